This is an optimization exercise on Yosys and OpenROAD, whose aim is small area, a short achievable clock period and few clock cycles per item, not a production implementation.
Where RTL was checked, it was by simulation tests only, not by an equivalence proof against the original.
Order is by start time. A run may have started before the one above it ended, and the first run may already hold edits.
Some runs may be left out. An edit can pass the tests and still lose a function that they never use.
Function not checked in runs 3 and 4: the RTL went through the layout flow alone.

### flow/config.mk
export PLATFORM = sky130hd
export DESIGN_NAME = best_fit_block_allocator
export DESIGN_NICKNAME = best_fit_block_allocator
export VERILOG_FILES = /design/flow/design.v
export SDC_FILE = /design/flow/constraint.sdc
export NUM_CORES = 4
export LEC_CHECK = 0
export CAP_MARGIN = 20
export CORE_MARGIN = 2
export CORE_UTILIZATION = 40
export SLEW_MARGIN = 20
### flow/constraint.sdc
create_clock -name core_clock -period 7.0 [get_ports {clk}]
set_input_delay 1.4000 -clock core_clock [delete_from_list [all_inputs] [get_ports {clk}]]
set_output_delay 1.4000 -clock core_clock [all_outputs]
set_load 0.01 [all_outputs]
### flow/design.v
`default_nettype none
package bfa_pkg;
  localparam int ACTION_W = 2;
  localparam int FIELD_SIZE_W = 16;
  localparam int OWNER_W = 8;
  localparam int BLOCK_W = 4;
  localparam int CODE_W = 2;
  localparam logic [ACTION_W-1:0] ACT_CLEAR = 2'd0;
  localparam logic [ACTION_W-1:0] ACT_LOAD  = 2'd1;
  localparam logic [ACTION_W-1:0] ACT_ALLOC = 2'd2;
  localparam logic [ACTION_W-1:0] ACT_READ  = 2'd3;
  localparam logic [CODE_W-1:0] RES_OK    = 2'd0;
  localparam logic [CODE_W-1:0] RES_NOFIT = 2'd1;
  localparam logic [CODE_W-1:0] RES_BAD   = 2'd2;
  typedef struct packed {
    logic               clear;     
    logic               load;      
    logic               grant;     
    logic               rd_mode;   
    logic [OWNER_W-1:0] owner;     
  } cmd_t;
  typedef struct packed {
    logic               vld;
    logic               found;
    logic               is_free;
    logic [OWNER_W-1:0] owner;
  } tok_t;
endpackage
`default_nettype wire
`default_nettype none
import bfa_pkg::*;
module bfa_cell #(
  parameter int SIZE_BITS = 16,
  parameter int IDX_W     = 4,
  parameter int COUNT_W   = 5,
  parameter int CELL_IDX  = 0
) (
  input  wire logic                 clk,
  input  wire logic                 rst_n,
  input  wire bfa_pkg::cmd_t        cmd,
  input  wire logic [COUNT_W-1:0]   count,
  input  wire logic [IDX_W-1:0]     wr_idx,
  input  wire logic [SIZE_BITS-1:0] wr_size,
  input  wire logic [SIZE_BITS-1:0] req_size,
  input  wire logic [IDX_W-1:0]     rd_idx,
  input  wire bfa_pkg::tok_t        tok_i,
  input  wire logic [IDX_W-1:0]     id_i,
  input  wire logic [SIZE_BITS-1:0] size_i,
  output bfa_pkg::tok_t             tok_o,
  output logic [IDX_W-1:0]          id_o,
  output logic [SIZE_BITS-1:0]      size_o
);
  localparam logic [IDX_W-1:0]   MY_IDX = IDX_W'(CELL_IDX);
  localparam logic [COUNT_W-1:0] MY_CNT = COUNT_W'(CELL_IDX);
  logic                 free_r;
  logic [SIZE_BITS-1:0] size_r;
  logic [OWNER_W-1:0]   owner_r;
  bfa_pkg::tok_t              tok_r;
  bfa_pkg::tok_t              tok_nxt;
  logic [IDX_W-1:0]     id_r, id_nxt;
  logic [SIZE_BITS-1:0] tsize_r, tsize_nxt;
  logic loaded;
  logic fits;
  assign loaded = MY_CNT < count;
  assign fits   = free_r && (size_r >= req_size) && (!tok_i.found || (size_r < size_i));
  always_ff @(posedge clk) begin
    if (!rst_n) begin
      free_r <= 1'b1;
    end else if (cmd.clear) begin
      free_r <= 1'b1;
    end else if (cmd.load && (wr_idx == MY_IDX)) begin
      free_r <= 1'b1;
    end else if (cmd.grant && (wr_idx == MY_IDX)) begin
      free_r <= 1'b0;
    end
  end
  always_ff @(posedge clk) begin
    if (cmd.load && (wr_idx == MY_IDX)) begin
      size_r  <= wr_size;
      owner_r <= '0;
    end else if (cmd.grant && (wr_idx == MY_IDX)) begin
      size_r  <= wr_size;
      owner_r <= cmd.owner;
    end
  end
  always_comb begin
    tok_nxt   = tok_i;
    id_nxt    = id_i;
    tsize_nxt = size_i;
    if (tok_i.vld && loaded) begin
      if (cmd.rd_mode) begin
        if (rd_idx == MY_IDX) begin
          tok_nxt.found   = 1'b1;
          tok_nxt.is_free = free_r;
          tok_nxt.owner   = owner_r;
          id_nxt          = MY_IDX;
          tsize_nxt       = size_r;
        end
      end else if (fits) begin
        tok_nxt.found = 1'b1;
        id_nxt        = MY_IDX;
        tsize_nxt     = size_r;
      end
    end
  end
  always_ff @(posedge clk) begin
    if (!rst_n) begin
      tok_r <= '0;
    end else begin
      tok_r <= tok_nxt;
    end
  end
  always_ff @(posedge clk) begin
    id_r    <= id_nxt;
    tsize_r <= tsize_nxt;
  end
  assign tok_o  = tok_r;
  assign id_o   = id_r;
  assign size_o = tsize_r;
endmodule
`default_nettype wire
`default_nettype none
import bfa_pkg::*;
module best_fit_block_allocator #(
  parameter int MAX_PARTS = 16,
  parameter int SIZE_BITS = 16
) (
  input  wire logic        clk,
  input  wire logic        rst_n,
  input  wire logic        in_tvalid,
  output logic             in_tready,
  input  wire logic [31:0] in_tdata,
  output logic             out_tvalid,
  input  wire logic        out_tready,
  output logic [31:0]      out_tdata
);
  localparam int IDX_W   = (MAX_PARTS > 1) ? $clog2(MAX_PARTS) : 1;
  localparam int COUNT_W = $clog2(MAX_PARTS + 1);
  localparam int CMP_W   = (COUNT_W > BLOCK_W) ? COUNT_W : BLOCK_W;
  typedef enum logic {
    S_IDLE,
    S_SCAN
  } state_t;
  state_t                 state_r;
  logic [COUNT_W-1:0]     count_r;
  bfa_pkg::cmd_t          cmd_r;
  logic                   launch_r;
  logic [IDX_W-1:0]       wr_idx_r;
  logic [SIZE_BITS-1:0]   wr_size_r;
  logic [SIZE_BITS-1:0]   req_r;
  logic [IDX_W-1:0]       rd_idx_r;
  logic                   out_tvalid_r;
  logic [CODE_W-1:0]      out_code_r;
  logic [BLOCK_W-1:0]     out_id_r;
  logic [FIELD_SIZE_W-1:0] out_rem_r;
  logic                   out_free_r;
  logic [OWNER_W-1:0]     out_owner_r;
  logic [ACTION_W-1:0]     in_action;
  logic [FIELD_SIZE_W-1:0] in_size;
  logic [OWNER_W-1:0]      in_req;
  logic [BLOCK_W-1:0]      in_idx;
  logic                    in_fire;
  logic [SIZE_BITS-1:0]    in_size_t;
  logic [SIZE_BITS-1:0]    grant_size;
  assign in_action = in_tdata[1:0];
  assign in_size   = in_tdata[17:2];
  assign in_req    = in_tdata[25:18];
  assign in_idx    = in_tdata[29:26];
  assign in_size_t = SIZE_BITS'(in_size);
  assign in_tready = (state_r == S_IDLE) && (!out_tvalid_r || out_tready);
  assign in_fire   = in_tvalid && in_tready;
  logic [OWNER_W+2:0]    tok_c  [MAX_PARTS+1];
  bfa_pkg::tok_t        tok_last;
  logic [IDX_W-1:0]     id_c   [MAX_PARTS+1];
  logic [SIZE_BITS-1:0] size_c [MAX_PARTS+1];
  assign tok_c[0]  = {launch_r, 1'b0, 1'b0, OWNER_W'(0)};
  assign id_c[0]   = '0;
  assign size_c[0] = '0;
  for (genvar g = 0; g < MAX_PARTS; g++) begin : g_cell
    bfa_cell #(
      .SIZE_BITS (SIZE_BITS),
      .IDX_W     (IDX_W),
      .COUNT_W   (COUNT_W),
      .CELL_IDX  (g)
    ) u_cell (
      .clk      (clk),
      .rst_n    (rst_n),
      .cmd      (cmd_r),
      .count    (count_r),
      .wr_idx   (wr_idx_r),
      .wr_size  (wr_size_r),
      .req_size (req_r),
      .rd_idx   (rd_idx_r),
      .tok_i    (tok_c[g]),
      .id_i     (id_c[g]),
      .size_i   (size_c[g]),
      .tok_o    (tok_c[g+1]),
      .id_o     (id_c[g+1]),
      .size_o   (size_c[g+1])
    );
  end
  assign tok_last   = tok_c[MAX_PARTS];
  assign grant_size = size_c[MAX_PARTS] - req_r;
  always_ff @(posedge clk) begin
    if (!rst_n) begin
      state_r      <= S_IDLE;
      count_r      <= '0;
      cmd_r        <= '0;
      launch_r     <= 1'b0;
      out_tvalid_r <= 1'b0;
    end else begin
      cmd_r.clear <= 1'b0;
      cmd_r.load  <= 1'b0;
      cmd_r.grant <= 1'b0;
      launch_r    <= 1'b0;
      if (out_tvalid_r && out_tready) begin
        out_tvalid_r <= 1'b0;
      end
      unique case (state_r)
        S_IDLE: begin
          if (in_fire) begin
            out_code_r  <= RES_OK;
            out_id_r    <= '0;
            out_rem_r   <= '0;
            out_free_r  <= 1'b0;
            out_owner_r <= '0;
            unique case (in_action)
              ACT_CLEAR: begin
                count_r      <= '0;
                cmd_r.clear  <= 1'b1;
                out_tvalid_r <= 1'b1;
              end
              ACT_LOAD: begin
                out_tvalid_r <= 1'b1;
                if (count_r == COUNT_W'(MAX_PARTS)) begin
                  out_code_r <= RES_BAD;
                end else begin
                  cmd_r.load <= 1'b1;
                  wr_idx_r   <= IDX_W'(count_r);
                  wr_size_r  <= in_size_t;
                  count_r    <= count_r + COUNT_W'(1);
                  out_id_r   <= BLOCK_W'(count_r);
                  out_rem_r  <= FIELD_SIZE_W'(in_size_t);
                end
              end
              ACT_ALLOC: begin
                req_r         <= in_size_t;
                cmd_r.owner   <= in_req;
                cmd_r.rd_mode <= 1'b0;
                launch_r      <= 1'b1;
                state_r       <= S_SCAN;
              end
              ACT_READ: begin
                if (CMP_W'(in_idx) >= CMP_W'(count_r)) begin
                  out_code_r   <= RES_BAD;
                  out_tvalid_r <= 1'b1;
                end else begin
                  rd_idx_r      <= IDX_W'(in_idx);
                  cmd_r.rd_mode <= 1'b1;
                  launch_r      <= 1'b1;
                  state_r       <= S_SCAN;
                end
              end
              default: begin
                out_tvalid_r <= 1'b1;
              end
            endcase
          end
        end
        S_SCAN: begin
          if (tok_last.vld) begin
            out_tvalid_r <= 1'b1;
            state_r      <= S_IDLE;
            if (cmd_r.rd_mode) begin
              out_id_r    <= BLOCK_W'(id_c[MAX_PARTS]);
              out_rem_r   <= FIELD_SIZE_W'(size_c[MAX_PARTS]);
              out_free_r  <= tok_last.is_free;
              out_owner_r <= tok_last.owner;
            end else if (!tok_last.found) begin
              out_code_r <= RES_NOFIT;
            end else begin
              cmd_r.grant <= 1'b1;
              wr_idx_r    <= id_c[MAX_PARTS];
              wr_size_r   <= grant_size;
              out_id_r    <= BLOCK_W'(id_c[MAX_PARTS]);
              out_rem_r   <= FIELD_SIZE_W'(grant_size);
            end
          end
        end
        default: begin
          state_r <= S_IDLE;
        end
      endcase
    end
  end
  assign out_tvalid = out_tvalid_r;
  assign out_tdata  = {1'b0, out_owner_r, out_free_r, out_rem_r, out_id_r, out_code_r};
endmodule
`default_nettype wire
### flow/run.sh
#!/bin/bash
# synth_recipe.tcl (not shown) runs the flow's synth.tcl, then flattens the netlist and writes it again
# the make line also repeats each setting of config.mk as NAME=value (left out here)
make -C /OpenROAD-flow-scripts/flow DESIGN_CONFIG=/design/flow/config.mk WORK_HOME=/design/flow/orfs CLKGATE_MAP_FILE= SYNTH_SCRIPT=/design/flow/synth_recipe.tcl finish
==> results of run 1 <==
## layout by cell type, fill, tap and decap left out, types with 10 or more instances in the layout
cell	Yosys	final
dfxtp_1	645	644
nand2_1	587	587
ha_1	502	502
a21oi_1	429	423
edfxtp_1	327	327
inv_1	300	299
mux2_2	233	233
nor2_1	206	204
o21ai_0	129	123
clkbuf_16	0	107
a21o_1	86	86
mux2i_1	71	71
clkdlybuf4s50_1	0	66
buf_4	10	61
nand3_1	60	60
nand4_1	52	52
nand2b_1	39	39
and2_1	37	37
nor3_1	38	31
or2_2	29	29
a211o_1	25	25
clkinv_2	0	24
nor2b_1	23	23
clkbuf_1	77	19
clkbuf_8	0	18
and3_1	17	17
a211oi_1	16	16
or3_1	16	16
mux2_1	13	13
o21ai_1	11	11
a2111oi_0	10	10
and4_1	10	10
a31oi_1	10	10
## cell families after synthesis
logic type,after synthesis,synth area share [%]
compound gates,804,10.8
xor+xnor,16,0.317
fa+ha+maj,503,14.3
buf+inv,427,3.85
flops,972,51.5
mux,317,7.89
other cells,1,0.00850
simple gates,1134,11.4
## through the flow
stage	hold slack (ns)	cell area [um^2]	worst slack [ns]	instances	utilization [%]
2_1_floorplan	0.386	44100	2.92	4174	-
3_3_place_gp	0.397	46600	2.68	5653	42.7
3_5_place_dp	0.398	46600	2.68	5653	42.7
4_1_cts	0.394	50100	2.91	5840	45.9
5_1_grt	0.415	50100	2.83	5841	45.9
6_report	0.395	50100	2.89	5841	45.9
## state kept, by name (all words and copies together), names as in the netlist
register               count
out_id_r                   4
req_r                     16
rd_idx_r                   4
count_r                    5
out_owner_r                8
wr_idx_r                   4
out_free_r                 1
out_tvalid_r               1
launch_r                   1
state_r                    1
cmd_r                     12
out_rem_r                 16
wr_size_r                 16
g_cell.u_cell.owner_r    128
g_cell.u_cell.size_r     256
g_cell.u_cell.id_r        49
g_cell.u_cell.tsize_r    256
g_cell.u_cell.free_r      16
out_code_r                 2
g_cell.u_cell.tok_r      176
## layout make-up
type / count / area, um^2
clock buffers: 144 / 3000
clock inverters: 43 / 420
fillers: 10100 / 59000
inverters: 303 / 1140
multi-input cells: 2775 / 19800
flip-flops and latches: 972 / 22700
well taps: 1476 / 1850
repair buffers: 128 / 1150
## per-layer routing
metal	part of all wire (%)	wire (um)	global-route usage, %	vias up
li1	-	-	-	14900
met1	44	51100	26.0	14500
met2	49	56500	35.6	622
met3	4.3	5020	2.87	218
met4	3.2	3770	6.49	0
met5	0	0	0	-
## worst paths after layout
path	endpoint	slack, ns	depth (start not counted)
worst max register to register	g_cell[10].u_cell.tsize_r[4]$_DFF_P_	3.20	9
worst min-delay path	g_cell[14].u_cell.id_r[2]$_DFF_P_	0.39	1
worst max-delay path	in_tready	2.89	4
worst min register to register	g_cell[14].u_cell.id_r[2]$_DFF_P_	0.39	1
## worst max-delay path, delay by kind of cell
kind	cells	cell delay, ns
buffers and inverters	2	1.04
and+or+nand+nor	2	0.26
==> reports/summary.txt, run 1 <==
Outcome: timing/DRC/antenna clean
Clock transition at path regs: 0.06 ns
Cells after synthesis: 4174
Die Ht: 336 um
Final worst path period need: 4.11 ns
Critical path class: input pin to primary output
Syn_area_per_cell: 10.6 um^2
CTS buffer count: 99
Sum Neg Setup Slack: 0 ns
RSZ-0062 raised after global routing: false
All-Layer GR Usage: 20.4%
Total Routed Length: 116 mm
Distinct cell type count after synthesis: 66
Via Count: 30200
Commonest cells post-synth: dfxtp_1 (645), nand2_1 (587), ha_1 (502), a21oi_1 (429), edfxtp_1 (327)
Worst-path fanout max: 4
Post-route DRC: 0
Post-synth EDFFs: 327
Total Nets Final: 4818
Synth Warn #: 23
Postcts setup bufs: 0
Clock tree from TritonCTS: done
Seq/Total Area, Yosys: 51.5%
Clock Path Buffers: 3
Critical-path cell list: clkdlybuf4s50_1 -> nor2b_1 -> nor2_1 -> clkdlybuf4s50_1
HP Start: g_cell[13].u_cell.id_r[2]$_DFF_P_
PortBufs: 66
Least-Margin Pin Slew: 1.16 ns
Max Clock Skew: 0.0496 ns
Area contributors post-synth: dfxtp_1 (29%), edfxtp_1 (22%), ha_1 (14%)
Hpwl dp: 83.6 mm
Initial antenna violation count: 2
Crit-path slowest cell: clkdlybuf4s50_1
Max Freq: 243 MHz
Top-area cell type share of the netlist area: 29.3%
Top Ports: 70
Syn nets: 4713
Worst stage delay on the critical path: 0.59 ns
Crit path top cell by count: clkdlybuf4s50_1
Core ar.: 109000 um^2
Vias in the first global route: 30100
Vias/cell: 5.17
Layout cell share with drive strength beyond 1: 12.1%
# setup viols final: 0
DRT iter0 DRCs: 2027
WP data required: 5.60 ns
CP startpoint: out_tready
Cell area after synthesis: 44100 um^2
Hold Crit Class: register to register
Cell row count: 121
H-tree depth: 3
Diode count: 0
Async S/R FF share, synth: 0%
Clock Tree Root: clkbuf_16
CP endpoint kind: primary output
Hold-fix buffers, CTS: 0
Count leader, synth: dfxtp_1
Drt pass-1 iters: 6
Tcrit/Tclk final: 58.7%
Starting Density: 40.4%
Resized cells post-CTS: 0
Headroom to the max-slew limit: 22.0%
Die area: 113000 um^2
Largest net degree at the start of global routing: 56
Area delta synth->final: 13.6%
Die width: 336 um
First-pass GRT wire length: 176 mm
CP arrival: 2.71 ns
Overflow after GRT: 0
Max-cap violation count: 0
Insertion delay to the later sink of the worst-skew pair: 0.70 ns
Post-DRT Antenna Nets: 0
R2R Path Start: req_r[1]$_DFFE_PP_
Cell taking the most area after synthesis: dfxtp_1
Avg WL per Cell: 19.9 um
Main flop type after synthesis: dfxtp_1
CTS sink cnt: 972
Seq cells post-synth: 972
Final estimated routing congestion in global placement: 0.869
Slew Limit Fails: 0
Critical Path Start Type: input pin
Final Hold Vio Count: 0
Testbench counts, summed over its fixed seeds: cycles 85,574, items 7,094.
Power of run 1 is not shown: the default activity estimate is doubtful for this run.
==> run 2, diff against run 1 <==
==> flow/design.v (replaced) <==
`default_nettype none
package bfa_pkg;
  localparam int ACTION_W     = 2;
  localparam int FIELD_SIZE_W = 16;
  localparam int OWNER_W      = 8;
  localparam int BLOCK_W      = 4;
  localparam int CODE_W       = 2;
  localparam logic [ACTION_W-1:0] ACT_CLEAR = 2'd0;
  localparam logic [ACTION_W-1:0] ACT_LOAD  = 2'd1;
  localparam logic [ACTION_W-1:0] ACT_ALLOC = 2'd2;
  localparam logic [ACTION_W-1:0] ACT_READ  = 2'd3;
  localparam logic [CODE_W-1:0] RES_OK    = 2'd0;
  localparam logic [CODE_W-1:0] RES_NOFIT = 2'd1;
  localparam logic [CODE_W-1:0] RES_BAD   = 2'd2;
endpackage
`default_nettype wire
`default_nettype none
module bfa_cell #(
  parameter int SIZE_BITS = 16
) (
  input  wire logic [SIZE_BITS-1:0] size,
  input  wire logic [SIZE_BITS-1:0] x,
  input  wire logic                 ge,
  output logic                      cmp
);
  logic [SIZE_BITS:0] sum;
  assign sum = {1'b0, size} + {1'b0, ~x} + {{SIZE_BITS{1'b0}}, ge};
  assign cmp = sum[SIZE_BITS];
endmodule
`default_nettype wire
`default_nettype none
import bfa_pkg::*;
module best_fit_block_allocator (
  input  wire logic        clk,
  input  wire logic        rst_n,
  input  wire logic        in_tvalid,
  output logic             in_tready,
  input  wire logic [31:0] in_tdata,
  output logic             out_tvalid,
  input  wire logic        out_tready,
  output logic [31:0]      out_tdata
);
  localparam int N = 16;
  logic              ir_v;
  logic [29:0]       ir_d;
  logic              rdy_r;
  logic [4:0]        count_r;
  logic [N-1:0]      avail_r;       
  logic [N-1:0][15:0] size_r;
  logic [N-1:0][7:0]  owner_r;
  logic              s2_v;
  logic              s2_ld, s2_gr, s2_rd;
  logic [1:0]        s2_code;
  logic [N-1:0]      s2_sel;
  logic [15:0]       s2_val;
  logic [7:0]        s2_rid;
  logic              h_v, k_v;      
  logic [30:0]       h_d, k_d;
  logic              go;
  assign go = !k_v;
  logic [1:0]  ir_act;
  logic [15:0] ir_size;
  logic [7:0]  ir_rid;
  logic [3:0]  ir_idx;
  assign ir_act  = ir_d[1:0];
  assign ir_size = ir_d[17:2];
  assign ir_rid  = ir_d[25:18];
  assign ir_idx  = ir_d[29:26];
  logic is_clr, is_ld, is_al, is_rd;
  assign is_clr = ir_v && (ir_act == ACT_CLEAR);
  assign is_ld  = ir_v && (ir_act == ACT_LOAD);
  assign is_al  = ir_v && (ir_act == ACT_ALLOC);
  assign is_rd  = ir_v && (ir_act == ACT_READ);
  logic          cmp_ge;
  logic [N-1:0]  cmp;
  logic          cmp_f;
  logic [N-1:0]  ge;
  assign cmp_ge = ir_act[1];
  for (genvar i = 0; i < N; i++) begin : g_cmp
    bfa_cell u_cmp (.size(size_r[i]), .x(ir_size), .ge(cmp_ge), .cmp(cmp[i]));
  end
  bfa_cell u_cmp_f (.size(s2_val), .x(ir_size), .ge(cmp_ge), .cmp(cmp_f));
  assign ge = (s2_ld ? (s2_sel & {N{cmp_f}}) : '0) | (cmp & ~(s2_ld ? s2_sel : '0));
  logic [N-1:0][N-1:0] b_r;
  logic [N-1:0][N-1:0] beat;          
  for (genvar i = 0; i < N; i++) begin : g_bi
    for (genvar j = 0; j < N; j++) begin : g_bj
      if (i < j)       assign beat[i][j] = b_r[i][j];
      else if (i > j)  assign beat[i][j] = !b_r[j][i];
      else             assign beat[i][j] = 1'b1;
    end
  end
  logic [N-1:0] fits, win;
  logic         found;
  assign fits  = avail_r & ge;
  assign found = |fits;
  for (genvar i = 0; i < N; i++) begin : g_win
    assign win[i] = fits[i] && &(~fits | beat[i]);
  end
  logic         full, ld_ok, rd_ok, gr;
  logic [N-1:0] k_dec, idx_dec;
  assign full  = count_r[4];
  assign ld_ok = is_ld && !full;
  assign rd_ok = is_rd && ({1'b0, ir_idx} < count_r);
  assign gr    = is_al && found;
  for (genvar i = 0; i < N; i++) begin : g_dec
    assign k_dec[i]   = (count_r[3:0] == 4'(i));
    assign idx_dec[i] = (ir_idx == 4'(i));
  end
  logic [15:0] mux_size;
  logic [7:0]  mux_owner;
  logic        mux_free;
  logic [3:0]  id;
  always_comb begin
    mux_size  = '0;
    mux_owner = '0;
    id        = '0;
    for (int i = 0; i < N; i++) begin
      mux_size  = mux_size  | (s2_sel[i] ? size_r[i]  : 16'd0);
      mux_owner = mux_owner | (s2_sel[i] ? owner_r[i] : 8'd0);
      id        = id        | (s2_sel[i] ? 4'(i)      : 4'd0);
    end
  end
  assign mux_free = |(s2_sel & avail_r);
  logic [15:0] op_a, op_b, rem;
  logic        r_free;
  logic [7:0]  r_owner;
  assign op_a    = s2_ld ? s2_val : mux_size;
  assign op_b    = s2_gr ? s2_val : 16'd0;
  assign rem     = op_a - op_b;
  assign r_free  = s2_rd && mux_free;
  assign r_owner = (s2_rd && !mux_free) ? mux_owner : 8'd0;
  logic [30:0] res;
  assign res = {r_owner, r_free, rem, id, s2_code};
  logic push, pop;
  assign push = go && s2_v;
  assign pop  = h_v && out_tready;
  always_ff @(posedge clk) begin
    if (!rst_n) begin
      ir_v    <= 1'b0;
      rdy_r   <= 1'b1;
      count_r <= '0;
      avail_r <= '0;
      s2_v    <= 1'b0;
      h_v     <= 1'b0;
      k_v     <= 1'b0;
    end else begin
      if (rdy_r) ir_v <= in_tvalid;
      if (go) begin
        s2_v <= ir_v;
        if (is_clr) begin
          count_r <= '0;
          avail_r <= '0;
        end else if (ld_ok) begin
          count_r <= count_r + 5'd1;
          avail_r <= avail_r | k_dec;
        end else if (gr) begin
          avail_r <= avail_r & ~win;
        end
      end
      if (!k_v) begin
        if (push && h_v && !pop) k_v <= 1'b1;
        else if (push)           h_v <= 1'b1;
        else if (pop)            h_v <= 1'b0;
      end else if (pop) begin
        k_v <= 1'b0;
      end
      rdy_r <= !((rdy_r ? in_tvalid : ir_v) &&
                 (k_v ? !pop : (push && h_v && !pop)));
    end
  end
  always_ff @(posedge clk) begin
    if (rdy_r) ir_d <= in_tdata[29:0];
    if (go) begin
      s2_ld   <= ld_ok;
      s2_gr   <= gr;
      s2_rd   <= rd_ok;
      s2_code <= ((is_ld && full) || (is_rd && !rd_ok)) ? RES_BAD :
                 (is_al && !found) ? RES_NOFIT : RES_OK;
      s2_sel  <= ld_ok ? k_dec : gr ? win : rd_ok ? idx_dec : '0;
      s2_val  <= ir_size;
      s2_rid  <= ir_rid;
    end
    if (!k_v) begin
      if (push && h_v && !pop) k_d <= res;
      else if (push)           h_d <= res;
    end else if (pop) begin
      h_d <= k_d;
    end
  end
  for (genvar i = 0; i < N; i++) begin : g_ent
    always_ff @(posedge clk) begin
      if (push && (s2_ld || s2_gr) && s2_sel[i]) size_r[i] <= rem;
      if (push && s2_gr && s2_sel[i]) owner_r[i] <= s2_rid;
    end
    for (genvar j = i + 1; j < N; j++) begin : g_b
      always_ff @(posedge clk) begin
        if (go && ld_ok && k_dec[j]) b_r[i][j] <= !ge[i];
      end
    end
  end
  assign in_tready  = rdy_r;
  assign out_tvalid = h_v;
  assign out_tdata  = {1'b0, h_d};
endmodule
`default_nettype wire
==> run 2 against run 1 <==
Against the previous run:
- cell count decreased by 38%
- via count decreased by 24%
- synthesized cell count decreased by 43%
- maximum frequency decreased by 23%
- critical path type is now register to register
- highest routed layer unchanged
==> reports/summary.txt, run 2 <==
Simple-gate share of the synthesized area: 8.08% (-3.3 points)
All-Layer GR Usage: 26.1% (+5.7 points)
HP Start: ir_d[24]$_DFFE_PP_
Crit path top cell by count: o221ai_1
Main flop type after synthesis: edfxtp_1
Core ar.: 80400 um^2 (-26%)
Max Freq: 188 MHz (-23%)
Seq cells post-synth: 667 (-31%)
Slew Limit Fails: 0 (unchanged)
Die area: 83400 um^2 (-26%)
Top-area cell type share of the netlist area: 59.3% (+30 points)
Commonest cells post-synth: edfxtp_1 (641), ha_1 (294), nand2_1 (131), a21oi_1 (122)
Clock Path Buffers: 3 (unchanged)
Max Clock Skew: 0.0244 ns (-0.0252 ns)
Distinct cell type count after synthesis: 77 (+17%)
Headroom to the max-slew limit: 11.3% (-11 points)
Fillers: 7166 (-29%)
Worst-path fanout max: 17 (+13)
Via Count: 22900 (-24%)
Worst stage delay on the critical path: 0.65 ns (+0.06 ns)
Max-cap violation count: 0 (unchanged)
Area contributors post-synth: edfxtp_1 (59%), ha_1 (11%), a22oi_1 (2.1%)
Final worst path period need: 5.32 ns (+1.21 ns)
Reg2Reg Depth: 12 (+3)
Tcrit/Tclk final: 76.1% (+17 points)
Top Ports: 70 (unchanged)
Seq. cell area: 19800 um^2 (-13%)
CP endpoint kind: register
Async S/R FF share, synth: 0% (unchanged)
Max reg flops: 256
Most frequent cells in the layout: edfxtp_1 (641), ha_1 (294), nand2_1 (131)
Synth Warn #: 1 (-96%)
CP arrival: 5.62 ns (+2.91 ns)
Main combinational cell family by area after synthesis: compound AO/OA/AOI/OAI gates
Initial antenna violation count: 3 (+1)
Post-synthesis adder-cell area fraction: 11.4% (-2.9 points)
Critical Path Start Type: register
RSZ-0062 raised after global routing: false
Clock Tree Root: clkbuf_16
Most common cell after layout, fill and taps aside: edfxtp_1
Starting Density: 40.3% (-0.11 points)
Layout cell share with drive strength beyond 1: 9.38% (-2.7 points)
Die Ht: 289 um (-14%)
Hold-fix buffers, CTS: 0 (unchanged)
PortBufs: 66 (unchanged)
Buf/Inv on CP: 1 (-1)
Resized cells post-CTS: 0 (unchanged)
R2R Path Start: ir_d[2]$_DFFE_PP_
Drt pass-1 iters: 8 (+2)
Final Cell Area: 37000 um^2 (-26%)
Total Routed Length: 109 mm (-5.9%)
Outcome: timing/DRC/antenna clean
Largest net degree at the start of global routing: 60 (+7.1%)
CTS buffer count: 74 (-25%)
Syn nets: 2730 (-42%)
Least-Margin Pin Slew: 1.30 ns (+0.137 ns)
Vias in the first global route: 23200 (-23%)
Cell row count: 104 (-14%)
FF-to-FF setup slack: 1.68 ns (-1.52 ns)
Seq/Total Area, Yosys: 61.0% (+9.5 points)
Cell area after synthesis: 32400 um^2 (-27%)
Avg WL per Cell: 30.1 um (+51%)
Compound-Gate Fraction of Synth Area: 15.6% (+4.8 points)
Post-synth EDFFs: 641 (+96%)
Placed Area: 34600 um^2 (-26%)
Vias/cell: 6.30 (+22%)
Post-route DRC: 0 (unchanged)
CTS sink cnt: 667 (-31%)
Post-DRT Antenna Nets: 0 (unchanged)
Final Hold Vio Count: 0 (unchanged)
Critical path class: register to register
# setup viols final: 0 (unchanged)
H-tree depth: 3 (unchanged)
Syn_area_per_cell: 13.5 um^2 (+28%)
DRT iter0 DRCs: 2687 (+33%)
Overflow after GRT: 0 (unchanged)
Cell taking the most area after synthesis: edfxtp_1
CP startpoint: ir_d[2]$_DFFE_PP_
Cells after synthesis: 2399 (-43%)
Die width: 289 um (-14%)
Total Nets Final: 2848 (-41%)
Hold path cells: 0 (-1)
Hpwl dp: 77.7 mm (-7.1%)
Post-layout util: 45.9% (about the same)
Xor-xnor portion of the synthesized cell area: 0.459% (+0.14 points)
Crit-path slowest cell: o21ai_2
Hold Crit Class: register to register
First-pass GRT wire length: 159 mm (-9.8%)
Area delta synth->final: 13.9%
Hold EP: s2_rid[6]$_DFFE_PN_
Count leader, synth: edfxtp_1
R2r endpoint: s2_sel[12]$_DFFE_PN_
Kind of cell adding the most delay to the critical path: compound AO/OA/AOI/OAI gates
Final estimated routing congestion in global placement: 0.970 (+12%)
Critical-path cell list: inv_1 -> ha_1 -> a21oi_1 -> o221ai_1 -> a31oi_1 -> o21ai_0 -> nand3_1 -> nand4_1 -> nor4_4 -> nand2_1 -> o21ai_2 -> o221ai_1
WP data required: 7.29 ns (+1.69 ns)
Mux cell area share after synthesis: 1.17% (-6.7 points)
Clock transition at path regs: 0.06 ns (about the same)
Crit path depth: 12 (+8)
Insertion delay to the later sink of the worst-skew pair: 0.63 ns (-0.07 ns)
Multi-input gate area: 11900 um^2 (-40%)
Clock tree from TritonCTS: done
Biggest register: size_r
Leading registers by flop count: size_r x256, owner_r x128, b_r x120
Sum Neg Setup Slack: 0 ns (unchanged)
Postcts setup bufs: 0 (unchanged)
-- run 2: changes by cell type in the layout (fill, tap and decap cells not counted), moves of 143 or more --
cell	change
a21oi_1	-302
inv_1	-210
ha_1	-208
nor2_1	-143
edfxtp_1	+314
mux2_2	-203
dfxtp_1	-619
nand2_1	-456
-- run 2: how the worst max path moves through the flow --
stage / end
5_1_grt: s2_sel[15]$_DFFE_PN_
3_3_place_gp: s2_sel[15]$_DFFE_PN_
6_report: s2_sel[12]$_DFFE_PN_
4_1_cts: s2_sel[15]$_DFFE_PN_
3_5_place_dp: s2_sel[15]$_DFFE_PN_
2_1_floorplan: h_d[20]$_DFFE_PP_
-- run 2: metrics by stage --
step / cells / hold WS [ns] / worst slack (ns)
after floorplan: 2399 / 0.400 / 2.59
after global placement: 3499 / 0.413 / 1.88
after detailed placement: 3499 / 0.413 / 1.86
after CTS: 3628 / 0.426 / 1.83
after global routing: 3630 / 0.436 / 1.49
final: 3631 / 0.423 / 1.68
-- run 2: layout make-up --
type / instances / area share (%)
Tap cell: 1060 / 3.59
Timing Repair Buffer: 140 / 3.38
Inverter: 91 / 0.928
Antenna cell: 1 / 0.00677
Clock inverter: 38 / 0.948
Clock buffer: 91 / 5.36
Sequential cell: 667 / 53.5
Multi-Input combinational cell: 1543 / 32.3
-- run 2: worst reg2reg max path, cell delays in order (launching register included) --
cell	delay, ns
edfxtp_1	0.40
inv_1	0.60
ha_1	0.37
a21oi_1	0.17
o221ai_1	0.24
a31oi_1	0.48
o21ai_0	0.38
nand3_1	0.59
nand4_1	0.25
nor4_4	0.35
nand2_1	0.16
o21ai_2	0.65
o221ai_1	0.34
-- run 2: metal layers --
metal | wire length, um | share of wire, % | global-route usage [%]
met2 | 49400 | 45 | 40.5
met5 | 0 | 0 | 0
met1 | 45200 | 41 | 35.5
met3 | 9150 | 8.4 | 4.76
met4 | 5770 | 5.3 | 12.4
-- run 2: cell families (layout without fill, tap and decap cells) --
logic type,Yosys count,count (layout)
buf+inv,189,360
flops,667,667
mux,34,34
simple gates,501,501
xor+xnor,17,17
fa+ha+maj,295,295
compound gates,695,695
other cells,1,2
Testbench counts for the RTL of run 2, summed over its fixed seeds: cycles 7,118, items 7,094.
Power of run 2 is not shown: the default activity estimate is doubtful for this run.
==> run 3, diff against run 2 <==
==> flow/design.v (replaced) <==
`default_nettype none
package bfa_pkg;
  localparam int ACTION_W     = 2;
  localparam int FIELD_SIZE_W = 16;
  localparam int OWNER_W      = 8;
  localparam int BLOCK_W      = 4;
  localparam int CODE_W       = 2;
  localparam logic [ACTION_W-1:0] ACT_CLEAR = 2'd0;
  localparam logic [ACTION_W-1:0] ACT_LOAD  = 2'd1;
  localparam logic [ACTION_W-1:0] ACT_ALLOC = 2'd2;
  localparam logic [ACTION_W-1:0] ACT_READ  = 2'd3;
  localparam logic [CODE_W-1:0] RES_OK    = 2'd0;
  localparam logic [CODE_W-1:0] RES_NOFIT = 2'd1;
  localparam logic [CODE_W-1:0] RES_BAD   = 2'd2;
endpackage
`default_nettype wire
`default_nettype none
module bfa_cell #(
  parameter int SIZE_BITS = 16
) (
  input  wire logic [SIZE_BITS-1:0] size,
  input  wire logic [SIZE_BITS-1:0] x,
  input  wire logic                 ge,
  output logic                      cmp
);
  logic [SIZE_BITS-1:0] g, l;
  always_comb begin
    for (int i = 0; i < SIZE_BITS; i++) begin
      g[i] = size[i] & ~x[i];
      l[i] = ~size[i] & x[i];
    end
    for (int w = 1; w < SIZE_BITS; w = w * 2) begin
      for (int i = 0; i + w < SIZE_BITS; i = i + 2 * w) begin
        g[i] = g[i + w] | (~l[i + w] & g[i]);
        l[i] = l[i + w] | (~g[i + w] & l[i]);
      end
    end
    cmp = g[0] | (ge & ~l[0]);
  end
endmodule
module bfa_sub #(
  parameter int W = 16
) (
  input  wire logic [W-1:0] a,
  input  wire logic [W-1:0] b,
  output logic [W-1:0]      d
);
  logic [W-1:0] g, p, gg, pp, gn, pn;
  logic [W:0]   c;
  always_comb begin
    for (int i = 0; i < W; i++) begin
      g[i] = a[i] & ~b[i];
      p[i] = a[i] | ~b[i];
    end
    gg = g;
    pp = p;
    for (int s = 1; s < W; s = s * 2) begin
      gn = gg;
      pn = pp;
      for (int i = s; i < W; i++) begin
        gn[i] = gg[i] | (pp[i] & gg[i - s]);
        pn[i] = pp[i] & pp[i - s];
      end
      gg = gn;
      pp = pn;
    end
    c[0] = 1'b1;
    for (int i = 0; i < W; i++) c[i + 1] = gg[i] | pp[i];
    for (int i = 0; i < W; i++) d[i] = a[i] ^ ~b[i] ^ c[i];
  end
endmodule
`default_nettype wire
`default_nettype none
import bfa_pkg::*;
module best_fit_block_allocator (
  input  wire logic        clk,
  input  wire logic        rst_n,
  input  wire logic        in_tvalid,
  output logic             in_tready,
  input  wire logic [31:0] in_tdata,
  output logic             out_tvalid,
  input  wire logic        out_tready,
  output logic [31:0]      out_tdata
);
  localparam int N = 16;
  logic               ir_v;
  logic [29:0]        ir_d;
  logic               rdy_r;
  logic [4:0]         count_r;
  logic [N-1:0]       avail_r;      
  logic [N-1:0][15:0] size_r;
  logic [N-1:0][7:0]  owner_r;
  logic [N-1:0][N-1:0] b_r;
  logic               c_v, c_clr, c_ld, c_al, c_rd;
  logic [1:0]         c_code;
  logic [3:0]         c_id;
  logic [15:0]        c_val;
  logic [7:0]         c_rid;
  logic [N-1:0]       c_ge;
  logic               m_v, m_ld, m_gr, m_rd;
  logic [1:0]         m_code;
  logic [N-1:0]       m_sel;
  logic [15:0]        m_val;
  logic [7:0]         m_rid;
  logic               x_v, x_ld, x_gr, x_rd, x_free;
  logic [1:0]         x_code;
  logic [3:0]         x_id;
  logic [15:0]        x_a, x_b;
  logic [7:0]         x_rid;
  logic               h_v, k_v;     
  logic [30:0]        h_d, k_d;
  logic               go;
  assign go = !k_v;
  logic [1:0]  ir_act;
  logic [15:0] ir_size;
  logic [3:0]  ir_idx;
  assign ir_act  = ir_d[1:0];
  assign ir_size = ir_d[17:2];
  assign ir_idx  = ir_d[29:26];
  logic is_clr, is_ld, is_al, is_rd, full, ld_ok, rd_ok;
  assign is_clr = ir_v && (ir_act == ACT_CLEAR);
  assign is_ld  = ir_v && (ir_act == ACT_LOAD);
  assign is_al  = ir_v && (ir_act == ACT_ALLOC);
  assign is_rd  = ir_v && (ir_act == ACT_READ);
  assign full   = count_r[4];
  assign ld_ok  = is_ld && !full;
  assign rd_ok  = is_rd && ({1'b0, ir_idx} < count_r);
  logic          cmp_ge;
  logic [N-1:0]  cmp;
  logic          cmp_w, cmp_m, cmp_x;
  assign cmp_ge = ir_act[1];
  for (genvar i = 0; i < N; i++) begin : g_cmp
    bfa_cell u_cmp (.size(size_r[i]), .x(ir_size), .ge(cmp_ge), .cmp(cmp[i]));
  end
  bfa_cell u_cmp_w (.size(c_val), .x(ir_size), .ge(cmp_ge), .cmp(cmp_w));
  bfa_cell u_cmp_m (.size(m_val), .x(ir_size), .ge(cmp_ge), .cmp(cmp_m));
  bfa_cell u_cmp_x (.size(x_a),   .x(ir_size), .ge(cmp_ge), .cmp(cmp_x));
  logic [N-1:0] hit_w, hit_m, hit_x, ge;
  for (genvar i = 0; i < N; i++) begin : g_ge
    assign hit_w[i] = c_v && c_ld && (c_id == 4'(i));
    assign hit_m[i] = m_ld && m_sel[i];
    assign hit_x[i] = x_ld && (x_id == 4'(i));
    assign ge[i] = hit_w[i] ? cmp_w : hit_m[i] ? cmp_m : hit_x[i] ? cmp_x : cmp[i];
  end
  logic [N-1:0][N-1:0] beat;        
  for (genvar i = 0; i < N; i++) begin : g_bi
    for (genvar j = 0; j < N; j++) begin : g_bj
      if (i < j)       assign beat[i][j] = b_r[i][j];
      else if (i > j)  assign beat[i][j] = !b_r[j][i];
      else             assign beat[i][j] = 1'b1;
    end
  end
  logic [N-1:0] fits, win, c_dec;
  logic         found;
  assign fits  = avail_r & c_ge;
  assign found = |fits;
  for (genvar i = 0; i < N; i++) begin : g_win
    assign win[i]   = fits[i] && &(~fits | beat[i]);
    assign c_dec[i] = (c_id == 4'(i));
  end
  logic [15:0] mux_size, a_nxt;
  logic [3:0]  m_id;
  logic        m_free, fwd;
  always_comb begin
    mux_size = '0;
    m_id     = '0;
    for (int i = 0; i < N; i++) begin
      mux_size = mux_size | (m_sel[i] ? size_r[i] : 16'd0);
      m_id     = m_id     | (m_sel[i] ? 4'(i)     : 4'd0);
    end
  end
  assign m_free = m_rd && |(m_sel & avail_r);
  assign fwd    = (x_ld || x_gr) && m_sel[x_id];
  logic [15:0] rem;
  logic [7:0]  x_owner;
  bfa_sub u_sub (.a(x_a), .b(x_b), .d(rem));
  always_comb begin
    x_owner = '0;
    for (int i = 0; i < N; i++) begin
      if (x_id == 4'(i)) x_owner = owner_r[i];
    end
  end
  assign a_nxt = fwd ? rem : m_ld ? m_val : mux_size;
  logic [30:0] res;
  assign res = {(x_rd && !x_free) ? x_owner : 8'd0, x_free, rem, x_id, x_code};
  logic push, pop;
  assign push = go && x_v;
  assign pop  = h_v && out_tready;
  always_ff @(posedge clk) begin
    if (!rst_n) begin
      ir_v    <= 1'b0;
      rdy_r   <= 1'b1;
      count_r <= '0;
      avail_r <= '0;
      c_v     <= 1'b0;
      m_v     <= 1'b0;
      x_v     <= 1'b0;
      h_v     <= 1'b0;
      k_v     <= 1'b0;
    end else begin
      if (rdy_r) ir_v <= in_tvalid;
      if (go) begin
        c_v <= ir_v;
        m_v <= c_v;
        x_v <= m_v;
        if (is_clr)     count_r <= '0;
        else if (ld_ok) count_r <= count_r + 5'd1;
        if (c_v && c_clr)      avail_r <= '0;
        else if (c_v && c_ld)  avail_r <= avail_r | c_dec;
        else if (c_v && c_al)  avail_r <= avail_r & ~win;
      end
      if (!k_v) begin
        if (push && h_v && !pop) k_v <= 1'b1;
        else if (push)           h_v <= 1'b1;
        else if (pop)            h_v <= 1'b0;
      end else if (pop) begin
        k_v <= 1'b0;
      end
      rdy_r <= !((rdy_r ? in_tvalid : ir_v) &&
                 (k_v ? !pop : (push && h_v && !pop)));
    end
  end
  always_ff @(posedge clk) begin
    if (rdy_r) ir_d <= in_tdata[29:0];
    if (go) begin
      c_clr  <= is_clr;
      c_ld   <= ld_ok;
      c_al   <= is_al;
      c_rd   <= rd_ok;
      c_code <= ((is_ld && full) || (is_rd && !rd_ok)) ? RES_BAD : RES_OK;
      c_id   <= ld_ok ? count_r[3:0] : ir_idx;
      c_val  <= ir_size;
      c_rid  <= ir_d[25:18];
      c_ge   <= ge;
      m_ld   <= c_v && c_ld;
      m_gr   <= c_v && c_al && found;
      m_rd   <= c_v && c_rd;
      m_code <= (c_al && !found) ? RES_NOFIT : c_code;
      m_sel  <= (c_v && (c_ld || c_rd)) ? c_dec : (c_v && c_al) ? win : '0;
      m_val  <= c_val;
      m_rid  <= c_rid;
      x_ld   <= m_v && m_ld;
      x_gr   <= m_v && m_gr;
      x_rd   <= m_v && m_rd;
      x_free <= m_free;
      x_code <= m_code;
      x_id   <= m_id;
      x_a    <= a_nxt;
      x_b    <= m_gr ? m_val : 16'd0;
      x_rid  <= m_rid;
    end
    if (!k_v) begin
      if (push && h_v && !pop) k_d <= res;
      else if (push)           h_d <= res;
    end else if (pop) begin
      h_d <= k_d;
    end
  end
  for (genvar i = 0; i < N; i++) begin : g_ent
    always_ff @(posedge clk) begin
      if (push && (x_ld || x_gr) && (x_id == 4'(i))) size_r[i] <= rem;
      if (push && x_gr && (x_id == 4'(i))) owner_r[i] <= x_rid;
    end
    for (genvar j = i + 1; j < N; j++) begin : g_b
      always_ff @(posedge clk) begin
        if (go && c_v && c_ld && c_dec[j]) b_r[i][j] <= !c_ge[i];
      end
    end
  end
  assign in_tready  = rdy_r;
  assign out_tvalid = h_v;
  assign out_tdata  = {1'b0, h_d};
endmodule
`default_nettype wire
--- a/flow/config.mk
+++ b/flow/config.mk
@@ -8,4 +8,5 @@
 export CAP_MARGIN = 20
 export CORE_MARGIN = 2
 export CORE_UTILIZATION = 40
+export SETUP_SLACK_MARGIN = 4.4
 export SLEW_MARGIN = 20
==> run 3 against run 2 <==
Against the previous run:
- setup slack improved by 2.1 ns
- global-route usage grew 2.3 points
- via count rose by 21%
- cell count increased by 19%
- die area is 10% higher
- sequential share of layout area decreased by 2.4 points
- non-clock buffer count grew 182
- critical endpoint is now c_ge[7]$_DFFE_PN_
- largest cell class unchanged
==> reports/summary.txt, run 3 <==
Outcome: timing/DRC/antenna clean
Max Clock Skew: 0.0777 ns (+0.0534 ns)
PortBufs: 66 (unchanged)
CTS sink cnt: 768 (+15%)
Distinct cell type count after synthesis: 82 (+6.5%)
Total Nets Final: 3166 (+11%)
Via Count: 27600 (+21%)
# setup viols final: 0 (unchanged)
Insertion delay to the later sink of the worst-skew pair: 0.69 ns (+0.06 ns)
CP endpoint kind: register
Worst-path fanout max: 3 (-14)
Headroom to the max-slew limit: 23.6% (+12 points)
Top-area cell type share of the netlist area: 62.2% (+2.9 points)
Max reg flops: 256 (unchanged)
Clock tree from TritonCTS: done
Seq. cell area: 22800 um^2 (+15%)
RSZ-0062 raised after global routing: true
Avg WL per Cell: 31.2 um (+3.6%)
Main flop type after synthesis: edfxtp_1
Syn nets: 2921 (+7.0%)
Seq cells post-synth: 768 (+15%)
Seq/Total Area, Yosys: 63.8% (+2.9 points)
Vias/cell: 6.38 (+1.2%)
Clock Tree Root: clkbuf_16
First-pass GRT wire length: 189 mm (+19%)
Sum Neg Setup Slack: 0 ns (unchanged)
Syn_area_per_cell: 12.5 um^2 (-7.4%)
Cell area after synthesis: 35700 um^2 (+10%)
Post-route DRC: 0 (unchanged)
Area contributors post-synth: edfxtp_1 (62%), a22oi_1 (3.0%), a21oi_1 (2.6%)
Multi-input gate area: 13500 um^2 (+13%)
Clock transition at path regs: 0.06 ns (about the same)
Leading registers by flop count: size_r x256, owner_r x128, b_r x120
Fillers: 7600 (+6.1%)
Critical Path Start Type: register
Cell row count: 109 (+4.8%)
Die area: 91700 um^2 (+10%)
Post-DRT Antenna Nets: 0 (unchanged)
Largest net degree at the start of global routing: 89 (+48%)
CTS buffer count: 83 (+12%)
Vias in the first global route: 26600 (+15%)
Die width: 303 um (+4.9%)
Post-synth EDFFs: 740 (+15%)
Diode count: 0 (-1)
Drt pass-1 iters: 8 (unchanged)
Initial antenna violation count: 0 (-3)
Count leader, synth: edfxtp_1
Layout cell share with drive strength beyond 1: 25.0% (+16 points)
Area delta synth->final: 24.9%
CP arrival: 3.78 ns (-1.84 ns)
DRT iter0 DRCs: 3608 (+34%)
Cell taking the most area after synthesis: edfxtp_1
Hold-fix buffers, CTS: 0 (unchanged)
Async S/R FF share, synth: 0% (unchanged)
Total Routed Length: 135 mm (+23%)
Pre-CTS setup slack: 2.39 ns (+0.530 ns)
Clock Path Buffers: 3 (unchanged)
Critical path class: register to register
Final Hold Vio Count: 0 (unchanged)
Tcrit/Tclk final: 46.8% (-29 points)
H-tree depth: 3 (unchanged)
Overflow after GRT: 0 (unchanged)
Max-cap violation count: 0 (unchanged)
Hpwl dp: 85.3 mm (+9.7%)
Top Ports: 70 (unchanged)
Biggest register: size_r
Synth Warn #: 3 (+2)
Die Ht: 303 um (+4.9%)
Core ar.: 88400 um^2 (+9.9%)
Max Freq: 306 MHz (+63%)
Cells after synthesis: 2851 (+19%)
Final estimated routing congestion in global placement: 0.929 (-4.3%)
Least-Margin Pin Slew: 1.15 ns (-0.151 ns)
Slew Limit Fails: 0 (unchanged)
WP data required: 7.51 ns (+0.22 ns)
Starting Density: 40.4% (+0.072 points)
All-Layer GR Usage: 28.4% (+2.3 points)
Hold Crit Class: register to register
Post-layout util: 50.5% (+4.5 points)
Most frequent cells in the layout: edfxtp_1 (740), a21oi_1 (161), buf_4 (161)
Most common cell after layout, fill and taps aside: edfxtp_1
Final worst setup slack: 3.73 ns (+2.05 ns)
Final worst path period need: 3.27 ns (-2.05 ns)
Commonest cells post-synth: edfxtp_1 (740), a21oi_1 (183), o21ai_0 (180), nand2_1 (166), nor2_1 (155)
## run 3: changes by cell type after synthesis, sizes merged, moves of 51 or more
cell,previous run,this run
a21oi,123,183
a22oi,90,141
clkbuf,65,123
edfxtp,641,740
ha,294,34
inv,91,145
maj3,0,88
nor2,65,158
o21ai,63,186
## run 3: cell families (layout without fill, tap and decap cells)
kind of cell	after synthesis	after routing	synth area share (%)
xor+xnor	18	18	0.442
mux	40	40	1.60
buf+inv	323	634	3.56
fa+ha+maj	122	122	3.70
compound gates	935	935	18.1
flops	768	768	63.8
other cells	1	1	0.0105
simple gates	644	645	8.83
## run 3: layout make-up
type	instances	share of cell area [%]
timing repair buffer	322	7.19
sequential	768	51.1
inverter	149	1.50
clock buffer	95	4.76
tap	1165	3.27
timing repair inverter	11	0.165
clock inverter	57	1.85
multi-input combinational	1761	30.2
## run 3: path summary, 6_finish.rpt
| kind | slack, ns | end | start | depth (start not counted) |
|---|---|---|---|---|
| worst max-delay path | 3.73 | c_ge[7]$_DFFE_PN_ | ir_d[4]$_DFFE_PP_ | 12 |
| worst min-delay path | 0.42 | x_code[0]$_DFFE_PN_ | m_code[0]$_SDFFCE_PP1N_ | 0 |
| worst max register to register | 3.73 | c_ge[7]$_DFFE_PN_ | ir_d[4]$_DFFE_PP_ | 12 |
| worst min register to register | 0.42 | x_code[0]$_DFFE_PN_ | m_code[0]$_SDFFCE_PP1N_ | 0 |
## run 3: stage by stage
step | cells | instance area, um^2 | hold slack, ns
2_1_floorplan | 2851 | 35800 | 0.400
3_3_place_gp | 3972 | 37800 | 0.400
3_5_place_dp | 3972 | 37800 | 0.405
4_1_cts | 4264 | 43100 | 0.415
5_1_grt | 4328 | 44600 | 0.422
6_report | 4328 | 44600 | 0.415
## run 3: repair_timing
item / CTS / global route
gates cloned: 16 / 9
resized for setup: 457 / 188
setup buffers: 124 / 55
pin swaps: 71 / 76
setup endpoints to repair: 763 / 447
## run 3: worst max-delay path, stage by stage, from the launching register on
cell and delay (ns):
edfxtp_1 0.47, buf_12 0.17, buf_6 0.11, nor2b_4 0.13, a2111oi_4 0.34, o21ai_2 0.14, o2111ai_4 0.15, a32oi_4 0.21
maj3_2 0.35, maj3_2 0.32, maj3_2 0.33, a221oi_2 0.29, o21a_1 0.15
## run 3: routing by layer
layer | up-vias | GRT usage [%] | part of all wire, %
met5 | - | 0 | 0
met4 | 0 | 13.4 | 5.6
met3 | 353 | 4.75 | 9.0
met2 | 1694 | 44.8 | 46
met1 | 13900 | 38.3 | 40
li1 | 11700 | - | -
Power of run 3 is not shown: the default activity estimate is doubtful for this run.
==> run 4, diff against run 3 <==
--- a/flow/config.mk
+++ b/flow/config.mk
@@ -8,5 +8,5 @@
 export CAP_MARGIN = 20
 export CORE_MARGIN = 2
 export CORE_UTILIZATION = 40
-export SETUP_SLACK_MARGIN = 4.4
+export SETUP_SLACK_MARGIN = 3.8
 export SLEW_MARGIN = 20
==> run 4 against run 3 <==
Against the previous run:
- first-iteration DRC count is 1.6% lower
- register-to-register slack hardly changed
- cell count is 2.7% lower
- worst hold slack worse by 0.023 ns
- critical endpoint is now c_ge[0]$_DFFE_PN_
- die area stayed put
- maximum frequency is 0.26% lower
- largest cell class unchanged
- clock-buffer cell count is 7 higher
==> reports/summary.txt, run 4 <==
Least-Margin Pin Slew: 1.11 ns (-0.0359 ns)
Clock Tree Root: clkbuf_16
Final Hold Vio Count: 0 (unchanged)
# setup viols final: 0 (unchanged)
Worst-path fanout max: 6 (+3)
Syn nets: 2921 (unchanged)
Max Clock Skew: 0.0603 ns (-0.0174 ns)
Max-cap violation count: 0 (unchanged)
CTS sink cnt: 768 (unchanged)
Pre-CTS setup slack: 2.35 ns (-0.0407 ns)
Overflow after GRT: 0 (unchanged)
Initial antenna violation count: 0 (unchanged)
Max Freq: 305 MHz (-0.26%)
Post-synth EDFFs: 740 (unchanged)
Final estimated routing congestion in global placement: 0.953 (+2.6%)
Total Nets Final: 3044 (-3.9%)
Die width: 303 um (unchanged)
Via Count: 26800 (-3.1%)
Hold EP: c_rid[5]$_DFFE_PN_
Starting Density: 40.4% (unchanged)
RSZ-0062 raised after global routing: true
Slew Limit Fails: 0 (unchanged)
CTS buffer count: 84 (+1.2%)
Leading registers by flop count: size_r x256, owner_r x128, b_r x120
Clock transition at path regs: 0.06 ns (about the same)
Clock Path Buffers: 3 (unchanged)
Sum Neg Setup Slack: 0 ns (unchanged)
Vias/cell: 6.36 (-0.31%)
Vias in the first global route: 26000 (-2.0%)
WP data required: 7.47 ns (-0.04 ns)
Hold-fix buffers, CTS: 0 (unchanged)
Outcome: timing/DRC/antenna clean
Largest net degree at the start of global routing: 78 (-12%)
Hpwl dp: 85.2 mm (about the same)
Layout cell share with drive strength beyond 1: 16.0% (-9.1 points)
Top-area cell type share of the netlist area: 62.2% (unchanged)
Core ar.: 88400 um^2 (unchanged)
Most common cell after layout, fill and taps aside: edfxtp_1
Biggest register: size_r
Top Ports: 70 (unchanged)
Max reg flops: 256 (unchanged)
Cell area after synthesis: 35700 um^2 (unchanged)
Cells after synthesis: 2851 (unchanged)
DRT iter0 DRCs: 3549 (-1.6%)
Count leader, synth: edfxtp_1
Area delta synth->final: 17.9%
Post-route DRC: 0 (unchanged)
Avg WL per Cell: 30.4 um (-2.5%)
Cell taking the most area after synthesis: edfxtp_1
Reg2Reg Depth: 13 (+1)
H-tree depth: 3 (unchanged)
Commonest cells post-synth: edfxtp_1 (740), a21oi_1 (183), o21ai_0 (180), nand2_1 (166), nor2_1 (155)
Hold path cells: 0 (unchanged)
Tcrit/Tclk final: 46.9% (+0.12 points)
Total Routed Length: 128 mm (-5.2%)
Drt pass-1 iters: 6 (-2)
PortBufs: 66 (unchanged)
Synth Warn #: 3 (unchanged)
CP endpoint kind: register
R2R Path Start: ir_d[4]$_DFFE_PP_
Final worst setup slack: 3.72 ns (-0.00862 ns)
R2r endpoint: c_ge[0]$_DFFE_PN_
Clock tree from TritonCTS: done
CP arrival: 3.75 ns (-0.03 ns)
First-pass GRT wire length: 183 mm (-3.1%)
Die Ht: 303 um (unchanged)
All-Layer GR Usage: 27.5% (-0.86 points)
Most frequent cells in the layout: edfxtp_1 (740), a21oi_1 (175), o21ai_0 (166)
Final worst path period need: 3.28 ns (+0.00862 ns)
Area contributors post-synth: edfxtp_1 (62%), a22oi_1 (3.0%), a21oi_1 (2.6%)
Fin cells: 4209 (-2.7%)
Insertion delay to the later sink of the worst-skew pair: 0.68 ns (about the same)
Hold Crit Class: register to register
Seq/Total Area, Yosys: 63.8% (unchanged)
Critical path class: register to register
Main flop type after synthesis: edfxtp_1
Headroom to the max-slew limit: 26.0% (+2.4 points)
Seq cells post-synth: 768 (unchanged)
Cell row count: 109 (unchanged)
Placed cells: 3974 (+0.050%)
Critical Path Start Type: register
Async S/R FF share, synth: 0% (unchanged)
Post-DRT Antenna Nets: 0 (unchanged)
FF-to-FF setup slack: 3.72 ns (about the same)
Die area: 91700 um^2 (unchanged)
HP Start: ir_d[23]$_DFFE_PP_
Syn_area_per_cell: 12.5 um^2 (unchanged)
Distinct cell type count after synthesis: 82 (unchanged)
run 4: changes by cell type in the layout (fill, tap and decap cells not counted), moves of 11 or more:
cell,previous run,this run
buf_6,57,5
clkdlybuf4s50_1,33,66
buf_12,24,10
nand2_1,150,161
nor2_1,116,136
buf_4,161,120
o21ai_0,137,166
nor2_4,14,3
buf_2,31,0
o21ai_2,26,6
a21oi_1,161,175
run 4: how the worst max path moves through the flow:
| stage | start | endpoint | slack (ns) | depth (start not counted) |
|---|---|---|---|---|
| after global routing | ir_d[3]$_DFFE_PP_ | c_ge[14]$_DFFE_PN_ | 3.67 | 11 |
| after detailed placement | ir_d[10]$_DFFE_PP_ | c_ge[7]$_DFFE_PN_ | 2.35 | 10 |
| after global placement | ir_d[10]$_DFFE_PP_ | c_ge[13]$_DFFE_PN_ | 2.40 | 10 |
| after CTS | ir_d[4]$_DFFE_PP_ | c_ge[7]$_DFFE_PN_ | 3.65 | 12 |
| final | ir_d[4]$_DFFE_PP_ | c_ge[0]$_DFFE_PN_ | 3.72 | 13 |
| after floorplan | k_v$_SDFF_PN0_ | h_d[23]$_DFFE_PP_ | 4.04 | 3 |
run 4: area by class of cell:
type                       count  area [um^2]
timing repair inverter         4         30.0
clock buffer                 102         2190
tap                         1165         1460
antenna                        1         2.50
sequential                   768        22800
multi-input combinational   1760        12400
clock inverter                53          611
fill                        7786        46300
timing repair buffer         207         1960
inverter                     149          628
run 4: layer usage:
layer / track usage (%) / part of all wire [%] / up-vias
met5: 0 / 0 / -
met4: 13.4 / 5.7 / 0
met3: 4.30 / 8.3 / 349
met2: 44.4 / 47 / 1542
met1: 36.4 / 39 / 13400
li1: - / - / 11500
run 4: metrics by stage:
| stage | utilization (%) | cell area, um^2 | hold slack [ns] |
|---|---|---|---|
| after global placement | 42.7 | 37700 | 0.403 |
| after floorplan | - | 35700 | 0.400 |
| final | 47.6 | 42100 | 0.392 |
| after detailed placement | 42.7 | 37700 | 0.405 |
| after CTS | 46.9 | 41500 | 0.392 |
| after global routing | 47.6 | 42100 | 0.396 |
run 4: what timing repair did:
item                                    4_1_cts  5_1_grt
cloned                                        4        4
endpoints found under the hold margin         0        0
endpoints found under the setup margin      209      182
setup buffers                                52       19
pin swaps                                    25       39
resized for setup                           110       77
run 4: critical path, stage by stage (launching register included):
cell and delay (ns):
edfxtp_1 0.45, buf_4 0.17, buf_4 0.15, clkinvlp_4 0.15, o221ai_1 0.13, o22a_1 0.27
a311oi_1 0.35, a21oi_2 0.10, buf_6 0.17, o31ai_4 0.27, and3_1 0.27, o21a_2 0.24
a22oi_1 0.11, o21ai_1 0.25
run 4: kinds of logic after synthesis:
family                   after synthesis  share of synthesized area, %
AO/OA/AOI/OAI                        935                          18.1
XOR/XNOR                              18                         0.442
adder cells (fa/ha/maj)              122                          3.70
buffers and inverters                323                          3.56
flip-flops                           768                          63.8
multiplexers                          40                          1.60
other                                  1                        0.0105
AND/OR/NAND/NOR                      644                          8.83
Power of run 4 is not shown: the default activity estimate is doubtful for this run.
==> run 5, diff against run 4 <==
--- a/flow/design.v
+++ b/flow/design.v
@@ -101,12 +101,10 @@
   logic [1:0]         m_code;
   logic [N-1:0]       m_sel;
   logic [15:0]        m_val;
-  logic [7:0]         m_rid;
   logic               x_v, x_ld, x_gr, x_rd, x_free;
   logic [1:0]         x_code;
   logic [3:0]         x_id;
   logic [15:0]        x_a, x_b;
-  logic [7:0]         x_rid;
   logic               h_v, k_v;     
   logic [30:0]        h_d, k_d;
   logic               go;
@@ -238,7 +236,6 @@
       m_code <= (c_al && !found) ? RES_NOFIT : c_code;
       m_sel  <= (c_v && (c_ld || c_rd)) ? c_dec : (c_v && c_al) ? win : '0;
       m_val  <= c_val;
-      m_rid  <= c_rid;
       x_ld   <= m_v && m_ld;
       x_gr   <= m_v && m_gr;
       x_rd   <= m_v && m_rd;
@@ -247,7 +244,6 @@
       x_id   <= m_id;
       x_a    <= a_nxt;
       x_b    <= m_gr ? m_val : 16'd0;
-      x_rid  <= m_rid;
     end
     if (!k_v) begin
       if (push && h_v && !pop) k_d <= res;
@@ -259,7 +255,7 @@
   for (genvar i = 0; i < N; i++) begin : g_ent
     always_ff @(posedge clk) begin
       if (push && (x_ld || x_gr) && (x_id == 4'(i))) size_r[i] <= rem;
-      if (push && x_gr && (x_id == 4'(i))) owner_r[i] <= x_rid;
+      if (go && c_v && c_al && win[i]) owner_r[i] <= c_rid;
     end
     for (genvar j = i + 1; j < N; j++) begin : g_b
       always_ff @(posedge clk) begin
==> run 5 against run 4 <==
Against the previous run:
- still clean on timing, DRC and antenna
- cell count decreased by 0.21%
- clock skew shrank 0.023 ns
- register-to-register slack better by 0.05 ns
- die area is 1.2% lower
- highest routed layer unchanged
==> reports/summary.txt, run 5 <==
Outcome: timing/DRC/antenna clean
Clock Tree Root: clkbuf_16
Top-area cell type share of the netlist area: 61.6% (-0.62 points)
Cell taking the most area after synthesis: edfxtp_1
Via Count: 26900 (+0.58%)
CP endpoint kind: register
Layout cell share with drive strength beyond 1: 15.4% (-0.54 points)
Overflow after GRT: 0 (unchanged)
Die area: 90600 um^2 (-1.2%)
Sum Neg Setup Slack: 0 ns (unchanged)
Area contributors post-synth: edfxtp_1 (62%), a22oi_1 (3.1%), a21oi_1 (2.5%)
Reg2Reg Depth: 10 (-3)
CP arrival: 3.64 ns (-0.11 ns)
Total Nets Final: 3050 (+0.20%)
Cells after synthesis: 2843 (-0.28%)
Max Clock Skew: 0.0371 ns (-0.0232 ns)
Hold-fix buffers, CTS: 0 (unchanged)
R2R Path Start: ir_d[1]$_DFFE_PP_
Headroom to the max-slew limit: 25.0% (-1.0 points)
DRT iter0 DRCs: 3567 (+0.51%)
Post-synth EDFFs: 724 (-2.2%)
# setup viols final: 0 (unchanged)
Final Hold Vio Count: 0 (unchanged)
Vias/cell: 6.41 (+0.79%)
Clock Path Buffers: 3 (unchanged)
All-Layer GR Usage: 27.4% (-0.12 points)
Main flop type after synthesis: edfxtp_1
Hpwl dp: 83.6 mm (-1.8%)
Cell area after synthesis: 35300 um^2 (-1.2%)
CTS sink cnt: 752 (-2.1%)
Async S/R FF share, synth: 0% (unchanged)
Slew Limit Fails: 0 (unchanged)
Hold path cells: 0 (unchanged)
Biggest register: size_r
Most common cell after layout, fill and taps aside: edfxtp_1
Fillers: 7706 (-1.0%)
Cell row count: 108 (-0.92%)
Vias in the first global route: 26200 (+0.71%)
Least-Margin Pin Slew: 1.12 ns (+0.00666 ns)
Fin cells: 4200 (-0.21%)
PortBufs: 66 (unchanged)
Syn_area_per_cell: 12.4 um^2 (-0.90%)
Placed cells: 3970 (-0.10%)
Die width: 301 um (-0.58%)
Largest net degree at the start of global routing: 71 (-9.0%)
Avg WL per Cell: 30.4 um (-0.20%)
Diode count: 0 (-1)
Post-DRT Antenna Nets: 0 (unchanged)
WP data required: 7.41 ns (-0.06 ns)
RSZ-0062 raised after global routing: true
Initial antenna violation count: 1 (+1)
H-tree depth: 3 (unchanged)
Top Ports: 70 (unchanged)
Distinct cell type count after synthesis: 83 (+1.2%)
FF-to-FF setup slack: 3.76 ns (+0.05 ns)
Die Ht: 301 um (-0.58%)
Critical path class: register to register
Max Freq: 309 MHz (+1.4%)
CP startpoint: ir_d[1]$_DFFE_PP_
HP Start: ir_d[19]$_DFFE_PP_
Seq/Total Area, Yosys: 63.2% (-0.60 points)
Post-route DRC: 0 (unchanged)
Count leader, synth: edfxtp_1
Commonest cells post-synth: edfxtp_1 (724), a21oi_1 (175), nor2_1 (173), nand2_1 (164), o21ai_0 (161)
Seq cells post-synth: 752 (-2.1%)
Clock transition at path regs: 0.07 ns (about the same)
First-pass GRT wire length: 181 mm (-1.3%)
Insertion delay to the later sink of the worst-skew pair: 0.68 ns (about the same)
Drt pass-1 iters: 6 (unchanged)
Core ar.: 87200 um^2 (-1.4%)
Final estimated routing congestion in global placement: 0.944 (-1.0%)
Tcrit/Tclk final: 46.2% (-0.66 points)
Leading registers by flop count: size_r x256, owner_r x128, b_r x120
Critical Path Start Type: register
Synth Warn #: 3 (unchanged)
Most frequent cells in the layout: edfxtp_1 (724), a21oi_1 (169), nand2_1 (155)
Syn nets: 2913 (-0.27%)
Clock tree from TritonCTS: done
Final worst path period need: 3.24 ns (-0.0464 ns)
Starting Density: 40.5% (+0.081 points)
Max reg flops: 256 (unchanged)
Max-cap violation count: 0 (unchanged)
CTS buffer count: 83 (-1.2%)
Worst-path fanout max: 8 (+2)
Area delta synth->final: 18.2%
Total Routed Length: 128 mm (-0.41%)
Hold Crit Class: register to register
==> run 5: cell families (layout without fill, tap and decap cells) <==
logic type,Yosys count,after routing,synth area share (%)
AO/OA/AOI/OAI,911,911,17.8
XOR/XNOR,17,17,0.422
other,1,1,0.0106
multiplexers,40,40,1.61
adder cells (fa/ha/maj),128,128,3.91
flip-flops,752,752,63.2
AND/OR/NAND/NOR,686,686,9.64
buffers and inverters,308,510,3.36
==> run 5: final cells by class <==
| type | instances | area, um^2 | share of cell area [%] |
|---|---|---|---|
| sequential | 752 | 22300 | 53.5 |
| multi-input combinational | 1783 | 12500 | 30.0 |
| clock buffer | 98 | 2130 | 5.11 |
| timing repair buffer | 212 | 1980 | 4.75 |
| tap | 1155 | 1450 | 3.46 |
| clock inverter | 52 | 711 | 1.70 |
| inverter | 142 | 604 | 1.45 |
| timing repair inverter | 6 | 37.5 | 0.0900 |
==> run 5: final timing paths <==
path                   endpoint
min reg2reg  c_rid[1]$_DFFE_PN_
min          c_rid[1]$_DFFE_PN_
max           c_ge[2]$_DFFE_PN_
max reg2reg   c_ge[2]$_DFFE_PN_
==> run 5: stage by stage <==
step	hold slack, ns	utilization, %	instance area [um^2]	worst slack [ns]
global route	0.432	47.9	41700	3.66
global placement	0.404	42.9	37400	2.55
CTS	0.423	47.1	41000	3.63
finish	0.423	47.9	41700	3.76
detailed placement	0.406	42.9	37400	2.58
floorplan	0.400	-	35300	4.15
==> run 5: critical path, stage by stage, from the launching register on <==
cell and delay, ns:
edfxtp_1 0.42, buf_12 0.17, buf_4 0.16, a22oi_1 0.19, a221oi_1 0.16, o22ai_1 0.19, or4b_2 0.61, a31o_2 0.31
maj3_1 0.40, o21ai_2 0.23, a22oi_1 0.14
==> run 5: routing by layer <==
metal	up-vias	track usage [%]	part of all wire, %
li1	11400	-	-
met3	340	4.79	9.5
met2	1714	43.9	47
met5	-	0	0
met1	13400	36.4	39
met4	0	12.5	4.8
==> run 5: timing repair <==
action,in CTS,in global routing
setup buffers,48,21
hold endpoints to repair,0,0
resized for setup,78,90
gates cloned,7,4
pin swaps,22,27
endpoints found under the setup margin,169,201
Testbench counts for the RTL of run 5, summed over its fixed seeds: cycles 7,134, items 7,094.
Power of run 5 is not shown: the default activity estimate is doubtful for this run.
==> run 6, diff against run 5 <==
--- a/flow/config.mk
+++ b/flow/config.mk
@@ -8,5 +8,7 @@
 export CAP_MARGIN = 20
 export CORE_MARGIN = 2
 export CORE_UTILIZATION = 40
-export SETUP_SLACK_MARGIN = 3.8
+export SETUP_SLACK_MARGIN = 4.3
 export SLEW_MARGIN = 20
+export SYNTH_HIERARCHICAL = 1
+export SYNTH_MINIMUM_KEEP_SIZE = 0
==> run 6 against run 5 <==
Against the previous run:
- critical endpoint is now c_ge[4]$_DFFE_PN_
- non-clock buffer count is 22 higher
- first-iteration DRC count decreased by 9.0%
- register-to-register slack improved by 0.45 ns
- largest cell class unchanged
- via count hardly changed
- critical path type unchanged
- synthesized area is 5.6% higher
- synthesized cell count rose by 7.6%
==> reports/summary.txt, run 6 <==
Starting Density: 40.5% (about the same)
Top Ports: 70 (unchanged)
Drt pass-1 iters: 6 (unchanged)
Kind of cell adding the most delay to the critical path: adder cells
Outcome: timing/DRC/antenna clean
Clock transition at path regs: 0.06 ns (about the same)
Crit path top cell by count: maj3_2
Hold Crit Class: register to register
Biggest register: size_r
Cell row count: 111 (+2.8%)
Final worst path period need: 2.78 ns (-0.452 ns)
CP endpoint kind: register
Post-DRT Antenna Nets: 0 (unchanged)
Overflow after GRT: 0 (unchanged)
Max reg flops: 256 (unchanged)
Reg2Reg Depth: 11 (+1)
Seq. cell area: 22300 um^2 (about the same)
Mux cell area share after synthesis: 2.87% (+1.3 points)
Clock Tree Root: clkbuf_16
HP Start: ir_d[24]$_DFFE_PP_
Initial antenna violation count: 1 (unchanged)
Critical-path cell list: buf_12 -> inv_1 -> maj3_2 -> maj3_2 -> maj3_2 -> o21ai_1 -> o21ai_1 -> buf_6 -> nand4_1 -> a31oi_1 -> mux2_2
Top-area cell type share of the netlist area: 58.4% (-3.3 points)
All-Layer GR Usage: 25.2% (-2.2 points)
First-pass GRT wire length: 175 mm (-2.9%)
Die width: 309 um (+2.7%)
Xor-xnor portion of the synthesized cell area: 0.423% (+0.0012 points)
Distinct cell type count after synthesis: 86 (+3.6%)
R2r endpoint: c_ge[4]$_DFFE_PN_
Hold EP: c_rid[6]$_DFFE_PN_
Largest net degree at the start of global routing: 75 (+5.6%)
Main combinational cell family by area after synthesis: compound AO/OA/AOI/OAI gates
DRT iter0 DRCs: 3247 (-9.0%)
Fillers: 8164 (+5.9%)
Total Nets Final: 3341 (+9.5%)
Vias/cell: 5.87 (-8.4%)
Hpwl dp: 77.8 mm (-7.0%)
Post-route DRC: 0 (unchanged)
# setup viols final: 0 (unchanged)
Sum Neg Setup Slack: 0 ns (unchanged)
Final Hold Vio Count: 0 (unchanged)
Compound-Gate Fraction of Synth Area: 13.5% (-4.4 points)
WP data required: 7.41 ns (about the same)
Critical Path Start Type: register
Least-Margin Pin Slew: 0.963 ns (-0.154 ns)
Simple-gate share of the synthesized area: 11.6% (+2.0 points)
Clock tree from TritonCTS: done
Slew Limit Fails: 0 (unchanged)
Most frequent cells in the layout: edfxtp_1 (724), inv_1 (292), nor2_1 (204)
Vias in the first global route: 25800 (-1.5%)
Syn nets: 3131 (+7.5%)
Post-synth EDFFs: 724 (unchanged)
Most common cell after layout, fill and taps aside: edfxtp_1
Cells after synthesis: 3060 (+7.6%)
Via Count: 26900 (-0.067%)
CTS sink cnt: 752 (unchanged)
Post-layout util: 48.4% (+0.54 points)
H-tree depth: 3 (unchanged)
Async S/R FF share, synth: 0% (unchanged)
Critical path class: register to register
Die Ht: 309 um (+2.7%)
Buf/Inv on CP: 3 (+1)
Post-synthesis adder-cell area fraction: 7.37% (+3.5 points)
Final Cell Area: 44500 um^2 (+6.7%)
Insertion delay to the later sink of the worst-skew pair: 0.67 ns (about the same)
Multi-input gate area: 14100 um^2 (+13%)
Final worst setup slack: 4.22 ns (+0.452 ns)
Clock Path Buffers: 3 (unchanged)
R2R Path Start: ir_d[11]$_DFFE_PP_
Diode count: 0 (unchanged)
RSZ-0062 raised after global routing: true
Layout cell share with drive strength beyond 1: 21.1% (+5.6 points)
Final estimated routing congestion in global placement: 0.968 (+2.5%)
Placed Area: 39800 um^2 (+6.3%)
FF-to-FF setup slack: 4.22 ns (+0.45 ns)
Synth Warn #: 9 (+6)
Cell area after synthesis: 37300 um^2 (+5.6%)
Leading registers by flop count: size_r x256, owner_r x128, b_r x120
Crit-path slowest cell: edfxtp_1
Count leader, synth: edfxtp_1
Main flop type after synthesis: edfxtp_1
Max Freq: 359 MHz (+16%)
Hold path cells: 0 (unchanged)
Cell taking the most area after synthesis: edfxtp_1
Max Clock Skew: 0.0394 ns (+0.00229 ns)
CTS buffer count: 83 (unchanged)
Tcrit/Tclk final: 39.8% (-6.5 points)
Seq/Total Area, Yosys: 59.9% (-3.3 points)
PortBufs: 66 (unchanged)
Die area: 95600 um^2 (+5.5%)
Avg WL per Cell: 26.6 um (-12%)
Max-cap violation count: 0 (unchanged)
Syn_area_per_cell: 12.2 um^2 (-1.9%)
Seq cells post-synth: 752 (unchanged)
Headroom to the max-slew limit: 35.8% (+11 points)
Area contributors post-synth: edfxtp_1 (58%), maj3_2 (5.2%), inv_1 (3.0%)
Total Routed Length: 122 mm (-4.5%)
Pre-CTS setup slack: 3.48 ns (+0.897 ns)
CP arrival: 3.20 ns (-0.44 ns)
Area delta synth->final: 19.5%
Worst-path fanout max: 16 (+8)
Worst stage delay on the critical path: 0.41 ns (-0.20 ns)
Core ar.: 91900 um^2 (+5.5%)
Commonest cells post-synth: edfxtp_1 (724), inv_1 (299), nor2_1 (221), maj3_2 (171), nand2_1 (162)
==> run 6: changes by cell type after synthesis, sizes merged, moves of 54 or more <==
cell,before,now
inv,136,300
nor2b,56,138
a22oi,145,26
a21oi,175,121
maj3,94,209
==> run 6: cell families after synthesis <==
kind of cell / after synthesis
mux: 87
fa+ha+maj: 244
xor+xnor: 18
simple gates: 855
compound gates: 692
other cells: 1
flops: 752
buf+inv: 411
==> run 6: modules after synthesis, one instance, submodules excluded <==
module | flops+latches | times used
bfa_sub | 0 | 1
bfa_cell | 0 | 19
best_fit_block_allocator | 752 | 1
==> run 6: what timing repair did <==
| item | 4_1_cts | 5_1_grt |
|---|---|---|
| hold buffers | 0 | 0 |
| pin swaps | 30 | 22 |
| cloned | 13 | 4 |
| setup buffers | 57 | 14 |
| endpoints found under the setup margin | 552 | 266 |
| resized for setup | 249 | 75 |
==> run 6: cell type report <==
type                            count  area share, %
Clock buffer                       94           4.76
Clock inverter                     59           1.39
Inverter                          300           2.58
Multi-Input combinational cell   1897           31.7
Sequential cell                   752           50.1
Tap cell                         1243           3.50
Timing Repair Buffer              234           5.93
Timing Repair inverter              2         0.0309
==> run 6: metrics by stage <==
| step | hold slack (ns) | cells |
|---|---|---|
| floorplan | 0.400 | 3060 |
| global placement | 0.403 | 4339 |
| detailed placement | 0.405 | 4340 |
| CTS | 0.419 | 4563 |
| global route | 0.423 | 4581 |
| finish | 0.417 | 4581 |
==> run 6: how the worst max path moves through the flow <==
stage | startpoint | endpoint | cells after the start
floorplan | ir_d[10]$_DFFE_PP_ | c_ge[10]$_DFFE_PN_ | 11
global placement | ir_d[2]$_DFFE_PP_ | c_ge[11]$_DFFE_PN_ | 8
detailed placement | ir_d[2]$_DFFE_PP_ | c_ge[4]$_DFFE_PN_ | 8
CTS | x_a[0]$_DFFE_PN_ | h_d[18]$_DFFE_PP_ | 11
global route | ir_d[11]$_DFFE_PP_ | c_ge[4]$_DFFE_PN_ | 11
finish | ir_d[11]$_DFFE_PP_ | c_ge[4]$_DFFE_PN_ | 11
==> run 6: worst reg2reg max path, cell delays in order, from the launching register on <==
cell	delay [ns]
edfxtp_1	0.41
buf_12	0.19
inv_1	0.09
maj3_2	0.31
maj3_2	0.31
maj3_2	0.30
o21ai_1	0.14
o21ai_1	0.09
buf_6	0.18
nand4_1	0.16
a31oi_1	0.10
mux2_2	0.27
==> run 6: routing by layer <==
layer  share of wire [%]  vias up  GRT usage (%)  wire length (um)
li1                    -    12000              -                 -
met1                  41    13300           33.9             49400
met2                  47     1363           40.9             57400
met3                 8.4      259           4.49             10300
met4                 3.9        0           9.16              4790
met5                   0        -              0                 0
Power of run 6 is not shown: the default activity estimate is doubtful for this run.
==> run 7, diff against run 6 <==
--- a/flow/config.mk
+++ b/flow/config.mk
@@ -8,6 +8,9 @@
 export CAP_MARGIN = 20
 export CORE_MARGIN = 2
 export CORE_UTILIZATION = 40
+export CTS_BUF_LIST = sky130_fd_sc_hd__clkbuf_16
+export CTS_CLUSTER_DIAMETER = 60
+export CTS_CLUSTER_SIZE = 30
 export SETUP_SLACK_MARGIN = 4.3
 export SLEW_MARGIN = 20
 export SYNTH_HIERARCHICAL = 1
==> run 7 against run 6 <==
Against the previous run:
- critical path depth is 3 higher
- non-clock buffer count down 4
- setup slack worse by 0.051 ns
- maximum frequency down 1.8%
- clock skew grew 0.0036 ns
- first-iteration DRC count fell by 0.43%
- via count decreased by 1.0%
- largest cell class unchanged
- cell count decreased by 0.87%
==> reports/summary.txt, run 7 <==
Outcome: timing/DRC/antenna clean
Layout cell share with drive strength beyond 1: 21.7% (+0.60 points)
Max-cap violation count: 0 (unchanged)
Cell row count: 111 (unchanged)
Hold-fix buffers, CTS: 0 (unchanged)
Biggest register: size_r
Cell taking the most area after synthesis: edfxtp_1
Overflow after GRT: 0 (unchanged)
Xor-xnor portion of the synthesized cell area: 0.423% (unchanged)
All-Layer GR Usage: 25.1% (-0.17 points)
Via Count: 26600 (-1.0%)
Largest net degree at the start of global routing: 75 (unchanged)
Top Ports: 70 (unchanged)
Cells after synthesis: 3060 (unchanged)
Distinct cell type count after synthesis: 86 (unchanged)
Post-synth EDFFs: 724 (unchanged)
# setup viols final: 0 (unchanged)
Tcrit/Tclk final: 40.5% (+0.73 points)
Core ar.: 91900 um^2 (unchanged)
Clock transition at path regs: 0.10 ns (+0.04 ns)
Main flop type after synthesis: edfxtp_1
Avg WL per Cell: 26.6 um (-0.13%)
Headroom to the max-slew limit: 32.0% (-3.8 points)
Cell area after synthesis: 37300 um^2 (unchanged)
Hpwl dp: 77.8 mm (unchanged)
R2R Path Start: ir_d[10]$_DFFE_PP_
Max Freq: 353 MHz (-1.8%)
Die Ht: 309 um (unchanged)
Drt pass-1 iters: 6 (unchanged)
Post-synthesis adder-cell area fraction: 7.37% (unchanged)
Commonest cells post-synth: edfxtp_1 (724), inv_1 (299), nor2_1 (221), maj3_2 (171), nand2_1 (162)
Clock tree from TritonCTS: done
Area delta synth->final: 17.6%
Crit path top cell by count: maj3_2
Syn nets: 3131 (unchanged)
Vias in the first global route: 25600 (-1.0%)
CTS sink cnt: 752 (unchanged)
Worst stage delay on the critical path: 0.35 ns (-0.06 ns)
Post-DRT Antenna Nets: 0 (unchanged)
Top-area cell type share of the netlist area: 58.4% (unchanged)
Die width: 309 um (unchanged)
Least-Margin Pin Slew: 1.02 ns (+0.0567 ns)
Count leader, synth: edfxtp_1
Critical-path cell list: buf_6 -> buf_6 -> buf_16 -> buf_12 -> buf_12 -> nand2b_1 -> maj3_2 -> maj3_2 -> maj3_2 -> nand3_2 -> o21ai_4 -> mux2i_1 -> a211oi_2 -> a21o_1
Critical Path Start Type: register
Synth Warn #: 9 (unchanged)
WP data required: 7.46 ns (+0.05 ns)
Most frequent cells in the layout: edfxtp_1 (724), inv_1 (296), nor2_1 (205)
Max Clock Skew: 0.0430 ns (+0.00362 ns)
Total Routed Length: 121 mm (-1.0%)
Area contributors post-synth: edfxtp_1 (58%), maj3_2 (5.2%), inv_1 (3.0%)
Final Hold Vio Count: 0 (unchanged)
Simple-gate share of the synthesized area: 11.6% (unchanged)
Vias/cell: 5.86 (-0.16%)
Hold path cells: 0 (unchanged)
First-pass GRT wire length: 175 mm (-0.41%)
CP endpoint kind: register
Seq/Total Area, Yosys: 59.9% (unchanged)
Insertion delay to the later sink of the worst-skew pair: 0.70 ns (+0.03 ns)
Final estimated routing congestion in global placement: 0.968 (unchanged)
CP startpoint: ir_d[10]$_DFFE_PP_
Sum Neg Setup Slack: 0 ns (unchanged)
Most common cell after layout, fill and taps aside: edfxtp_1
Async S/R FF share, synth: 0% (unchanged)
RSZ-0062 raised after global routing: true
Clock Path Buffers: 3 (unchanged)
Final worst path period need: 2.84 ns (+0.0511 ns)
CTS buffer count: 61 (-27%)
HP Start: ir_d[24]$_DFFE_PP_
Critical path class: register to register
DRT iter0 DRCs: 3233 (-0.43%)
H-tree depth: 2 (-1)
Reg2Reg Depth: 14 (+3)
Compound-Gate Fraction of Synth Area: 13.5% (unchanged)
Slew Limit Fails: 0 (unchanged)
Main combinational cell family by area after synthesis: compound AO/OA/AOI/OAI gates
Crit-path slowest cell: edfxtp_1
Clock Tree Root: clkbuf_16
Max reg flops: 256 (unchanged)
CP arrival: 3.30 ns (+0.10 ns)
Initial antenna violation count: 2 (+1)
Starting Density: 40.5% (unchanged)
Die area: 95600 um^2 (unchanged)
Mux cell area share after synthesis: 2.87% (unchanged)
PortBufs: 66 (unchanged)
Worst-path fanout max: 6 (-10)
Total Nets Final: 3315 (-0.78%)
Syn_area_per_cell: 12.2 um^2 (unchanged)
Post-layout util: 47.7% (-0.74 points)
Post-route DRC: 0 (unchanged)
Leading registers by flop count: size_r x256, owner_r x128, b_r x120
Hold Crit Class: register to register
Seq cells post-synth: 752 (unchanged)
-- run 7: worst max-delay path: cells and delay by family (launching register included) --
| kind | cells | cell delay (ns) |
|---|---|---|
| DFF | 1 | 0.35 |
| AOI/OAI and AO/OA | 3 | 0.35 |
| buffers and inverters | 5 | 0.58 |
| and+or+nand+nor | 2 | 0.16 |
| adders and majority gates | 3 | 0.95 |
| muxes | 1 | 0.19 |
-- run 7: logic make-up after synthesis --
group	Yosys count
adder cells (fa/ha/maj)	244
AND/OR/NAND/NOR	855
AO/OA/AOI/OAI	692
other	1
XOR/XNOR	18
flip-flops	752
buffers and inverters	411
multiplexers	87
-- run 7: worst paths after layout --
kind,to,slack [ns]
setup / recovery,c_ge[14]$_DFFE_PN_,4.16
hold / removal,c_rid[6]$_DFFE_PN_,0.42
setup reg to reg,c_ge[14]$_DFFE_PN_,4.16
hold reg to reg,c_rid[6]$_DFFE_PN_,0.42
-- run 7: Yosys stat by module, one instance, submodules excluded --
| module | cells | copies in the design |
|---|---|---|
| best_fit_block_allocator | 1924 | 1 |
| bfa_sub | 129 | 1 |
| bfa_cell | 53 | 19 |
-- run 7: what timing repair did --
item	4_1_cts	5_1_grt
resized for setup	285	75
gates cloned	10	0
pin swaps	34	36
endpoints found under the setup margin	560	234
setup buffers	61	13
-- run 7: layout make-up --
| type | count | area (um^2) |
|---|---|---|
| fillers | 8236 | 48100 |
| flip-flops and latches | 752 | 22300 |
| multi-input cells | 1897 | 14200 |
| repair buffers | 230 | 2410 |
| well taps | 1243 | 1560 |
| clock buffers | 61 | 1530 |
| inverters | 300 | 1150 |
| clock inverters | 55 | 678 |
| repair inverters | 2 | 13.8 |
| diodes | 1 | 2.50 |
-- run 7: through the flow --
stage	cell area, um^2	std cells	hold slack, ns	setup WS (ns)
after floorplan	37300	3060	0.400	4.01
after global placement	39700	4339	0.403	3.51
after detailed placement	39800	4340	0.405	3.48
after CTS	43500	4527	0.425	4.06
after global routing	43800	4540	0.431	4.08
final	43800	4541	0.423	4.16
-- run 7: metal layers --
layer | share of wire [%] | GRT usage (%) | vias to the layer above
li1 | - | - | 11900
met1 | 41 | 34.1 | 13200
met2 | 47 | 40.5 | 1269
met3 | 8.3 | 3.72 | 232
met4 | 4.1 | 9.69 | 0
met5 | 0 | 0 | -
Power of run 7 is not shown: the default activity estimate is doubtful for this run.
==> run 8, diff against run 7 <==
--- a/flow/design.v
+++ b/flow/design.v
@@ -16,26 +16,29 @@
 `default_nettype wire
 `default_nettype none
 module bfa_cell #(
-  parameter int SIZE_BITS = 16
+  parameter int SIZE_BITS = 16,
+  parameter int K         = 19
 ) (
-  input  wire logic [SIZE_BITS-1:0] size,
-  input  wire logic [SIZE_BITS-1:0] x,
-  input  wire logic                 ge,
-  output logic                      cmp
+  input  wire logic [K-1:0][SIZE_BITS-1:0] size,
+  input  wire logic [SIZE_BITS-1:0]        x,
+  input  wire logic                        ge,
+  output logic [K-1:0]                     cmp
 );
   logic [SIZE_BITS-1:0] g, l;
   always_comb begin
-    for (int i = 0; i < SIZE_BITS; i++) begin
-      g[i] = size[i] & ~x[i];
-      l[i] = ~size[i] & x[i];
-    end
-    for (int w = 1; w < SIZE_BITS; w = w * 2) begin
-      for (int i = 0; i + w < SIZE_BITS; i = i + 2 * w) begin
-        g[i] = g[i + w] | (~l[i + w] & g[i]);
-        l[i] = l[i + w] | (~g[i + w] & l[i]);
-      end
-    end
-    cmp = g[0] | (ge & ~l[0]);
+    for (int k = 0; k < K; k++) begin
+      for (int i = 0; i < SIZE_BITS; i++) begin
+        g[i] = size[k][i] & ~x[i];
+        l[i] = ~size[k][i] & x[i];
+      end
+      for (int w = 1; w < SIZE_BITS; w = w * 2) begin
+        for (int i = 0; i + w < SIZE_BITS; i = i + 2 * w) begin
+          g[i] = g[i + w] | (~l[i + w] & g[i]);
+          l[i] = l[i + w] | (~g[i + w] & l[i]);
+        end
+      end
+      cmp[k] = g[0] | (ge & ~l[0]);
+    end
   end
 endmodule
 module bfa_sub #(
@@ -127,18 +130,21 @@
   logic [N-1:0]  cmp;
   logic          cmp_w, cmp_m, cmp_x;
   assign cmp_ge = ir_act[1];
-  for (genvar i = 0; i < N; i++) begin : g_cmp
-    bfa_cell u_cmp (.size(size_r[i]), .x(ir_size), .ge(cmp_ge), .cmp(cmp[i]));
-  end
-  bfa_cell u_cmp_w (.size(c_val), .x(ir_size), .ge(cmp_ge), .cmp(cmp_w));
-  bfa_cell u_cmp_m (.size(m_val), .x(ir_size), .ge(cmp_ge), .cmp(cmp_m));
-  bfa_cell u_cmp_x (.size(x_a),   .x(ir_size), .ge(cmp_ge), .cmp(cmp_x));
+  bfa_cell u_cmp (
+    .size ({x_a, m_val, c_val, size_r}),
+    .x    (ir_size),
+    .ge   (cmp_ge),
+    .cmp  ({cmp_x, cmp_m, cmp_w, cmp})
+  );
   logic [N-1:0] hit_w, hit_m, hit_x, ge;
   for (genvar i = 0; i < N; i++) begin : g_ge
     assign hit_w[i] = c_v && c_ld && (c_id == 4'(i));
     assign hit_m[i] = m_ld && m_sel[i];
     assign hit_x[i] = x_ld && (x_id == 4'(i));
-    assign ge[i] = hit_w[i] ? cmp_w : hit_m[i] ? cmp_m : hit_x[i] ? cmp_x : cmp[i];
+    assign ge[i] = (cmp[i] & ~(hit_w[i] | hit_m[i] | hit_x[i])) |
+                   (cmp_w & hit_w[i]) |
+                   (cmp_m & hit_m[i] & ~hit_w[i]) |
+                   (cmp_x & hit_x[i] & ~hit_w[i] & ~hit_m[i]);
   end
   logic [N-1:0][N-1:0] beat;        
   for (genvar i = 0; i < N; i++) begin : g_bi
==> run 8 against run 7 <==
Against the previous run:
- synthesized area decreased by 2.2%
- worst hold slack got worse by 0.0098 ns
- highest routed layer is now met5
- cell count decreased by 4.6%
- routed wire length increased by 8.4%
- critical path depth decreased by 2
- via count increased by 2.6%
- critical path type unchanged
- setup slack got worse by 0.089 ns
- design area decreased by 0.90%
- register-to-register slack got worse by 0.09 ns
- critical endpoint is now c_ge[0]$_DFFE_PN_
- clock skew increased by 0.0016 ns
- non-clock buffer count increased by 48
==> reports/summary.txt, run 8 <==
Outcome: timing/DRC/antenna clean
Crit path depth: 12 (-2)
Leading registers by flop count: size_r x256, owner_r x128, b_r x120
CP endpoint kind: register
CP arrival: 3.37 ns (+0.07 ns)
Post-layout util: 48.2% (+0.51 points)
Core ar.: 90100 um^2 (-1.9%)
Clock transition at path regs: 0.09 ns (about the same)
Starting Density: 40.4% (-0.11 points)
Die area: 93500 um^2 (-2.2%)
Largest net degree at the start of global routing: 74 (-1.3%)
Critical path class: register to register
Synth Warn #: 9 (unchanged)
CP startpoint: ir_d[1]$_DFFE_PP_
Insertion delay to the later sink of the worst-skew pair: 0.71 ns (about the same)
Hold Crit Class: register to register
Post-synth EDFFs: 724 (unchanged)
Top Ports: 70 (unchanged)
Max reg flops: 256 (unchanged)
WP data required: 7.45 ns (about the same)
Hold-fix buffers, CTS: 0 (unchanged)
Total Routed Length: 131 mm (+8.4%)
Least-Margin Pin Slew: 1.04 ns (+0.0172 ns)
Area contributors post-synth: edfxtp_1 (60%), maj3_1 (5.1%), a22oi_1 (2.8%)
CTS sink cnt: 752 (unchanged)
Slew Limit Fails: 0 (unchanged)
First-pass GRT wire length: 186 mm (+6.8%)
RSZ-0062 raised after global routing: true
Cell area after synthesis: 36400 um^2 (-2.2%)
Reg2Reg Depth: 12 (-2)
Main flop type after synthesis: edfxtp_1
PortBufs: 66 (unchanged)
Final estimated routing congestion in global placement: 1.04 (+7.2%)
Final worst path period need: 2.92 ns (+0.0887 ns)
Area delta synth->final: 19.2%
Buf/Inv on CP: 3 (-2)
Most common cell after layout, fill and taps aside: edfxtp_1
Clock Tree Root: clkbuf_16
Tcrit/Tclk final: 41.8% (+1.3 points)
Initial antenna violation count: 3 (+1)
Cell row count: 110 (-0.90%)
Die Ht: 306 um (-1.1%)
Commonest cells post-synth: edfxtp_1 (724), nand2_1 (197), maj3_1 (185), nor2_1 (166), o21ai_0 (139)
Vias/cell: 6.30 (+7.6%)
Avg WL per Cell: 30.2 um (+14%)
Total Nets Final: 3174 (-4.3%)
Post-DRT Antenna Nets: 0 (unchanged)
Die width: 306 um (-1.1%)
Most frequent cells in the layout: edfxtp_1 (724), nand2_1 (183), maj3_1 (173)
Clock Path Buffers: 3 (unchanged)
Sum Neg Setup Slack: 0 ns (unchanged)
Cell taking the most area after synthesis: edfxtp_1
Fillers: 7874 (-4.4%)
Clock tree from TritonCTS: done
Async S/R FF share, synth: 0% (unchanged)
Multi-input gate area: 13900 um^2 (-1.7%)
Syn_area_per_cell: 12.4 um^2 (+2.1%)
Hpwl dp: 83.0 mm (+6.8%)
Critical-path cell list: buf_12 -> nand2b_4 -> a41oi_2 -> maj3_2 -> maj3_2 -> nand3_2 -> a31oi_4 -> buf_12 -> buf_6 -> mux2i_1 -> a21oi_2 -> mux2_2
Critical Path Start Type: register
Post-route DRC: 0 (unchanged)
Worst-path fanout max: 15 (+9)
Max-cap violation count: 0 (unchanged)
CTS buffer count: 61 (unchanged)
Crit-path slowest cell: edfxtp_1
H-tree depth: 2 (unchanged)
Seq. cell area: 22300 um^2 (unchanged)
Distinct cell type count after synthesis: 90 (+4.7%)
DRT iter0 DRCs: 3806 (+18%)
Count leader, synth: edfxtp_1
Vias in the first global route: 26600 (+4.0%)
Via Count: 27300 (+2.6%)
Final Hold Vio Count: 0 (unchanged)
HP Start: ir_d[20]$_DFFE_PP_
Biggest register: size_r
All-Layer GR Usage: 27.3% (+2.2 points)
Diode count: 0 (-1)
Layout cell share with drive strength beyond 1: 19.9% (-1.8 points)
Hold path cells: 0 (unchanged)
Fin cells: 4332 (-4.6%)
Top-area cell type share of the netlist area: 59.7% (+1.3 points)
Seq/Total Area, Yosys: 61.2% (+1.3 points)
Kind of cell adding the most delay to the critical path: adder cells
Syn nets: 3001 (-4.2%)
Final worst setup slack: 4.08 ns (-0.0887 ns)
Placed cells: 4075 (-6.1%)
Max Clock Skew: 0.0446 ns (+0.00157 ns)
Cells after synthesis: 2930 (-4.2%)
Drt pass-1 iters: 8 (+2)
Seq cells post-synth: 752 (unchanged)
Worst stage delay on the critical path: 0.43 ns (+0.08 ns)
Overflow after GRT: 0 (unchanged)
R2R Path Start: ir_d[1]$_DFFE_PP_
Pre-CTS setup slack: 3.10 ns (-0.379 ns)
Headroom to the max-slew limit: 30.9% (-1.1 points)
Max Freq: 342 MHz (-3.0%)
# setup viols final: 0 (unchanged)
run 8: cell types whose count changed after synthesis, sizes merged, moves of 34 or more:
| cell | delta |
|---|---|
| a221oi | -55 |
| clkbuf | +34 |
| nand2b | +34 |
| nand2 | +34 |
| a22oi | +112 |
| nor2 | -60 |
| inv | -197 |
| a22o | -68 |
run 8: repair_timing:
item / CTS / global route
endpoints found under the setup margin: 739 / 276
gates cloned: 17 / 2
setup buffers: 97 / 25
pin swaps: 37 / 23
gates resized for setup: 350 / 48
run 8: area by class of cell:
class / count / area share [%]
timing repair buffer: 278 / 6.56
multi-input combinational: 1899 / 32.1
clock buffer: 62 / 3.57
sequential: 752 / 51.4
tap: 1176 / 3.39
inverter: 105 / 1.08
timing repair inverter: 6 / 0.107
clock inverter: 54 / 1.83
run 8: final timing paths:
kind	end	slack, ns
setup / recovery	c_ge[0]$_DFFE_PN_	4.08
hold / removal	c_rid[2]$_DFFE_PN_	0.41
setup reg to reg	c_ge[0]$_DFFE_PN_	4.08
hold reg to reg	c_rid[2]$_DFFE_PN_	0.41
run 8: metal layers:
metal | track usage (%) | part of all wire (%) | routed length [um] | vias to the layer above
met2 | 43.5 | 47 | 60800 | 1612
met1 | 36.0 | 39 | 50800 | 13700
met4 | 12.3 | 4.8 | 6260 | 2
li1 | - | - | - | 11600
met3 | 5.46 | 9.8 | 12800 | 349
met5 | 0 | 0.011 | 15 | -
run 8: through the flow:
stage / cell area (um^2) / hold WS [ns]
6_report: 43400 / 0.413
5_1_grt: 43400 / 0.426
4_1_cts: 43000 / 0.419
3_5_place_dp: 38600 / 0.408
3_3_place_gp: 38600 / 0.402
2_1_floorplan: 36600 / 0.400
run 8: logic make-up after synthesis:
kind of cell	after synthesis	synth area share, %
mux	84	2.92
flops	752	61.2
xor+xnor	19	0.457
compound gates	708	13.6
other cells	1	0.0103
buf+inv	280	3.17
fa+ha+maj	230	6.59
simple gates	856	12.0
run 8: per-module statistics from Yosys (local to each module, per instance):
module,cells inside,cell area [um^2],flops+latches,copies in the design
best_fit_block_allocator,1961,29900,752,1
bfa_cell,840,5540,0,1
bfa_sub,129,983,0,1
Testbench counts for the RTL of run 8, summed over its fixed seeds: cycles 7,134, items 7,094.
Power of run 8 is not shown: the default activity estimate is doubtful for this run.
==> run 9, diff against run 8 <==
==> flow/design.v: back to that of run 5 <==
--- a/flow/config.mk
+++ b/flow/config.mk
@@ -11,6 +11,7 @@
 export CTS_BUF_LIST = sky130_fd_sc_hd__clkbuf_16
 export CTS_CLUSTER_DIAMETER = 60
 export CTS_CLUSTER_SIZE = 30
+export PLACE_DENSITY = 0.7
 export SETUP_SLACK_MARGIN = 4.3
 export SLEW_MARGIN = 20
 export SYNTH_HIERARCHICAL = 1
==> run 9 against run 8 <==
Against the previous run:
- synthesized area is 2.3% higher
- setup slack better by 0.11 ns
- maximum frequency is 3.8% higher
- critical path type unchanged
- largest cell class unchanged
==> reports/summary.txt, run 9 <==
Crit-path slowest cell: edfxtp_1
H-tree depth: 2 (unchanged)
Vias in the first global route: 25900 (-2.5%)
Clock Tree Root: clkbuf_16
FF-to-FF setup slack: 4.18 ns (+0.11 ns)
HP Start: ir_d[22]$_DFFE_PP_
Overflow after GRT: 0 (unchanged)
Headroom to the max-slew limit: 30.7% (-0.18 points)
Fin cells: 4548 (+5.0%)
Insertion delay to the later sink of the worst-skew pair: 0.68 ns (-0.03 ns)
Mux cell area share after synthesis: 2.87% (-0.044 points)
Compound-Gate Fraction of Synth Area: 13.5% (-0.14 points)
Commonest cells post-synth: edfxtp_1 (724), inv_1 (299), nor2_1 (221), maj3_2 (171), nand2_1 (162)
Total Nets Final: 3326 (+4.8%)
Diode count: 0 (unchanged)
Final estimated routing congestion in global placement: 0.960 (-7.5%)
Critical path class: register to register
Post-synth EDFFs: 724 (unchanged)
Cell row count: 111 (+0.91%)
CTS sink cnt: 752 (unchanged)
Synth Warn #: 9 (unchanged)
Hold EP: c_rid[4]$_DFFE_PN_
Xor-xnor portion of the synthesized cell area: 0.423% (-0.034 points)
Max Clock Skew: 0.0496 ns (+0.00499 ns)
Most common cell after layout, fill and taps aside: edfxtp_1
R2r endpoint: c_ge[15]$_DFFE_PN_
Top Ports: 70 (unchanged)
Seq/Total Area, Yosys: 59.9% (-1.3 points)
Post-layout util: 47.7% (-0.48 points)
R2R Path Start: ir_d[10]$_DFFE_PP_
Area contributors post-synth: edfxtp_1 (58%), maj3_2 (5.2%), inv_1 (3.0%)
Die area: 95600 um^2 (+2.2%)
PortBufs: 66 (unchanged)
Total Routed Length: 118 mm (-9.5%)
Async S/R FF share, synth: 0% (unchanged)
Most frequent cells in the layout: edfxtp_1 (724), inv_1 (295), nor2_1 (200)
Via Count: 27300 (-0.23%)
Final Hold Vio Count: 0 (unchanged)
Reg2Reg Depth: 12 (unchanged)
Cell area after synthesis: 37300 um^2 (+2.3%)
Simple-gate share of the synthesized area: 11.6% (-0.43 points)
Post-synthesis adder-cell area fraction: 7.37% (+0.77 points)
RSZ-0062 raised after global routing: true
DRT iter0 DRCs: 3614 (-5.0%)
Seq cells post-synth: 752 (unchanged)
Area delta synth->final: 17.7%
Post-route DRC: 0 (unchanged)
Final Cell Area: 43800 um^2 (+0.97%)
CP endpoint kind: register
Drt pass-1 iters: 6 (-2)
Biggest register: size_r
First-pass GRT wire length: 170 mm (-8.7%)
Avg WL per Cell: 26.0 um (-14%)
Main combinational cell family by area after synthesis: compound AO/OA/AOI/OAI gates
Vias/cell: 5.99 (-5.0%)
Main flop type after synthesis: edfxtp_1
Clock transition at path regs: 0.08 ns (about the same)
Top-area cell type share of the netlist area: 58.4% (-1.3 points)
Die width: 309 um (+1.1%)
Tcrit/Tclk final: 40.2% (-1.5 points)
Critical Path Start Type: register
Syn nets: 3131 (+4.3%)
Max reg flops: 256 (unchanged)
CP arrival: 3.27 ns (-0.10 ns)
Least-Margin Pin Slew: 1.04 ns (+0.00277 ns)
All-Layer GR Usage: 24.1% (-3.2 points)
Max-cap violation count: 0 (unchanged)
Outcome: timing/DRC/antenna clean
Worst stage delay on the critical path: 0.45 ns (+0.02 ns)
Syn_area_per_cell: 12.2 um^2 (-2.1%)
Cells after synthesis: 3060 (+4.4%)
Hpwl dp: 76.5 mm (-7.9%)
Layout cell share with drive strength beyond 1: 21.5% (+1.7 points)
Hold path cells: 0 (unchanged)
Worst-path fanout max: 8 (-7)
Largest net degree at the start of global routing: 75 (+1.4%)
Core ar.: 91900 um^2 (+2.0%)
Clock Path Buffers: 3 (unchanged)
# setup viols final: 0 (unchanged)
CTS buffer count: 61 (unchanged)
Count leader, synth: edfxtp_1
Placed Area: 39700 um^2 (+2.7%)
Post-DRT Antenna Nets: 0 (unchanged)
Sum Neg Setup Slack: 0 ns (unchanged)
Cell taking the most area after synthesis: edfxtp_1
Leading registers by flop count: size_r x256, owner_r x128, b_r x120
Fillers: 8102 (+2.9%)
Die Ht: 309 um (+1.1%)
Final worst path period need: 2.82 ns (-0.108 ns)
Critical-path cell list: buf_12 -> nor2b_4 -> maj3_2 -> maj3_2 -> maj3_2 -> o21ai_4 -> o21ai_4 -> buf_12 -> buf_12 -> mux2i_1 -> a211oi_1 -> a21o_1
Slew Limit Fails: 0 (unchanged)
WP data required: 7.45 ns (about the same)
Clock tree from TritonCTS: done
Distinct cell type count after synthesis: 86 (-4.4%)
Buf/Inv on CP: 3 (unchanged)
Initial antenna violation count: 0 (-3)
Starting Density: 40.5% (+0.11 points)
Max Freq: 355 MHz (+3.8%)
Kind of cell adding the most delay to the critical path: adder cells
Placed cells: 4332 (+6.3%)
Hold Crit Class: register to register
Hold-fix buffers, CTS: 0 (unchanged)
-- run 9: changes by cell type after synthesis, moves of 54 or more --
cell      delta
a221oi_1    +54
nor2_1      +55
a22o_1      +68
maj3_2     +161
inv_1      +203
maj3_1     -147
o21ai_0     -56
a22oi_1    -112
-- run 9: how the worst max path moves through the flow --
stage / to / depth (start not counted) / start / slack [ns]
floorplan: c_ge[10]$_DFFE_PN_ / 11 / ir_d[10]$_DFFE_PP_ / 4.01
global placement: k_d[13]$_DFFE_PP_ / 3 / out_tready / 3.38
detailed placement: k_d[13]$_DFFE_PP_ / 3 / out_tready / 3.35
CTS: h_d[18]$_DFFE_PP_ / 11 / x_a[0]$_DFFE_PN_ / 4.09
global route: h_d[18]$_DFFE_PP_ / 12 / x_a[1]$_DFFE_PN_ / 4.05
finish: c_ge[15]$_DFFE_PN_ / 12 / ir_d[10]$_DFFE_PP_ / 4.18
-- run 9: area by class of cell --
| cell class | instances | area (um^2) | share of cell area (%) |
|---|---|---|---|
| sequential | 752 | 22300 | 50.9 |
| tap | 1243 | 1560 | 3.55 |
| inverter | 300 | 1150 | 2.62 |
| multi-input combinational | 1897 | 14100 | 32.2 |
| clock inverter | 52 | 669 | 1.53 |
| clock buffer | 61 | 1530 | 3.48 |
| timing repair buffer | 241 | 2490 | 5.68 |
| timing repair inverter | 2 | 13.8 | 0.0314 |
-- run 9: cells by family after synthesis --
group | Yosys count
and+or+nand+nor | 855
DFF | 752
AOI/OAI and AO/OA | 692
buffers and inverters | 411
adders and majority gates | 244
muxes | 87
xor gates and xnor gates | 18
other | 1
-- run 9: per-stage QoR --
stage | setup WS (ns) | hold slack (ns)
floorplan | 4.01 | 0.400
global placement | 3.38 | 0.403
detailed placement | 3.35 | 0.405
CTS | 4.09 | 0.425
global route | 4.05 | 0.428
finish | 4.18 | 0.423
-- run 9: what timing repair did --
item,CTS,global route
setup endpoints to repair,680,308
setup buffers,60,29
cloned,9,5
gates resized for setup,285,71
pin swaps,13,27
-- run 9: per-module statistics from Yosys (local to each module, per instance) --
module                    cells  flip-flops and latches  copies in the design
bfa_sub                     129                       0                     1
best_fit_block_allocator   1924                     752                     1
bfa_cell                     53                       0                    19
-- run 9: layer usage --
layer | part of all wire (%) | track usage [%] | wire (um) | vias to the layer above
met5 | 0 | 0 | 0 | -
met2 | 47 | 39.2 | 55200 | 1642
met1 | 38 | 31.6 | 45100 | 13400
li1 | - | - | - | 11900
met3 | 9.8 | 3.90 | 11500 | 320
met4 | 5.4 | 11.1 | 6380 | 0
Testbench counts for the RTL of run 9, summed over its fixed seeds: cycles 7,134, items 7,094.
Power of run 9 is not shown: the default activity estimate is doubtful for this run.
==> run 10, diff against run 9 <==
--- a/flow/config.mk
+++ b/flow/config.mk
@@ -8,11 +8,8 @@
 export CAP_MARGIN = 20
 export CORE_MARGIN = 2
 export CORE_UTILIZATION = 40
-export CTS_BUF_LIST = sky130_fd_sc_hd__clkbuf_16
-export CTS_CLUSTER_DIAMETER = 60
-export CTS_CLUSTER_SIZE = 30
 export PLACE_DENSITY = 0.7
-export SETUP_SLACK_MARGIN = 4.3
+export SETUP_SLACK_MARGIN = 4.4
 export SLEW_MARGIN = 20
 export SYNTH_HIERARCHICAL = 1
 export SYNTH_MINIMUM_KEEP_SIZE = 0
==> run 10 against run 9 <==
Against the previous run:
- highest routed layer is now met5
- non-clock buffer count increased by 32
- core utilization increased by 1.5 points
- critical path type unchanged
- register-to-register slack got worse by 0.07 ns
- cell count increased by 1.5%
- setup slack got worse by 0.070 ns
==> reports/summary.txt, run 10 <==
Outcome: timing/DRC/antenna clean
Clock Path Buffers: 3 (unchanged)
Vias/cell: 6.05 (+0.91%)
Critical Path Start Type: register
Multi-input gate area: 14600 um^2 (+3.1%)
Layout cell share with drive strength beyond 1: 23.7% (+2.2 points)
Cell taking the most area after synthesis: edfxtp_1
Worst stage delay on the critical path: 0.54 ns (+0.09 ns)
Most frequent cells in the layout: edfxtp_1 (724), inv_1 (294), nor2_1 (190)
R2r endpoint: h_d[21]$_DFFE_PP_
Distinct cell type count after synthesis: 86 (unchanged)
Reg2Reg Depth: 11 (-1)
Total Nets Final: 3379 (+1.6%)
Top Ports: 70 (unchanged)
WL met3: 13.6 mm (+18%)
Syn_area_per_cell: 12.2 um^2 (unchanged)
Placed Area: 39700 um^2 (about the same)
Post-route DRC: 0 (unchanged)
Clock transition at path regs: 0.06 ns (-0.02 ns)
Cells after synthesis: 3060 (unchanged)
Tcrit/Tclk final: 41.2% (+1.0 points)
Post-synth EDFFs: 724 (unchanged)
FF-to-FF setup slack: 4.11 ns (-0.07 ns)
CTS sink cnt: 752 (unchanged)
Clock tree from TritonCTS: done
WL met2: 55.2 mm (about the same)
Critical path class: register to register
Syn nets: 3131 (unchanged)
Die width: 309 um (unchanged)
Commonest cells post-synth: edfxtp_1 (724), inv_1 (299), nor2_1 (221), maj3_2 (171), nand2_1 (162)
CP endpoint kind: register
Met1 Wirelength: 47.0 mm (+4.2%)
Main flop type after synthesis: edfxtp_1
Area delta synth->final: 21.5%
Hold-fix buffers, CTS: 0 (unchanged)
R2R Path Start: x_b[3]$_SDFFCE_PN0N_
Post-DRT Antenna Nets: 0 (unchanged)
Top-area cell type share of the netlist area: 58.4% (unchanged)
Cell area after synthesis: 37300 um^2 (unchanged)
Hold EP: c_rid[2]$_DFFE_PN_
HP Start: ir_d[20]$_DFFE_PP_
Final Hold Vio Count: 0 (unchanged)
Die area: 95600 um^2 (unchanged)
Fillers: 7887 (-2.7%)
Vias in the first global route: 26500 (+2.2%)
PortBufs: 66 (unchanged)
Leading registers by flop count: size_r x256, owner_r x128, b_r x120
First-pass GRT wire length: 175 mm (+2.8%)
Drt pass-1 iters: 8 (+2)
Final estimated routing congestion in global placement: 0.949 (-1.1%)
Slew Limit Fails: 0 (unchanged)
Sum Neg Setup Slack: 0 ns (unchanged)
Clock Tree Root: clkbuf_16
Core ar.: 91900 um^2 (unchanged)
Overflow after GRT: 0 (unchanged)
H-tree depth: 3 (+1)
Kind of cell adding the most delay to the critical path: simple AND/OR/NAND/NOR gates
WP data required: 7.38 ns (-0.07 ns)
Worst-path fanout max: 4 (-4)
Critical-path cell list: ha_4 -> or4_4 -> nor2_4 -> nor4_4 -> buf_4 -> o41ai_4 -> buf_6 -> a221oi_4 -> xnor2_2 -> buf_12 -> mux2_4
Insertion delay to the later sink of the worst-skew pair: 0.67 ns (about the same)
Max reg flops: 256 (unchanged)
DRT iter0 DRCs: 4204 (+16%)
Crit-path slowest cell: or4_4
Least-Margin Pin Slew: 1.08 ns (+0.0369 ns)
Max Freq: 347 MHz (-2.4%)
Post-layout util: 49.2% (+1.5 points)
Max-cap violation count: 0 (unchanged)
Final worst path period need: 2.89 ns (+0.0700 ns)
Most common cell after layout, fill and taps aside: edfxtp_1
Starting Density: 40.5% (unchanged)
Area contributors post-synth: edfxtp_1 (58%), maj3_2 (5.2%), inv_1 (3.0%)
Buf/Inv on CP: 3 (unchanged)
Async S/R FF share, synth: 0% (unchanged)
Hpwl dp: 75.5 mm (-1.4%)
# setup viols final: 0 (unchanged)
Max Clock Skew: 0.0380 ns (-0.0116 ns)
Headroom to the max-slew limit: 28.0% (-2.7 points)
Die Ht: 309 um (unchanged)
Final Cell Area: 45300 um^2 (+3.2%)
Avg WL per Cell: 26.6 um (+2.4%)
RSZ-0062 raised after global routing: true
Via Count: 27900 (+2.4%)
Biggest register: size_r
Total Routed Length: 123 mm (+4.0%)
Seq. cell area: 22300 um^2 (about the same)
Largest net degree at the start of global routing: 65 (-13%)
CTS buffer count: 82 (+34%)
Synth Warn #: 9 (unchanged)
Seq cells post-synth: 752 (unchanged)
Hold path cells: 0 (unchanged)
CP arrival: 3.26 ns (about the same)
All-Layer GR Usage: 24.8% (+0.73 points)
Initial antenna violation count: 2 (+2)
Cell row count: 111 (unchanged)
Hold Crit Class: register to register
Seq/Total Area, Yosys: 59.9% (unchanged)
Count leader, synth: edfxtp_1
Highest metal used: met5
==> run 10: metal layers <==
metal	up-vias	track usage [%]
li1	12000	-
met2	1790	38.4
met5	-	0
met4	2	13.6
met3	347	5.05
met1	13800	32.7
==> run 10: metrics by stage <==
stage / instances / hold WS, ns / setup slack [ns]
3_3_place_gp: 4325 / 0.401 / 3.42
5_1_grt: 4615 / 0.427 / 4.00
2_1_floorplan: 3060 / 0.400 / 4.01
3_5_place_dp: 4326 / 0.405 / 3.37
6_report: 4617 / 0.416 / 4.11
4_1_cts: 4570 / 0.419 / 4.07
==> run 10: final cells by class <==
cell class	instances	share of cell area (%)
multi-input combinational	1897	32.2
inverter	300	2.54
antenna	2	0.0111
sequential	752	49.3
timing repair buffer	273	6.65
clock buffer	95	4.64
timing repair inverter	2	0.0359
clock inverter	53	1.23
tap	1243	3.44
==> run 10: kinds of logic after synthesis <==
family / Yosys count / share of synthesized area (%)
AND/OR/NAND/NOR: 855 / 11.6
flip-flops: 752 / 59.9
AO/OA/AOI/OAI: 692 / 13.5
buffers and inverters: 411 / 4.40
adder cells (fa/ha/maj): 244 / 7.37
multiplexers: 87 / 2.87
XOR/XNOR: 18 / 0.423
other: 1 / 0.0101
==> run 10: per-module statistics from Yosys (local to each module, per instance) <==
| module | copies in the design | flip-flops and latches |
|---|---|---|
| best_fit_block_allocator | 1 | 752 |
| bfa_cell | 19 | 0 |
| bfa_sub | 1 | 0 |
==> run 10: what timing repair did <==
item	in CTS	in global routing
endpoints found under the setup margin	716	270
cloned	10	11
resized for setup	348	124
setup buffers	86	33
pin swaps	61	45
==> run 10: how the worst max path moves through the flow <==
| stage | startpoint | endpoint | cells after the start |
|---|---|---|---|
| after global routing | x_a[2]$_DFFE_PN_ | h_d[18]$_DFFE_PP_ | 13 |
| after CTS | x_b[3]$_SDFFCE_PN0N_ | h_d[21]$_DFFE_PP_ | 11 |
| final | x_b[3]$_SDFFCE_PN0N_ | h_d[21]$_DFFE_PP_ | 11 |
| after global placement | k_v$_SDFF_PN0_ | size_r[171]$_DFFE_PP_ | 6 |
| after detailed placement | k_v$_SDFF_PN0_ | size_r[170]$_DFFE_PP_ | 6 |
| after floorplan | ir_d[10]$_DFFE_PP_ | c_ge[10]$_DFFE_PN_ | 11 |
Power of run 10 is not shown: the default activity estimate is doubtful for this run.
==> run 11, diff against run 10 <==
--- a/flow/config.mk
+++ b/flow/config.mk
@@ -8,6 +8,9 @@
 export CAP_MARGIN = 20
 export CORE_MARGIN = 2
 export CORE_UTILIZATION = 40
+export CTS_BUF_LIST = sky130_fd_sc_hd__clkbuf_16
+export CTS_CLUSTER_DIAMETER = 60
+export CTS_CLUSTER_SIZE = 30
 export PLACE_DENSITY = 0.7
 export SETUP_SLACK_MARGIN = 4.4
 export SLEW_MARGIN = 20
==> run 11 against run 10 <==
Against the previous run:
- die area stayed put
- synthesized area stayed put
- setup slack better by 0.0097 ns
- via count is 0.32% lower
- largest cell class unchanged
- highest routed layer unchanged
==> reports/summary.txt, run 11 <==
Total Nets Final: 3355 (-0.71%)
Critical path class: register to register
CTS buffer count: 60 (-27%)
Async S/R FF share, synth: 0% (unchanged)
Clock transition at path regs: 0.10 ns (+0.04 ns)
Drt pass-1 iters: 6 (-2)
Hpwl dp: 75.5 mm (unchanged)
Tcrit/Tclk final: 41.1% (-0.14 points)
Final Cell Area: 44900 um^2 (-0.84%)
Die Ht: 309 um (unchanged)
Outcome: timing/DRC/antenna clean
Placed Area: 39700 um^2 (unchanged)
Count leader, synth: edfxtp_1
Clock tree from TritonCTS: done
WP data required: 7.42 ns (+0.04 ns)
Final Hold Vio Count: 0 (unchanged)
Core ar.: 91900 um^2 (unchanged)
Layout cell share with drive strength beyond 1: 23.6% (-0.097 points)
Syn nets: 3131 (unchanged)
Final worst path period need: 2.88 ns (-0.00965 ns)
Clock Path Buffers: 3 (unchanged)
Headroom to the max-slew limit: 27.2% (-0.75 points)
Die width: 309 um (unchanged)
Slew Limit Fails: 0 (unchanged)
Largest net degree at the start of global routing: 65 (unchanged)
RSZ-0062 raised after global routing: true
Sum Neg Setup Slack: 0 ns (unchanged)
Pre-CTS setup slack: 3.37 ns (unchanged)
Final estimated routing congestion in global placement: 0.949 (unchanged)
Cells after synthesis: 3060 (unchanged)
# setup viols final: 0 (unchanged)
Biggest register: size_r
Final worst setup slack: 4.12 ns (+0.00965 ns)
Worst-path fanout max: 7 (+3)
Max-cap violation count: 0 (unchanged)
Cell area after synthesis: 37300 um^2 (unchanged)
CTS sink cnt: 752 (unchanged)
CP arrival: 3.30 ns (+0.04 ns)
Synth Warn #: 9 (unchanged)
Post-DRT Antenna Nets: 0 (unchanged)
Seq cells post-synth: 752 (unchanged)
Met2 Use GR: 37.7% (-0.66 points)
Diode count: 0 (-2)
CP endpoint kind: register
Max Clock Skew: 0.0371 ns (-0.000932 ns)
Post-route DRC: 0 (unchanged)
Top Ports: 70 (unchanged)
Main flop type after synthesis: edfxtp_1
Cell taking the most area after synthesis: edfxtp_1
Clock Tree Root: clkbuf_16
Syn_area_per_cell: 12.2 um^2 (unchanged)
Least-Margin Pin Slew: 1.09 ns (+0.0112 ns)
Area delta synth->final: 20.5%
H-tree depth: 2 (-1)
Most common cell after layout, fill and taps aside: edfxtp_1
PortBufs: 66 (unchanged)
M1 GR Usage: 32.8% (+0.057 points)
Grt peak-use layer: met2
Insertion delay to the later sink of the worst-skew pair: 0.68 ns (about the same)
Seq/Total Area, Yosys: 59.9% (unchanged)
Overflow after GRT: 0 (unchanged)
All-Layer GR Usage: 24.5% (-0.36 points)
Cell row count: 111 (unchanged)
Commonest cells post-synth: edfxtp_1 (724), inv_1 (299), nor2_1 (221), maj3_2 (171), nand2_1 (162)
M3 GR Usage: 4.67% (-0.38 points)
Hold-fix buffers, CTS: 0 (unchanged)
Max Freq: 348 MHz (+0.34%)
Total Routed Length: 121 mm (-2.0%)
Max reg flops: 256 (unchanged)
Post-synth EDFFs: 724 (unchanged)
Leading registers by flop count: size_r x256, owner_r x128, b_r x120
Initial antenna violation count: 3 (+1)
Distinct cell type count after synthesis: 86 (unchanged)
Critical Path Start Type: register
First-pass GRT wire length: 173 mm (-1.2%)
Fillers: 7910 (+0.29%)
Starting Density: 40.5% (unchanged)
Vias in the first global route: 26100 (-1.4%)
Most frequent cells in the layout: edfxtp_1 (724), inv_1 (296), nor2_1 (194)
DRT iter0 DRCs: 4053 (-3.6%)
Vias/cell: 6.08 (+0.53%)
Avg WL per Cell: 26.3 um (-1.2%)
Die area: 95600 um^2 (unchanged)
Hold Crit Class: register to register
Via Count: 27800 (-0.32%)
Area contributors post-synth: edfxtp_1 (58%), maj3_2 (5.2%), inv_1 (3.0%)
Top-area cell type share of the netlist area: 58.4% (unchanged)
## run 11: path summary, 6_finish.rpt
kind	start	to	slack, ns	cells after the start
setup reg to reg	ir_d[14]$_DFFE_PP_	c_ge[3]$_DFFE_PN_	4.12	13
setup / recovery	ir_d[14]$_DFFE_PP_	c_ge[3]$_DFFE_PN_	4.12	13
hold / removal	m_code[0]$_SDFFCE_PP1N_	x_code[0]$_DFFE_PN_	0.42	0
hold reg to reg	m_code[0]$_SDFFCE_PP1N_	x_code[0]$_DFFE_PN_	0.42	0
## run 11: metal layers
layer	wire, um	share of wire (%)
met2	54400	45
met3	12800	11
met5	13	0.011
met1	46600	39
met4	6750	5.6
## run 11: layout make-up
cell class	instances	area, um^2	share of cell area, %
timing repair buffer	271	3030	6.76
inverter	300	1150	2.56
timing repair inverter	2	13.8	0.0307
clock inverter	53	744	1.66
multi-input combinational	1897	14600	32.5
clock buffer	60	1500	3.35
tap	1243	1560	3.47
sequential	752	22300	49.7
## run 11: logic make-up after synthesis
group	synth area share [%]
adders and majority gates	7.37
DFF	59.9
and+or+nand+nor	11.6
other	0.0101
xor gates and xnor gates	0.423
AOI/OAI and AO/OA	13.5
muxes	2.87
buffers and inverters	4.40
## run 11: Yosys stat by module, one instance, submodules excluded
module                    copies in the design  cell area, um^2  flip-flops and latches  cells
best_fit_block_allocator                     1            29800                     752   1924
bfa_sub                                      1              983                       0    129
bfa_cell                                    19              340                       0     53
## run 11: critical path, stage by stage, from the launching register on
cell and delay, ns:
edfxtp_1 0.37, buf_6 0.15, buf_12 0.12, nor2b_4 0.03, maj3_2 0.30, maj3_2 0.31
maj3_2 0.34, o21ai_4 0.18, o21ai_4 0.10, buf_12 0.15, buf_12 0.14, mux2i_4 0.18
a211oi_2 0.09, a21o_1 0.18
## run 11: what timing repair did
item	in CTS	in global routing
cloned	11	7
pin swaps	49	54
resized for setup	354	109
endpoints found under the setup margin	755	434
setup buffers	86	34
## run 11: per-stage QoR
stage	std cells	hold WS (ns)	utilization (%)
final	4578	0.419	48.8
after global routing	4578	0.423	48.8
after CTS	4536	0.417	47.8
after detailed placement	4326	0.405	43.2
after global placement	4325	0.401	43.2
after floorplan	3060	0.400	-
Power of run 11 is not shown: the default activity estimate is doubtful for this run.

==> static timing again, ports no longer ideal <==
Ports are ideal in the flow. The routed layouts listed here were re-timed in OpenROAD.
Step 1: set_driving_cell puts a clkbuf_16 on clk and a buf_2 on each other input, an assumption about the parent block.
Step 2, shift: input delay + t, output delay - t, t = (earliest + latest rising clock arrival at the registers) / 2. This alone moves slack from input paths to output paths.
Slacks: no drivers / after step 1 / after step 2; pairs: no drivers / after step 1.
| run | t, ns | slack for setup (ns) | hold slack, ns | latest minus earliest clock arrival (ns) | worst register clock-pin slew, ns |
|---|---|---|---|---|---|
| run 1 | 0.740 | 2.891 / 2.860 / 2.575 | 0.395 / 0.395 / 0.395 | 0.050 / 0.050 | 0.07 / 0.07 |
| run 2 | 0.679 | 1.676 / 1.676 / 1.676 | 0.423 / 0.423 / 0.423 | 0.024 / 0.025 | 0.06 / 0.06 |
| run 3 | 0.717 | 3.727 / 3.727 / 3.727 | 0.415 / 0.415 / 0.415 | 0.078 / 0.078 | 0.07 / 0.07 |
| run 4 | 0.717 | 3.718 / 3.718 / 3.655 | 0.392 / 0.392 / 0.392 | 0.062 / 0.061 | 0.07 / 0.07 |
| run 5 | 0.730 | 3.764 / 3.764 / 3.764 | 0.423 / 0.423 / 0.423 | 0.049 / 0.048 | 0.07 / 0.07 |
| run 6 | 0.718 | 4.216 / 4.216 / 3.804 | 0.417 / 0.417 / 0.417 | 0.045 / 0.045 | 0.07 / 0.07 |
| run 7 | 0.744 | 4.165 / 4.165 / 3.793 | 0.423 / 0.423 / 0.423 | 0.048 / 0.047 | 0.10 / 0.10 |
| run 8 | 0.755 | 4.076 / 4.076 / 3.779 | 0.413 / 0.413 / 0.413 | 0.052 / 0.052 | 0.10 / 0.10 |
| run 9 | 0.734 | 4.184 / 4.184 / 3.643 | 0.423 / 0.423 / 0.423 | 0.058 / 0.057 | 0.10 / 0.10 |
| run 10 | 0.714 | 4.114 / 4.114 / 3.864 | 0.416 / 0.416 / 0.416 | 0.041 / 0.042 | 0.07 / 0.07 |
| run 11 | 0.736 | 4.124 / 4.124 / 3.865 | 0.419 / 0.419 / 0.419 | 0.041 / 0.041 | 0.10 / 0.10 |
After both steps every run listed still meets setup and hold. For run 9, which loses most, drivers alone change the setup slack by 0.000 ns; drivers and shift together by -0.541 ns.
